This is an optimization exercise on Yosys and OpenROAD, whose aim is small area, a short achievable clock period and few clock cycles, not a production implementation.
RTL that was checked went through simulation tests only; none was proved equivalent to the original.
Order is by start time. A run may have started before the one above it ended, and the first run may already hold edits.
Some runs may be left out. An edit can pass the tests and still lose a function that they never use.
For run 3, only the layout was checked, not whether the RTL still works.
Power is estimated from default activity; no workload was simulated.

### flow/design.v
  typedef enum logic [3:0] {
    resetState,
    fetch,
    decode,
    executeReg,
    executeImmSigned,
    executeImmZero,
    aluWriteBack,
    loadRead,
    loadWriteBack,
    storeRead,
    storeWrite,
    branchRead,
    branchDone,
    jumpDone
  } cpuState;
  typedef enum logic [1:0] {classJumpNop, classReg, classBranch, classImm} opClass;
  typedef enum logic [3:0] {
    aluAdd = 4'd2,
    aluSub = 4'd3,
    aluOr  = 4'd4,
    aluAnd = 4'd5,
    aluXor = 4'd6,
    aluSlt = 4'd7
  } aluOp;
  localparam logic [3:0] codeJump   = 4'd1;
  localparam logic [3:0] codeBranch = 4'd0;
  localparam logic [3:0] codeLoad   = 4'd11;
  localparam logic [3:0] codeStore  = 4'd12;
  typedef enum logic [1:0] {srcBReg, srcBOne, srcBSignImm, srcBZeroImm} aluSrcBSel;
  typedef enum logic [1:0] {pcFromAlu, pcFromAluOut, pcFromJump} pcSourceSel;
`timescale 1ns/100ps
module controlFsm (
  input  logic                          clk,
  input  logic                          reset,
  input  logic [6-1:0]  opcode,
  output logic                          pcWrite,
  output logic                          pcWriteCond,
  output logic                          irWrite,
  output logic                          regWrite,
  output logic                          dataWrite,
  output logic                          aluSrcA,
  output logic                          regReadSel,
  output logic                          memToReg,
  output logic [1:0]                            aluSrcB,
  output logic [1:0]                            pcSource,
  output logic [3:0]                            aluSel
);
  cpuState    state;
  cpuState    stateNext;
  logic       pcWriteNext;
  logic       pcWriteCondNext;
  logic       irWriteNext;
  logic       regWriteNext;
  logic       dataWriteNext;
  logic       aluSrcANext;
  logic       regReadSelNext;
  logic       memToRegNext;
  aluSrcBSel  aluSrcBNext;
  pcSourceSel pcSourceNext;
  logic [3:0] aluSelNext;
  always_comb begin
    stateNext       = state;
    pcWriteNext     = 1'b0;
    pcWriteCondNext = 1'b0;
    irWriteNext     = 1'b0;
    regWriteNext    = 1'b0;
    dataWriteNext   = 1'b0;
    aluSrcANext     = 1'b0;
    regReadSelNext  = 1'b0;
    memToRegNext    = 1'b0;
    aluSrcBNext     = srcBOne;
    pcSourceNext    = pcFromAlu;
    aluSelNext      = aluAdd;
    case (state)
      resetState: stateNext = fetch;
      fetch: begin
        stateNext = decode;
        aluSrcBNext = srcBSignImm;
      end
      decode: begin
        stateNext = fetch;
        case (opcode[5:4])
          classReg: begin
            case (opcode[3:0])
              aluAdd, aluSub, aluOr, aluAnd, aluXor, aluSlt: begin
                stateNext   = executeReg;
                aluSrcANext = 1'b1;
                aluSrcBNext = srcBReg;
                aluSelNext  = opcode[3:0];
              end
              default: stateNext = fetch;
            endcase
          end
          classImm: begin
            case (opcode[3:0])
              aluAdd, aluSub, aluSlt: begin
                stateNext   = executeImmSigned;
                aluSrcANext = 1'b1;
                aluSrcBNext = srcBSignImm;
                aluSelNext  = opcode[3:0];
              end
              aluOr, aluAnd, aluXor: begin
                stateNext   = executeImmZero;
                aluSrcANext = 1'b1;
                aluSrcBNext = srcBZeroImm;
                aluSelNext  = opcode[3:0];
              end
              codeLoad: stateNext = loadRead;
              codeStore: begin
                stateNext      = storeRead;
                regReadSelNext = 1'b1;
              end
              default: stateNext = fetch;
            endcase
          end
          classBranch: begin
            if (opcode[3:0] == codeBranch) begin
              stateNext      = branchRead;
              regReadSelNext = 1'b1;
              aluSrcBNext    = srcBSignImm;
            end
          end
          default: begin
            if (opcode[3:0] == codeJump) begin
              stateNext    = jumpDone;
              pcWriteNext  = 1'b1;
              pcSourceNext = pcFromJump;
            end
          end
        endcase
      end
      executeReg, executeImmSigned, executeImmZero: begin
        stateNext    = aluWriteBack;
        regWriteNext = 1'b1;
      end
      loadRead: begin
        stateNext    = loadWriteBack;
        regWriteNext = 1'b1;
        memToRegNext = 1'b1;
      end
      storeRead: begin
        stateNext     = storeWrite;
        dataWriteNext = 1'b1;
      end
      branchRead: begin
        stateNext       = branchDone;
        pcWriteCondNext = 1'b1;
        pcSourceNext    = pcFromAluOut;
        aluSelNext      = aluSub;
        aluSrcANext     = 1'b1;
        aluSrcBNext     = srcBReg;
      end
      default: stateNext = fetch;
    endcase
    if (stateNext == fetch) begin
      pcWriteNext = 1'b1;
      irWriteNext = 1'b1;
    end
  end
  always_ff @(posedge clk) begin
    if (reset) begin
      state       <= resetState;
      pcWrite     <= 1'b0;
      pcWriteCond <= 1'b0;
      irWrite     <= 1'b0;
      regWrite    <= 1'b0;
      dataWrite   <= 1'b0;
      aluSrcA     <= 1'b0;
      regReadSel  <= 1'b0;
      memToReg    <= 1'b0;
      aluSrcB     <= srcBOne;
      pcSource    <= pcFromAlu;
      aluSel      <= aluAdd;
    end else begin
      state       <= stateNext;
      pcWrite     <= pcWriteNext;
      pcWriteCond <= pcWriteCondNext;
      irWrite     <= irWriteNext;
      regWrite    <= regWriteNext;
      dataWrite   <= dataWriteNext;
      aluSrcA     <= aluSrcANext;
      regReadSel  <= regReadSelNext;
      memToReg    <= memToRegNext;
      aluSrcB     <= aluSrcBNext;
      pcSource    <= pcSourceNext;
      aluSel      <= aluSelNext;
    end
  end
endmodule
`timescale 1ns/100ps
module registerFile (
  input  logic                            clk,
  input  logic                            reset,
  input  logic [5-1:0]  readAddrA,
  input  logic [5-1:0]  readAddrB,
  input  logic [5-1:0]  writeAddr,
  input  logic [32-1:0]      writeData,
  input  logic                            writeEnable,
  output logic [32-1:0]      readDataA,
  output logic [32-1:0]      readDataB
);
  logic [32-1:0] regs [32];
  assign readDataA = regs[readAddrA];
  assign readDataB = regs[readAddrB];
  always_ff @(posedge clk) begin
    if (reset) begin
      for (int i = 0; i < 32; i++) begin
        regs[i] <= '0;
      end
    end else if (writeEnable) begin
      regs[writeAddr] <= writeData;
    end
  end
endmodule
`timescale 1ns/100ps
module alu (
  input  logic [32-1:0] srcA,
  input  logic [32-1:0] srcB,
  input  logic [3:0]                         op,
  output logic [32-1:0] result,
  output logic                       zero
);
  always_comb begin
    case (op)
      aluAdd: result = srcA + srcB;
      aluSub: result = srcA - srcB;
      aluOr:  result = srcA | srcB;
      aluAnd: result = srcA & srcB;
      aluXor: result = srcA ^ srcB;
      aluSlt: begin
        if ($signed(srcA) < $signed(srcB)) begin
          result = 32'(1);
        end else begin
          result = '0;
        end
      end
      default: result = '0;
    endcase
  end
  assign zero = (result == '0);
endmodule
`timescale 1ns/100ps
module datapath (
  input  logic                              clk,
  input  logic                              reset,
  input  logic                              pcWrite,
  input  logic                              pcWriteCond,
  input  logic                              irWrite,
  input  logic                              regWrite,
  input  logic                              aluSrcA,
  input  logic                              regReadSel,
  input  logic                              memToReg,
  input  logic [1:0]                                aluSrcB,
  input  logic [1:0]                                pcSource,
  input  logic [3:0]                                aluSel,
  input  logic [32-1:0]        instr,
  input  logic [32-1:0]        dataReadData,
  output logic [6-1:0]      opcode,
  output logic [32-1:0]        instrAddr,
  output logic [9-1:0]   dataAddr,
  output logic [32-1:0]        dataWriteData
);
  logic [32-1:0]     pc;
  logic [32-1:0]     ir;
  logic [32-1:0]     aReg;
  logic [32-1:0]     bReg;
  logic [32-1:0]     aluOut;
  logic [32-1:0]     mdr;
  logic [32-1:0]     pcNext;
  logic [16-1:0]      imm;
  logic [32-1:0]     signImm;
  logic [32-1:0]     zeroImm;
  logic [32-1:0]     jumpTarget;
  logic [5-1:0] readAddrB;
  logic [32-1:0]     readDataA;
  logic [32-1:0]     readDataB;
  logic [32-1:0]     writeData;
  logic [32-1:0]     aluA;
  logic [32-1:0]     aluB;
  logic [32-1:0]     aluResult;
  logic                           aluZero;
  logic                           pcEnable;
  assign opcode = ir[31:26];
  assign imm    = ir[16-1:0];
  assign signImm = {{(32-16){imm[16-1]}}, imm};
  assign zeroImm = {{(32-16){1'b0}}, imm};
  assign jumpTarget = pc + signImm;
  assign readAddrB = regReadSel ? ir[25:21] : ir[15:11];
  assign writeData = memToReg ? mdr : aluOut;
  registerFile registerFile_i (
    .clk         (clk),
    .reset       (reset),
    .readAddrA   (ir[20:16]),
    .readAddrB   (readAddrB),
    .writeAddr   (ir[25:21]),
    .writeData   (writeData),
    .writeEnable (regWrite),
    .readDataA   (readDataA),
    .readDataB   (readDataB)
  );
  assign aluA = aluSrcA ? aReg : pc;
  always_comb begin
    case (aluSrcB)
      srcBReg:     aluB = bReg;
      srcBOne:     aluB = 32'(1);
      srcBSignImm: aluB = signImm;
      default:     aluB = zeroImm;
    endcase
  end
  alu alu_i (
    .srcA   (aluA),
    .srcB   (aluB),
    .op     (aluSel),
    .result (aluResult),
    .zero   (aluZero)
  );
  always_comb begin
    case (pcSource)
      pcFromAluOut: pcNext = aluOut;
      pcFromJump:   pcNext = jumpTarget;
      default:      pcNext = aluResult;
    endcase
  end
  assign pcEnable = pcWrite | (pcWriteCond & aluZero);
  always_ff @(posedge clk) begin
    if (reset) begin
      pc <= '0;
      ir <= '0;
    end else begin
      if (pcEnable) begin
        pc <= pcNext;
      end
      if (irWrite) begin
        ir <= instr;
      end
    end
  end
  always_ff @(posedge clk) begin
    aReg   <= readDataA;
    bReg   <= readDataB;
    aluOut <= aluResult;
    mdr    <= dataReadData;
  end
  assign instrAddr     = pc;
  assign dataAddr      = imm[9-1:0];
  assign dataWriteData = bReg;
endmodule
`timescale 1ns/100ps
module multiCycleCpu (
  input  logic                              clk,
  input  logic                              reset,
  input  logic [32-1:0]        instr,
  input  logic [32-1:0]        dataReadData,
  output logic [32-1:0]        instrAddr,
  output logic [9-1:0]   dataAddr,
  output logic [32-1:0]        dataWriteData,
  output logic                              dataWrite
);
  logic                          pcWrite;
  logic                          pcWriteCond;
  logic                          irWrite;
  logic                          regWrite;
  logic                          aluSrcA;
  logic                          regReadSel;
  logic                          memToReg;
  aluSrcBSel                     aluSrcB;
  pcSourceSel                    pcSource;
  aluOp                          aluSel;
  logic [6-1:0]  opcode;
  controlFsm controlFsm_i (
    .clk         (clk),
    .reset       (reset),
    .opcode      (opcode),
    .pcWrite     (pcWrite),
    .pcWriteCond (pcWriteCond),
    .irWrite     (irWrite),
    .regWrite    (regWrite),
    .dataWrite   (dataWrite),
    .aluSrcA     (aluSrcA),
    .regReadSel  (regReadSel),
    .memToReg    (memToReg),
    .aluSrcB     (aluSrcB),
    .pcSource    (pcSource),
    .aluSel      (aluSel)
  );
  datapath datapath_i (
    .clk           (clk),
    .reset         (reset),
    .pcWrite       (pcWrite),
    .pcWriteCond   (pcWriteCond),
    .irWrite       (irWrite),
    .regWrite      (regWrite),
    .aluSrcA       (aluSrcA),
    .regReadSel    (regReadSel),
    .memToReg      (memToReg),
    .aluSrcB       (aluSrcB),
    .pcSource      (pcSource),
    .aluSel        (aluSel),
    .instr         (instr),
    .dataReadData  (dataReadData),
    .opcode        (opcode),
    .instrAddr     (instrAddr),
    .dataAddr      (dataAddr),
    .dataWriteData (dataWriteData)
  );
endmodule
### flow/run.sh
#!/bin/bash
# synth_recipe.tcl (not shown) runs the flow's synth.tcl, then flattens the netlist and writes it again
# the make line also repeats each setting of config.mk as NAME=value (left out here)
make -C /OpenROAD-flow-scripts/flow DESIGN_CONFIG=/design/flow/config.mk WORK_HOME=/design/flow/orfs CLKGATE_MAP_FILE= SYNTH_SCRIPT=/design/flow/synth_recipe.tcl finish
### flow/config.mk
export PLATFORM = sky130hd
export DESIGN_NAME = multiCycleCpu
export DESIGN_NICKNAME = multiCycleCpu
export VERILOG_FILES = /design/flow/design.v
export SDC_FILE = /design/flow/constraint.sdc
export NUM_CORES = 4
export LEC_CHECK = 0
export CAP_MARGIN = 20
export CORE_MARGIN = 2
export CORE_UTILIZATION = 40
export SLEW_MARGIN = 20
### flow/constraint.sdc
create_clock -name core_clock -period 8.0 [get_ports {clk}]
set_input_delay 1.6000 -clock core_clock [delete_from_list [all_inputs] [get_ports {clk}]]
set_output_delay 1.6000 -clock core_clock [all_outputs]
set_load 0.01 [all_outputs]
==> impl_metrics.toml, run 1 <==
[clock_tree]
cts_buffer_depth = 3
clkTransAtPathRegs_ns = 0.06
hold_buffers = 0
cts_root_buf = "clkbuf_16"
ctsResizeCount = 0
h-tree-depth = 4
cts_made_buffers = 138
cts_sinks = 1236
post_cts_buffers = 0
tritoncts = "built"
clock_latency_ns = 0.80

[detailed_routing]
drt-total-wl_um = 235000
via_count = 48600
drc = 0
dr.pass1.iters = 6
ant_nets = 0
drtIter0Drc = 6535
wl_per_cell_um = 30.8
via_per_inst = 6.37

[floorplanning]
die_w_um = 412
initial_core_util = 0.403
coreArea_um2 = 165000
die_y_um = 412
rows = 149
io_pins = 140
dieArea_um2 = 170000

[synth]
ys_ff_latch = 1236
synthesis.area_um2 = 66700
syn_area_per_cell_um2 = 12.4
seq_area_frac_synth = 0.525
yosysUniqueCellTypes = 97
ys.flop_type = "edfxtp_1"
async_reset_ff_frac = 0
synthCells = 5393
ys_warn_count = 4
synth-edff-count = 1024

[sta]
setup_viol = 0
rsz0062_at_grt = "no"
hold_viol = 0
min_period_over_period = 0.806
slew_violations = 0
fin_setup_tns_ns = 0
fin_skew_ns = 0.0365
fmax_mhz = 155
slew_headroom = 0.243
period_needed_ns = 6.45
worstMarginPinSlew_ns = 1.13

[layout]
nets = 5525
drive_gt1_frac = 0.216
area_growth_pct = 13.9
instances_no_fill = 7628

[power_and_ir_drop]
comb_power_share = 0.184
p_clk_frac = 0.373
ir_drop_mv = 0.243
seq_power_share = 0.443
intPower_mw = 12.3
p_switching_mw = 4.93
p_leak_nw = 26.0
pwr_density_cell_nw_per_um2 = 227
p_sw_frac = 0.285

[setup_path]
r2r_slack_ns = 1.55
path_max_fanout = 24
worst_ep_required_time_ns = 8.67
startpoint_type = "register"
critPathCaptureType = "register"
crit_arrival_ns = 7.12
crit_chain = "nor2_2, buf_4, a22o_1, ha_1, nor2b_1, a2111oi_0, nor3b_1, a2111oi_0, a311o_1, or4_1, or3_1, nor4_4, a41oi_4, buf_4, mux2_4"
critPathKind = "reg -> reg"
max_stage_delay_ns = 0.82
worst-path-buf-inv = 2
critPathTopFamily = "simple AND/OR/NAND/NOR gates"
slowest_stage = "a2111oi_0"

[placed_design]
io_buffers = 139
dp_hpwl_um = 145000
dp_cells = 7348
gp_congestion = 0.926

[global_routing]
track_usage = 0.274
grt_pass1_vias = 47600
antenna_found_initial = 11
grt_overflow_total = 0
grt_pass1_wl_um = 338000
grt_max_degree = 102

[hold_path]
hold_path.class = "reg -> reg"

[status]
status = "finished clean"

[job]
drv_cap = 0
[cells in the final DEF (no fill, tap or decap), drive strengths merged, types with 82 or more instances in the layout]
| cell | n |
|---|---|
| inv | 126 |
| mux2 | 82 |
| a21oi | 127 |
| clkbuf | 180 |
| nor2 | 1203 |
| mux2i | 89 |
| ha | 130 |
| mux4 | 576 |
| edfxtp | 1024 |
| nand2 | 424 |
| dfxtp | 212 |
| buf | 153 |
| nand3 | 180 |
| clkdlybuf4s50 | 138 |
| o21ai | 122 |
[power groups by stage]
| stage | clock, mW | sequential (mW) | combinational, mW |
|---|---|---|---|
| 5_1_grt | 6.75 | 7.68 | 3.34 |
| 3_3_place_gp | 0 | 7.76 | 2.98 |
| 2_1_floorplan | 0 | 7.55 | 1.96 |
| 4_1_cts | 6.49 | 7.64 | 3.02 |
| 3_5_place_dp | 0 | 7.77 | 3.01 |
| 6_report | 6.45 | 7.65 | 3.18 |
[layout make-up]
class,count,area (um2)
inverters,117,439
repair buffers,296,3250
clock buffers,175,3800
multi-input cells,3537,30000
fillers,14600,89400
flip-flops and latches,1236,35000
well taps,2189,2740
diodes,5,12.5
clock inverters,73,717
[synthesized netlist by cell type, drive strengths merged (17+ instances only)]
cell,n,share of area
nor2,1203,0.068
edfxtp,1024,0.46
mux4,576,0.19
nand2,424,0.024
clkbuf,415,0.023
dfxtp,212,0.064
nand3,180,0.014
ha,130,0.024
a21oi,127,0.0095
o21ai,122,0.0092
inv,116,0.0065
mux2i,89,0.013
buf,88,0.0059
mux2,82,0.015
nand2b,68,0.0064
nor3,46,0.0035
nor2b,44,0.0041
a221oi,37,0.0049
a21o,22,0.0025
nand4,20,0.0019
o211ai,20,0.0023
a31oi,19,0.0018
a211oi,18,0.0021
nor4,18,0.0020
xnor2,18,0.0024
a22o,17,0.0022
[final timing paths]
| check | start | endpoint | cells after the start |
|---|---|---|---|
| hold reg to reg | datapath_i.ir[20]$_SDFFE_PP0P_ | datapath_i.ir[20]$_SDFFE_PP0P_ | 2 |
| setup / recovery | controlFsm_i.aluSrcB[1]$_SDFF_PP0_ | datapath_i.pc[7]$_SDFFE_PP0P_ | 15 |
| hold / removal | datapath_i.ir[20]$_SDFFE_PP0P_ | datapath_i.ir[20]$_SDFFE_PP0P_ | 2 |
| setup reg to reg | controlFsm_i.aluSrcB[1]$_SDFF_PP0_ | datapath_i.pc[7]$_SDFFE_PP0P_ | 15 |
[stage by stage]
step	total power, mW	hold WS (ns)	util	cell area (um2)	setup WS (ns)
finish	17.3	0.504	0.460	76000	1.55
global route	17.8	0.554	0.460	76000	1.13
CTS	17.2	0.514	0.455	75300	1.60
detailed placement	10.8	0.500	0.428	70800	1.61
global placement	10.7	0.464	0.427	70600	1.63
floorplan	9.51	0.488	-	66700	2.98
[state kept, by name (all words and copies together), names as in the netlist, 2 cells and up]
signal                          count
datapath_i.mdr                     32
datapath_i.aluOut                  32
controlFsm_i.pcSource               2
datapath_i.ir                      32
controlFsm_i.aluSel                 4
datapath_i.pc                      32
datapath_i.registerFile_i.regs   1024
datapath_i.bReg                    32
controlFsm_i.state                  4
datapath_i.aReg                    32
controlFsm_i.aluSrcB                2
[routing by layer]
| layer | global-route usage | part of all wire |
|---|---|---|
| met1 | 0.373 | 0.38 |
| met2 | 0.428 | 0.46 |
| met3 | 0.0721 | 0.13 |
| met4 | 0.0899 | 0.034 |
| met5 | 0.0105 | 0.0012 |
[cell families (layout without fill, tap and decap cells)]
group / Yosys count / in the layout / share of synthesized area
and+or+nand+nor: 2080 / 2080 / 0.131
DFF: 1236 / 1236 / 0.525
xor gates and xnor gates: 28 / 28 / 0.00368
adders and majority gates: 133 / 133 / 0.0253
muxes: 747 / 747 / 0.223
AOI/OAI and AO/OA: 548 / 548 / 0.0568
other: 1 / 6 / 0.0000562
buffers and inverters: 620 / 661 / 0.0358
[worst register-to-register path: stages, from the launching register on]
cell and delay (ns):
dfxtp_1 0.56, nor2_2 0.17, buf_4 0.26, a22o_1 0.27, ha_1 0.61, nor2b_1 0.19, a2111oi_0 0.82, nor3b_1 0.45
a2111oi_0 0.14, a311o_1 0.40, or4_1 0.63, or3_1 0.42, nor4_4 0.34, a41oi_4 0.30, buf_4 0.39, mux2_4 0.38
Testbench counts, summed over its fixed seeds: cycles 48,146.
==> run 2, diff against run 1 <==
==> flow/design.v (replaced) <==
  typedef enum logic [3:0] {
    resetState,
    fetch,
    decode,
    executeReg,
    executeImmSigned,
    executeImmZero,
    aluWriteBack,
    loadRead,
    loadWriteBack,
    storeRead,
    storeWrite,
    branchRead,
    branchDone,
    jumpDone
  } cpuState;
  typedef enum logic [1:0] {classJumpNop, classReg, classBranch, classImm} opClass;
  typedef enum logic [3:0] {
    aluAdd = 4'd2,
    aluSub = 4'd3,
    aluOr  = 4'd4,
    aluAnd = 4'd5,
    aluXor = 4'd6,
    aluSlt = 4'd7
  } aluOp;
  localparam logic [3:0] codeJump   = 4'd1;
  localparam logic [3:0] codeBranch = 4'd0;
  localparam logic [3:0] codeLoad   = 4'd11;
  localparam logic [3:0] codeStore  = 4'd12;
  typedef enum logic [1:0] {srcBReg, srcBOne, srcBSignImm, srcBZeroImm} aluSrcBSel;
  typedef enum logic [1:0] {pcFromAlu, pcFromAluOut, pcFromJump} pcSourceSel;
`timescale 1ns/100ps
module registerFile (
  input  logic                            clk,
  input  logic                            reset,
  input  logic [5-1:0]  readAddrA,
  input  logic [5-1:0]  readAddrB,
  input  logic [5-1:0]  writeAddr,
  input  logic [32-1:0]      writeData,
  input  logic                            writeEnable,
  output logic [32-1:0]      readDataA,
  output logic [32-1:0]      readDataB
);
  logic [32-1:0] regs [32];
  logic [32-1:0]  valid;
  assign readDataA = valid[readAddrA] ? regs[readAddrA] : '0;
  assign readDataB = valid[readAddrB] ? regs[readAddrB] : '0;
  always_ff @(posedge clk) begin
    if (reset) begin
      valid <= '0;
    end else if (writeEnable) begin
      valid[writeAddr] <= 1'b1;
    end
  end
  always_ff @(posedge clk) begin
    if (writeEnable) begin
      regs[writeAddr] <= writeData;
    end
  end
endmodule
`timescale 1ns/100ps
module alu (
  input  logic [32-1:0] srcA,
  input  logic [32-1:0] srcB,
  input  logic                       sub,
  input  logic [1:0]                 logicSel,   
  input  logic                       isArith,    
  output logic [32-1:0] result
);
  logic [32-1:0] sum;
  logic                       lt;
  assign sum = srcA + (srcB ^ {32{sub}}) + 32'(sub);
  assign lt  = (srcA[32-1] != srcB[32-1]) ?
               srcA[32-1] : sum[32-1];
  always_comb begin
    if (isArith) begin
      result = sum;
    end else begin
      case (logicSel)
        2'd0:    result = srcA | srcB;
        2'd1:    result = srcA & srcB;
        2'd2:    result = srcA ^ srcB;
        default: result = 32'(lt);
      endcase
    end
  end
endmodule
`timescale 1ns/100ps
module multiCycleCpu (
  input  logic                              clk,
  input  logic                              reset,
  input  logic [32-1:0]        instr,
  input  logic [32-1:0]        dataReadData,
  output logic [32-1:0]        instrAddr,
  output logic [9-1:0]   dataAddr,
  output logic [32-1:0]        dataWriteData,
  output logic                              dataWrite
);
  localparam int W = 32;
  logic [W-1:0] pc;
  logic [W-1:0] ir;
  logic         dValid;
  logic [5:0]   dOp;
  logic [3:0]   dCode;
  logic         dRegOp, dImmOp, dAluOp, dZimm, dLoad, dStore, dBeq, dJump;
  logic         dPredTaken;
  logic [4:0]   dRs, dRd, dRb;
  logic [W-1:0] dSimm, dImmExt, dTarget;
  logic [W-1:0] rfA, rfB, dA, dB;
  logic         dRedirect;
  logic [W-1:0] eA, eB, eAlt;
  logic         eWen, eLoad, eStore, eBeq, ePredTaken;
  logic         eSub, eArith;
  logic [1:0]   eLogicSel;
  logic [4:0]   eWaddr;
  logic [8:0]   eAddr;
  logic [W-1:0] aluResult, eResult;
  logic         eRedirect;
  assign dOp    = ir[31:26];
  assign dCode  = ir[29:26];
  assign dRd    = ir[25:21];
  assign dRs    = ir[20:16];
  assign dAluOp = (dCode >= 4'd2) && (dCode <= 4'd7);
  assign dRegOp = (dOp[5:4] == 2'b01) && dAluOp;
  assign dImmOp = (dOp[5:4] == 2'b11) && dAluOp;
  assign dZimm  = (dCode >= 4'd4) && (dCode <= 4'd6);
  assign dLoad  = (dOp == 6'h3B);
  assign dStore = (dOp == 6'h3C);
  assign dBeq   = (dOp == 6'h20);
  assign dJump  = (dOp == 6'h01);
  assign dRb = (dOp[5:4] == 2'b01) ? ir[15:11] : dRd;
  assign dSimm   = {{(W-16){ir[15]}}, ir[15:0]};
  assign dImmExt = dZimm ? {{(W-16){1'b0}}, ir[15:0]} : dSimm;
  assign dTarget    = pc + dSimm;
  assign dPredTaken = ir[15];
  assign dRedirect  = dValid && (dJump || (dBeq && dPredTaken));
  registerFile registerFile_i (
    .clk         (clk),
    .reset       (reset),
    .readAddrA   (dRs),
    .readAddrB   (dRb),
    .writeAddr   (eWaddr),
    .writeData   (eResult),
    .writeEnable (eWen),
    .readDataA   (rfA),
    .readDataB   (rfB)
  );
  assign dA = (eWen && (eWaddr == dRs)) ? eResult : rfA;
  assign dB = (eWen && (eWaddr == dRb)) ? eResult : rfB;
  alu alu_i (
    .srcA     (eA),
    .srcB     (eB),
    .sub      (eSub),
    .logicSel (eLogicSel),
    .isArith  (eArith),
    .result   (aluResult)
  );
  assign eResult   = eLoad ? dataReadData : aluResult;
  assign eRedirect = eBeq && ((eA == eB) != ePredTaken);
  always_ff @(posedge clk) begin
    if (reset) begin
      pc <= '0;
    end else if (eRedirect) begin
      pc <= eAlt;
    end else if (dRedirect) begin
      pc <= dTarget;
    end else begin
      pc <= pc + W'(1);
    end
  end
  always_ff @(posedge clk) begin
    ir <= instr;
    if (reset) begin
      dValid <= 1'b0;
    end else begin
      dValid <= !(eRedirect || dRedirect);
    end
  end
  always_ff @(posedge clk) begin
    if (reset || eRedirect || !dValid) begin
      eWen   <= 1'b0;
      eStore <= 1'b0;
      eBeq   <= 1'b0;
    end else begin
      eWen   <= dRegOp || dImmOp || dLoad;
      eStore <= dStore;
      eBeq   <= dBeq;
    end
  end
  always_ff @(posedge clk) begin
    eA         <= dA;
    eB         <= dImmOp ? dImmExt : dB;
    eAlt       <= dPredTaken ? pc : dTarget;
    ePredTaken <= dPredTaken;
    eLoad      <= dLoad;
    eSub       <= (dCode == 4'd3) || (dCode == 4'd7);
    eArith     <= (dCode == 4'd2) || (dCode == 4'd3);
    eLogicSel  <= dCode[1:0];
    eWaddr     <= dRd;
    eAddr      <= ir[8:0];
  end
  assign instrAddr     = pc;
  assign dataAddr      = eAddr;
  assign dataWriteData = eB;
  assign dataWrite     = eStore;
endmodule
==> run 2 against run 1 <==
Compared with the run above:
- still clean
- final area decreased by 7.3%
- die area decreased by 6.4%
- clock power decreased by 5.6%
- hold slack got worse by 0.079 ns
- count of clock-buffer cells in the layout increased by 2
- register-to-register slack improved by 1.2 ns
- worst setup slack improved by 1.2 ns
- critical path depth decreased by 4
==> impl_metrics.toml, run 2 <==
[power_and_ir_drop]
ir_drop_mv = 0.200
p_leak_nw = 24.7
pwr_density_cell_nw_per_um2 = 217

[sta]
slew_headroom = 0.235
hold_viol = 0
fin_skew_ns = 0.0322
rsz0062_at_grt = "no"
fmax_mhz = 189
min_period_over_period = 0.661
fin_setup_tns_ns = 0
setup_viol = 0
period_needed_ns = 5.29
slew_violations = 0
holdWs_ns = 0.425
worstMarginPinSlew_ns = 1.12

[detailed_routing]
dr.pass1.iters = 7
drc = 0
drtIter0Drc = 6532
via_count = 46500
wl_per_cell_um = 28.7
via_per_inst = 6.29
drt-total-wl_um = 212000
ant_nets = 0

[layout]
fillerInstances = 13700
nets = 5428
largest_reg_flops = 1024
area_growth_pct = 12.9
layout_commonest_cell = "nand2_1"
final_cell_mix = "1165 x nand2_1, 1024 x edfxtp_1, 494 x nand3_1, 335 x mux4_2, 208 x dfxtp_1"
top_register = "registerFile_i.regs"
drive_gt1_frac = 0.138

[floorplanning]
rows = 144
initial_core_util = 0.404
coreArea_um2 = 154000
die_y_um = 399
dieArea_um2 = 159000
io_pins = 140
die_w_um = 399

[setup_path]
crit_arrival_ns = 5.94
worstRegToRegCells = 11
crit_chain = "nand2b_1, mux2i_4, buf_12, mux4_2, mux2i_1, a221o_1, or4_1, buf_4, nor2_8, o21ai_0, o311ai_1"
critPathCaptureType = "register"
worst_ep_required_time_ns = 8.65
path_max_fanout = 131
slowest_stage = "nand2b_1"
crit_start = "ir[31]$_DFF_P_"
critPathKind = "reg -> reg"
max_stage_delay_ns = 0.82
startpoint_type = "register"
rr_startpoint = "ir[31]$_DFF_P_"

[clock_tree]
cts_buffer_depth = 3
clock_latency_ns = 0.78
tritoncts = "built"
cts_sinks = 1240
h-tree-depth = 4
cts_made_buffers = 130
post_cts_buffers = 0
ctsResizeCount = 0
hold_buffers = 0
clkTransAtPathRegs_ns = 0.07
cts_root_buf = "clkbuf_16"

[synth]
yosysUniqueCellTypes = 75
synth_top_area_share = 0.493
synth_commonest_cells = "1165 x nand2_1, 1024 x edfxtp_1, 495 x nand3_1, 335 x mux4_2, 253 x clkbuf_1"
async_reset_ff_frac = 0
ys_ff_latch = 1240
ys_warn_count = 3
synth_top_cell_by_area = "edfxtp_1"
synthCells = 5236
syn_area_per_cell_um2 = 11.9
synthTopCellsByArea = "edfxtp_1 49%, mux4_2 12%, nand2_1 7.0%"
ys.flop_type = "edfxtp_1"
synthesis.area_um2 = 62400
seq_area_frac_synth = 0.562
synth-edff-count = 1024
synth_most_common_cell = "nand2_1"

[global_routing]
grt_overflow_total = 0
grt_max_degree = 179
grt_pass1_vias = 44000
grt_pass1_wl_um = 304000
antenna_found_initial = 5
track_usage = 0.262

[hold_path]
hp-start = "ir[4]$_DFF_P_"
hold_path.class = "reg -> reg"
min_path_cells = 0

[status]
status = "finished clean"

[placed_design]
gp_congestion = 0.910
dp_hpwl_um = 119000
io_buffers = 139

[job]
drv_cap = 0
run 2: cell count changes after synthesis, sizes merged, moves of 63 or more:
| cell | before | now |
|---|---|---|
| nor2 | 1203 | 192 |
| nand2 | 424 | 1165 |
| nand3 | 180 | 495 |
| mux4 | 576 | 335 |
| a311oi | 7 | 184 |
| clkbuf | 415 | 253 |
| and3 | 16 | 101 |
| mux2 | 82 | 19 |
run 2: area by class of cell:
cell class                 instances  area (um2)  area share
clock inverter                    61         632     0.00897
antenna                            1        2.50   0.0000355
multi-input combinational       3500       25800       0.366
inverter                         114         428     0.00607
sequential                      1240       35100       0.498
timing repair buffer             244        2310      0.0328
clock buffer                     177        3630      0.0515
tap                             2044        2560      0.0363
run 2: critical path: cells and delay by family, from the launching register on:
kind | cells | cell delay (ns)
flip-flops | 1 | 0.49
AND/OR/NAND/NOR | 3 | 2.08
buffers and inverters | 2 | 1.01
AO/OA/AOI/OAI | 3 | 0.74
multiplexers | 3 | 0.82
run 2: through the flow:
stage / total power [mW] / area (um2) / cells / utilization / setup WS, ns
floorplan: 8.55 / 62400 / 5236 / - / 3.65
global placement: 9.24 / 66200 / 7141 / 0.428 / 3.02
detailed placement: 9.26 / 66200 / 7142 / 0.429 / 2.86
CTS: 15.3 / 70400 / 7380 / 0.456 / 2.83
global route: 15.7 / 70400 / 7380 / 0.456 / 2.46
finish: 15.3 / 70400 / 7381 / 0.456 / 2.71
run 2: cells by family (layout without fill, tap and decap cells):
logic type                 Yosys count  count (layout)  synth area share
muxes                              416             416             0.135
adders and majority gates          132             132            0.0267
xor gates and xnor gates           126             126            0.0177
DFF                               1240            1240             0.562
buffers and inverters              496             596            0.0315
AOI/OAI and AO/OA                  740             740            0.0822
other                                0               1                 0
and+or+nand+nor                   2086            2086             0.145
run 2: report_power, final:
group	internal (mW)	switching [mW]
Combinational	0.650	1.21
Clock	3.50	2.59
Sequential	7.16	0.146
run 2: final timing paths:
| check | end | slack, ns |
|---|---|---|
| worst max-delay path | eB[31]$_DFF_P_ | 2.71 |
| worst max register to register | eB[31]$_DFF_P_ | 2.71 |
| worst min register to register | eAddr[4]$_DFF_P_ | 0.43 |
| worst min-delay path | eAddr[4]$_DFF_P_ | 0.43 |
run 2: routing by layer:
metal | wire [um] | part of all wire | global-route usage
met5 | 53 | 0.00025 | 0
met4 | 9510 | 0.045 | 0.114
met3 | 25300 | 0.12 | 0.0630
met2 | 94700 | 0.45 | 0.404
met1 | 81900 | 0.39 | 0.351
Testbench counts for the RTL of run 2, summed over its fixed seeds: cycles 14,483.
==> run 3, diff against run 2 <==
--- a/flow/design.v
+++ b/flow/design.v
@@ -45,4 +45,17 @@
   logic [32-1:0]  valid;
-  assign readDataA = valid[readAddrA] ? regs[readAddrA] : '0;
-  assign readDataB = valid[readAddrB] ? regs[readAddrB] : '0;
+  logic [32-1:0]  selA, selB;
+  always_comb begin
+    for (int i = 0; i < 32; i++) begin
+      selA[i] = valid[i] && (readAddrA == 5'(i));
+      selB[i] = valid[i] && (readAddrB == 5'(i));
+    end
+  end
+  always_comb begin
+    readDataA = '0;
+    readDataB = '0;
+    for (int i = 0; i < 32; i++) begin
+      readDataA = readDataA | ({32{selA[i]}} & regs[i]);
+      readDataB = readDataB | ({32{selB[i]}} & regs[i]);
+    end
+  end
   always_ff @(posedge clk) begin
@@ -102,5 +115,4 @@
   logic         dValid;
-  logic [5:0]   dOp;
   logic [3:0]   dCode;
-  logic         dRegOp, dImmOp, dAluOp, dZimm, dLoad, dStore, dBeq, dJump;
+  logic         dRegOp, dImmOp, dZimm, dLoad, dStore, dBeq, dJump;
   logic         dPredTaken;
@@ -118,3 +130,18 @@
   logic         eRedirect;
-  assign dOp    = ir[31:26];
+  logic [5:0] fOp;
+  logic [3:0] fCode;
+  logic       fAluOp;
+  assign fOp    = instr[31:26];
+  assign fCode  = instr[29:26];
+  assign fAluOp = (fCode >= 4'd2) && (fCode <= 4'd7);
+  always_ff @(posedge clk) begin
+    dRegOp <= (fOp[5:4] == 2'b01) && fAluOp;
+    dImmOp <= (fOp[5:4] == 2'b11) && fAluOp;
+    dZimm  <= (fCode >= 4'd4) && (fCode <= 4'd6);
+    dLoad  <= (fOp == 6'h3B);
+    dStore <= (fOp == 6'h3C);
+    dBeq   <= (fOp == 6'h20);
+    dJump  <= (fOp == 6'h01);
+    dRb    <= (fOp[5:4] == 2'b01) ? instr[15:11] : instr[25:21];
+  end
   assign dCode  = ir[29:26];
@@ -122,11 +149,2 @@
   assign dRs    = ir[20:16];
-  assign dAluOp = (dCode >= 4'd2) && (dCode <= 4'd7);
-  assign dRegOp = (dOp[5:4] == 2'b01) && dAluOp;
-  assign dImmOp = (dOp[5:4] == 2'b11) && dAluOp;
-  assign dZimm  = (dCode >= 4'd4) && (dCode <= 4'd6);
-  assign dLoad  = (dOp == 6'h3B);
-  assign dStore = (dOp == 6'h3C);
-  assign dBeq   = (dOp == 6'h20);
-  assign dJump  = (dOp == 6'h01);
-  assign dRb = (dOp[5:4] == 2'b01) ? ir[15:11] : dRd;
   assign dSimm   = {{(W-16){ir[15]}}, ir[15:0]};
--- a/flow/config.mk
+++ b/flow/config.mk
@@ -10,2 +10,3 @@
 export CORE_UTILIZATION = 40
+export SETUP_SLACK_MARGIN = 4
 export SLEW_MARGIN = 20
==> run 3 against run 2 <==
Compared with the run above:
- synthesized area down 9.5%
- clock skew is 0.019 ns higher
- die area down 9.4%
==> impl_metrics.toml, run 3 <==
[power_and_ir_drop]
ir_drop_mv = 0.165
power.total_mw = 13.8
p_leak_nw = 22.1
pwr_density_cell_nw_per_um2 = 213

[floorplanning]
coreArea_um2 = 140000
rows = 137
io_pins = 140
die_y_um = 380
initial_core_util = 0.404
die_w_um = 380
dieArea_um2 = 144000

[setup_path]
crit_start = "dRb[0]$_DFF_P_"
critPathKind = "reg -> reg"
rr_startpoint = "dRb[0]$_DFF_P_"
critPathCaptureType = "register"
worst_ep_required_time_ns = 8.65
crit_arrival_ns = 4.83
worstRegToRegCells = 10
r2r_slack_ns = 3.82
setup.worst_path.end = "eB[13]$_DFF_P_"
startpoint_type = "register"
path_max_fanout = 19
timing.rr.end = "eB[13]$_DFF_P_"

[layout]
drive_gt1_frac = 0.114
stdcell_area_um2 = 65000
fillerInstances = 12400
fin_util = 0.464
top_register = "registerFile_i.regs"
layout_commonest_cell = "edfxtp_1"
nets = 4738
area_growth_pct = 15.0
largest_reg_flops = 1024
final_cell_mix = "1024 x edfxtp_1, 514 x a22oi_1, 258 x a221oi_1, 258 x a22o_1, 221 x dfxtp_1"

[sta]
min_period_over_period = 0.523
fin_skew_ns = 0.0510
hold_viol = 0
setup_slack_ns = 3.82
slew_headroom = 0.153
slew_violations = 0
rsz0062_at_grt = "no"
fmax_mhz = 239
fin_setup_tns_ns = 0
worstMarginPinSlew_ns = 1.27
setup_viol = 0
period_needed_ns = 4.18

[synth]
ys_ff_latch = 1250
ys_warn_count = 3
synth_top_area_share = 0.544
synthCells = 4485
synthesis.area_um2 = 56500
synthTopCellsByArea = "edfxtp_1 54%, dfxtp_1 8.0%, a22oi_1 6.8%"
syn_area_per_cell_um2 = 12.6
synth_commonest_cells = "1024 x edfxtp_1, 514 x a22oi_1, 319 x clkbuf_1, 258 x a221oi_1, 258 x a22o_1"
seq_area_frac_synth = 0.625
yosysUniqueCellTypes = 84
synth-edff-count = 1024
synth_top_cell_by_area = "edfxtp_1"
synth_most_common_cell = "edfxtp_1"
ys.flop_type = "edfxtp_1"
async_reset_ff_frac = 0

[clock_tree]
tritoncts = "built"
cts_sinks = 1250
clkTransAtPathRegs_ns = 0.06
h-tree-depth = 4
clock_latency_ns = 0.82
cts_made_buffers = 131
cts_buffer_depth = 3
hold_buffers = 0
cts_root_buf = "clkbuf_16"

[detailed_routing]
drtIter0Drc = 10900
drc = 0
ant_nets = 0
via_count = 48700
dr.pass1.iters = 13
via_per_inst = 7.45
wl_per_cell_um = 41.2
drt-total-wl_um = 269000

[global_routing]
met2_usage = 0.512
track_usage = 0.358
grt_busiest_layer = "met2"
grt_max_degree = 61
grt_pass1_vias = 44500
grtUsageMet3 = 0.160
grt_pass1_wl_um = 362000
antenna_found_initial = 15
grt_overflow_total = 0
met1_usage = 0.439

[status]
status = "finished clean"

[placed_design]
gp_congestion = 0.944
io_buffers = 139
dp_slack_ns = 2.87
place_area_um2 = 60400
dp_hpwl_um = 147000

[job]
drv_cap = 0

[hold_path]
hold_path.class = "reg -> reg"
-- run 3: cell types whose count changed after synthesis, sizes merged, moves of 162 or more --
cell,change
nand4,+162
a22oi,+511
nand3,-421
nand2,-1002
a22o,+257
a221oi,+257
a311oi,-182
mux4,-335
-- run 3: cells by family after synthesis --
group,share of synthesized area
and+or+nand+nor,0.0835
xor gates and xnor gates,0.0191
buffers and inverters,0.0313
adders and majority gates,0.0295
DFF,0.625
muxes,0.00605
AOI/OAI and AO/OA,0.206
-- run 3: final cells by class --
type | count | area [um2] | share of cell area
timing repair inverter | 1 | 7.51 | 0.000116
antenna | 17 | 42.5 | 0.000655
multi-input combinational | 2768 | 20000 | 0.309
clock buffer | 170 | 3550 | 0.0546
tap | 1876 | 2350 | 0.0361
clock inverter | 68 | 767 | 0.0118
sequential | 1250 | 35300 | 0.543
timing repair buffer | 284 | 2520 | 0.0388
inverter | 104 | 394 | 0.00607
-- run 3: how the worst min path moves through the flow --
stage | start | end | slack (ns) | cells past startpoint
floorplan | ir[21]$_DFF_P_ | eWaddr[0]$_DFF_P_ | 0.31 | 0
global route | ir[25]$_DFF_P_ | eWaddr[4]$_DFF_P_ | 0.33 | 0
CTS | ir[25]$_DFF_P_ | eWaddr[4]$_DFF_P_ | 0.33 | 0
detailed placement | ir[25]$_DFF_P_ | eWaddr[4]$_DFF_P_ | 0.31 | 0
global placement | ir[21]$_DFF_P_ | eWaddr[0]$_DFF_P_ | 0.31 | 0
finish | ir[25]$_DFF_P_ | eWaddr[4]$_DFF_P_ | 0.33 | 0
-- run 3: worst max-delay path: stages, from the launching register on --
cell      delay [ns]
dfxtp_1         0.55
nor3b_1         0.60
and3_2          0.87
buf_4           0.71
a22o_1          0.26
a221oi_1        0.05
nand4_1         0.10
nor3_1          0.10
nand2_1         0.23
o21ai_0         0.13
o21ai_0         0.39
-- run 3: per-stage QoR --
stage | hold slack, ns | std cells
floorplan | 0.310 | 4485
global placement | 0.314 | 6275
detailed placement | 0.314 | 6276
CTS | 0.329 | 6515
global route | 0.331 | 6523
finish | 0.326 | 6538
-- run 3: layer usage --
layer | up-vias | share of wire
met2 | 5323 | 0.40
met1 | 23500 | 0.34
met4 | 25 | 0.082
li1 | 18200 | -
met3 | 1629 | 0.17
met5 | - | 0.0019
-- run 3: power breakdown --
| group | leakage, nW | internal (mW) | switching [mW] |
|---|---|---|---|
| combinational | 8.72 | 0.156 | 0.318 |
| clock | 2.08 | 3.47 | 2.75 |
| sequential | 11.3 | 7.08 | 0.0540 |
-- run 3: repair_timing --
item	4_1_cts	5_1_grt
setup endpoints to repair	534	140
cloned	0	3
resized for setup	6	17
pin swaps	0	4
setup buffers	1	3
==> run 4, diff against run 3 <==
==> flow/design.v (replaced) <==
  typedef enum logic [3:0] {
    resetState,
    fetch,
    decode,
    executeReg,
    executeImmSigned,
    executeImmZero,
    aluWriteBack,
    loadRead,
    loadWriteBack,
    storeRead,
    storeWrite,
    branchRead,
    branchDone,
    jumpDone
  } cpuState;
  typedef enum logic [1:0] {classJumpNop, classReg, classBranch, classImm} opClass;
  typedef enum logic [3:0] {
    aluAdd = 4'd2,
    aluSub = 4'd3,
    aluOr  = 4'd4,
    aluAnd = 4'd5,
    aluXor = 4'd6,
    aluSlt = 4'd7
  } aluOp;
  localparam logic [3:0] codeJump   = 4'd1;
  localparam logic [3:0] codeBranch = 4'd0;
  localparam logic [3:0] codeLoad   = 4'd11;
  localparam logic [3:0] codeStore  = 4'd12;
  typedef enum logic [1:0] {srcBReg, srcBOne, srcBSignImm, srcBZeroImm} aluSrcBSel;
  typedef enum logic [1:0] {pcFromAlu, pcFromAluOut, pcFromJump} pcSourceSel;
`timescale 1ns/100ps
module pfxPg (
  input  logic a,
  input  logic b,
  output logic g,
  output logic p
);
  assign g = a & b;
  assign p = a ^ b;
endmodule
module pfxNode (
  input  logic gHi,
  input  logic tHi,
  input  logic gLo,
  input  logic tLo,
  output logic g,
  output logic t
);
  assign g = gHi | (tHi & gLo);
  assign t = tHi & tLo;
endmodule
module pfxCarry (
  input  logic gHi,
  input  logic tHi,
  input  logic gLo,
  output logic g
);
  assign g = gHi | (tHi & gLo);
endmodule
module prefixAdd #(
  parameter int N = 32
) (
  input  logic [N-1:0] a,
  input  logic [N-1:0] b,
  input  logic         cin,
  output logic [N-1:0] sum,
  output logic [N-1:0] cout
);
  localparam int L = (N >= 32) ? 6 : (N >= 16) ? 5 : (N >= 8) ? 4 : (N >= 4) ? 3 : (N >= 2) ? 2 : 1;
  logic [N-1:0] p, g0;
  logic [N:0]   g [L+1];
  logic [N:0]   t [L+1];
  for (genvar i = 0; i < N; i++) begin : gPg
    pfxPg pg_i (.a (a[i]), .b (b[i]), .g (g0[i]), .p (p[i]));
  end
  assign g[0] = {g0, cin};
  assign t[0] = {p, 1'b0};
  for (genvar l = 0; l < L + 1; l++) begin : gLevel
    if (l < L) begin : gL
      for (genvar i = 0; i <= N; i++) begin : gBit
        if ((i >> l) & 1) begin : gComb
          localparam int J = ((i >> l) << l) - 1;
          if (J < (1 << l)) begin : gLast
            pfxCarry c_i (.gHi (g[l][i]), .tHi (t[l][i]), .gLo (g[l][J]), .g (g[l+1][i]));
            assign t[l+1][i] = 1'b0;
          end else begin : gMid
            pfxNode n_i (.gHi (g[l][i]), .tHi (t[l][i]), .gLo (g[l][J]), .tLo (t[l][J]),
                         .g (g[l+1][i]), .t (t[l+1][i]));
          end
        end else begin : gPass
          assign g[l+1][i] = g[l][i];
          assign t[l+1][i] = t[l][i];
        end
      end
    end
  end
  assign cout = g[L][N:1];
  assign sum  = p ^ g[L][N-1:0];
endmodule
module alu (
  input  logic [32-1:0] srcA,
  input  logic [32-1:0] srcB,
  input  logic [32-1:0] srcBx,
  input  logic                       sub,
  input  logic [1:0]                 logicSel,   
  input  logic                       isArith,    
  output logic [32-1:0] result
);
  localparam int W = 32;
  logic [W-1:0] sum, carries;
  logic         lt;
  prefixAdd #(.N(W)) add_i (
    .a    (srcA),
    .b    (srcBx),
    .cin  (sub),
    .sum  (sum),
    .cout (carries)
  );
  assign lt = (srcA[W-1] != srcB[W-1]) ? srcA[W-1] : sum[W-1];
  always_comb begin
    if (isArith) begin
      result = sum;
    end else begin
      case (logicSel)
        2'd0:    result = srcA | srcB;
        2'd1:    result = srcA & srcB;
        2'd2:    result = srcA ^ srcB;
        default: result = W'(lt);
      endcase
    end
  end
endmodule
module incDec #(
  parameter int N = 16
) (
  input  logic [N-1:0] a,
  output logic [N-1:0] inc,
  output logic [N-1:0] dec
);
  assign inc = a + N'(1);
  assign dec = a - N'(1);
endmodule
module selOr #(
  parameter int N = 32
) (
  input  logic [N-1:0] sel,
  input  logic [N-1:0] d,
  output logic         y
);
  assign y = |(sel & d);
endmodule
module fetchNext #(
  parameter int W = 32
) (
  input  logic              selTarget,   
  input  logic              immSign,     
  input  logic              loCarry,     
  input  logic [15:0]       lo,          
  input  logic [W-17:0]     hiSame,      
  input  logic [W-17:0]     hiInc,       
  input  logic [W-17:0]     hiDec,       
  input  logic [W-1:0]      other,       
  output logic [W-1:0]      target,
  output logic [W-1:0]      next
);
  logic [W-17:0] hi;
  always_comb begin
    case ({immSign, loCarry})
      2'b01:   hi = hiInc;
      2'b10:   hi = hiDec;
      default: hi = hiSame;
    endcase
  end
  assign target = {hi, lo};
  assign next   = selTarget ? target : other;
endmodule
module eqWord #(
  parameter int N = 32
) (
  input  logic [N-1:0] a,
  input  logic [N-1:0] b,
  output logic         eq
);
  assign eq = (a == b);
endmodule
`timescale 1ns/100ps
module multiCycleCpu (
  input  logic                              clk,
  input  logic                              reset,
  input  logic [32-1:0]        instr,
  input  logic [32-1:0]        dataReadData,
  output logic [32-1:0]        instrAddr,
  output logic [9-1:0]   dataAddr,
  output logic [32-1:0]        dataWriteData,
  output logic                              dataWrite
);
  localparam int W = 32;
  localparam int R = 32;
  logic [W-1:0] pc, pc1;
  logic [5:0]   fOp;
  logic [3:0]   fCode;
  logic         fAluOp, fRegOp, fBeq, fTaken;
  logic [4:0]   fRb;
  logic [15:0]  fLoSum, fLoCarry, pcHiInc, pcHiDec;
  logic [W-1:0] pcOther, pcNext;
  logic         selFetch;
  logic [W-1:0] fTarget;
  logic [W-1:0] ir, dAlt;
  logic         dValid, dReplay;
  logic         useAlt;
  logic [W-1:0] altPc;
  logic [3:0]   dCode;
  logic         dSub;
  logic         dRegOp, dImmOp, dZimm, dLoad, dStore, dBeq, dPredTaken;
  logic [4:0]   dRs, dRd, dRb;
  logic [R-1:0] dSelA, dSelB;
  logic [W-1:0] dSimm, dImmExt;
  logic [W-1:0] rfA, rfB, dA, dB;
  logic [W-1:0] eA, eBx, eAlt, eOpA, eOpB, eOpBx;
  logic         eWen, eLoad, eStore, eBeq, ePredTaken, eFwdA, eFwdB;
  logic         eSub, eArith;
  logic [1:0]   eLogicSel;
  logic [4:0]   eWaddr;
  logic [8:0]   eAddr;
  logic [W-1:0] aluResult;
  logic         eRedirect;
  logic [W-1:0] wData;
  logic         wWen;
  logic [4:0]   wWaddr;
  assign fOp    = instr[31:26];
  assign fCode  = instr[29:26];
  assign fAluOp = (fCode >= 4'd2) && (fCode <= 4'd7);
  assign fRegOp = (fOp[5:4] == 2'b01);
  assign fRb    = fRegOp ? instr[15:11] : instr[25:21];
  assign fBeq   = (fOp == 6'h20);
  assign fTaken = (fOp == 6'h01) || (fBeq && (instr[15] || (instr[25:21] == instr[20:16])));
  assign pc1 = pc + W'(1);
  prefixAdd #(.N(16)) fLo_i (
    .a (pc[15:0]), .b (instr[15:0]), .cin (1'b1), .sum (fLoSum), .cout (fLoCarry)
  );
  incDec #(.N(16)) pcHi_i (.a (pc[W-1:16]), .inc (pcHiInc), .dec (pcHiDec));
  assign pcOther  = reset ? '0 : (useAlt ? altPc : pc1);
  assign selFetch = fTaken && !useAlt && !reset;
  fetchNext #(.W(W)) fetchNext_i (
    .selTarget (selFetch),
    .immSign   (instr[15]),
    .loCarry   (fLoCarry[15]),
    .lo        (fLoSum),
    .hiSame    (pc[W-1:16]),
    .hiInc     (pcHiInc),
    .hiDec     (pcHiDec),
    .other     (pcOther),
    .target    (fTarget),
    .next      (pcNext)
  );
  always_ff @(posedge clk) begin
    ir     <= instr;
    dRegOp <= fRegOp && fAluOp;
    dImmOp <= (fOp[5:4] == 2'b11) && fAluOp;
    dZimm  <= (fCode >= 4'd4) && (fCode <= 4'd6);
    dLoad  <= (fOp == 6'h3B);
    dStore <= (fOp == 6'h3C);
    dBeq   <= fBeq;
    dPredTaken <= fTaken;
    dRb    <= fRb;
    dAlt   <= fTaken ? pc1 : (fBeq ? fTarget : pc);
  end
  assign dCode   = ir[29:26];
  assign dSub    = (dCode == 4'd3) || (dCode == 4'd7);
  assign dRd     = ir[25:21];
  assign dRs     = ir[20:16];
  always_comb begin
    for (int i = 0; i < R; i++) begin
      dSelA[i] = (dRs == 5'(i));
      dSelB[i] = (dRb == 5'(i));
    end
  end
  assign dSimm   = {{(W-16){ir[15]}}, ir[15:0]};
  assign dImmExt = dZimm ? {{(W-16){1'b0}}, ir[15:0]} : dSimm;
  assign dReplay = dValid && dStore && eWen && (eWaddr == dRd);
  logic [W-1:0] regs [R];
  logic [R-1:0] regValid, rdSelA, rdSelB;
  assign rdSelA = dSelA & regValid;
  assign rdSelB = dSelB & regValid;
  for (genvar b = 0; b < W; b++) begin : gRead
    logic [R-1:0] column;
    for (genvar i = 0; i < R; i++) begin : gCol
      assign column[i] = regs[i][b];
    end
    selOr #(.N(R)) readA_i (.sel (rdSelA), .d (column), .y (rfA[b]));
    selOr #(.N(R)) readB_i (.sel (rdSelB), .d (column), .y (rfB[b]));
  end
  always_ff @(posedge clk) begin
    if (reset) begin
      regValid <= '0;
    end else if (wWen) begin
      regValid[wWaddr] <= 1'b1;
    end
  end
  always_ff @(posedge clk) begin
    if (wWen) begin
      regs[wWaddr] <= wData;
    end
  end
  assign dA = (wWen && (wWaddr == dRs)) ? wData : rfA;
  assign dB = (wWen && (wWaddr == dRb)) ? wData : rfB;
  assign eOpA = eFwdA ? wData : eA;
  assign eOpB = eFwdB ? wData : (eBx ^ {W{eSub}});
  assign eOpBx = eFwdB ? (wData ^ {W{eSub}}) : eBx;
  alu alu_i (
    .srcA     (eOpA),
    .srcB     (eOpB),
    .srcBx    (eOpBx),
    .sub      (eSub),
    .logicSel (eLogicSel),
    .isArith  (eArith),
    .result   (aluResult)
  );
  logic eqAB, eqWB, eqAW, eEqual;
  eqWord #(.N(W)) eqAB_i (.a (eA),    .b (eBx),   .eq (eqAB));
  eqWord #(.N(W)) eqWB_i (.a (wData), .b (eBx),   .eq (eqWB));
  eqWord #(.N(W)) eqAW_i (.a (eA),    .b (wData), .eq (eqAW));
  always_comb begin
    case ({eFwdA, eFwdB})
      2'b00:   eEqual = eqAB;
      2'b01:   eEqual = eqAW;
      2'b10:   eEqual = eqWB;
      default: eEqual = 1'b1;
    endcase
  end
  assign eRedirect = eBeq && (eEqual != ePredTaken);
  assign useAlt = eRedirect || dReplay;
  assign altPc  = eRedirect ? eAlt : dAlt;
  always_ff @(posedge clk) begin
    pc <= pcNext;
  end
  always_ff @(posedge clk) begin
    if (reset) begin
      dValid <= 1'b0;
    end else begin
      dValid <= !useAlt;
    end
  end
  always_ff @(posedge clk) begin
    if (reset || eRedirect || !dValid || dReplay) begin
      eWen   <= 1'b0;
      eStore <= 1'b0;
      eBeq   <= 1'b0;
    end else begin
      eWen   <= dRegOp || dImmOp || dLoad;
      eStore <= dStore;
      eBeq   <= dBeq;
    end
  end
  always_ff @(posedge clk) begin
    eA         <= dA;
    eBx        <= (dImmOp ? dImmExt : dB) ^ {W{dSub}};
    eFwdA      <= eWen && (eWaddr == dRs);
    eFwdB      <= eWen && (eWaddr == dRb) && !dImmOp;
    eAlt       <= dAlt;
    ePredTaken <= dPredTaken;
    eLoad      <= dLoad;
    eSub       <= dSub;
    eArith     <= (dCode == 4'd2) || (dCode == 4'd3);
    eLogicSel  <= dCode[1:0];
    eWaddr     <= dRd;
    eAddr      <= ir[8:0];
  end
  always_ff @(posedge clk) begin
    if (reset) begin
      wWen <= 1'b0;
    end else begin
      wWen <= eWen;
    end
    wWaddr <= eWaddr;
    wData  <= eLoad ? dataReadData : aluResult;
  end
  assign instrAddr     = pc;
  assign dataAddr      = eAddr;
  assign dataWriteData = eBx;
  assign dataWrite     = eStore;
endmodule
--- a/flow/config.mk
+++ b/flow/config.mk
@@ -10,3 +10,5 @@
 export CORE_UTILIZATION = 40
-export SETUP_SLACK_MARGIN = 4
+export SETUP_SLACK_MARGIN = 4.6
 export SLEW_MARGIN = 20
+export SYNTH_HIERARCHICAL = 1
+export SYNTH_MINIMUM_KEEP_SIZE = 0
==> run 4 against run 3 <==
Compared with the run above:
- first-iteration DRC count decreased by 40%
- routed wire length down 18%
- sequential cell count is 72 higher
- register-to-register slack better by 0.77 ns
- via count decreased by 3.9%
- die area grew 8.7%
- total power is 7.8% higher
- final cell count increased by 11%
- final area up 12%
- clock power rose by 3%
- sequential power is 6.9% higher
- critical path depth increased by 4
==> impl_metrics.toml, run 4 <==
[status]
status = "finished clean"

[floorplanning]
die_y_um = 396
io_pins = 140
initial_core_util = 0.404
dieArea_um2 = 157000
coreArea_um2 = 152000
rows = 143
die_w_um = 396

[layout]
layout_commonest_cell = "edfxtp_1"
top_register = "regs"
drive_gt1_frac = 0.173
final_cell_mix = "1024 x edfxtp_1, 961 x a22oi_1, 275 x nand4_1, 225 x dfxtp_1, 194 x xor2_1"
nets = 5289
multi_input_area_um2 = 25000
fillerInstances = 13400
seqCellArea_um2 = 36900
stdcell_area_um2 = 72900
area_growth_pct = 18.6
largest_reg_flops = 1024
fin_util = 0.479

[setup_path]
critPathKind = "in -> reg"
path_max_fanout = 8
rr_startpoint = "eFwdA$_DFF_P_"
worst-path-buf-inv = 3
crit_start = "instr[9]"
path_depth = 14
r2r_slack_ns = 4.59
critPathTopFamily = "compound AO/OA/AOI/OAI gates"
worstRegToRegCells = 15
crit_chain = "clkdlybuf4s15_1, ha_4, and2_1, a21o_1, a21o_1, a21o_1, a21o_1, ha_4, buf_12, buf_16, a221oi_4, nor2_1, nor2_1, nor3_2"
critPathCaptureType = "register"
worst_ep_required_time_ns = 8.67
startpoint_type = "input port"
path_common_cell = "a21o_1"
slowest_stage = "ha_4"
max_stage_delay_ns = 0.30
crit_arrival_ns = 4.11

[power_and_ir_drop]
ir_drop_mv = 0.209
p_leak_nw = 25.9
pwr_density_cell_nw_per_um2 = 205

[sta]
worstMarginPinSlew_ns = 1.13
hold_viol = 0
slew_violations = 0
setup_viol = 0
period_needed_ns = 3.44
fin_skew_ns = 0.0324
holdWs_ns = 0.327
fmax_mhz = 290
fin_setup_tns_ns = 0
rsz0062_at_grt = "yes"
min_period_over_period = 0.431
slew_headroom = 0.247
setup_slack_ns = 4.56

[hold_path]
hp-start = "dPredTaken$_DFF_P_"
min_path_cells = 0
hold_path.class = "reg -> reg"

[placed_design]
gp_congestion = 0.937
io_buffers = 139
dp_hpwl_um = 134000
dp_slack_ns = 2.44
place_area_um2 = 66000

[synth]
syn_area_per_cell_um2 = 13.0
synthesis.area_um2 = 61500
synthCells = 4743
ys_warn_count = 19

[detailed_routing]
wl_per_cell_um = 30.5
drtIter0Drc = 6583
ant_nets = 0
drt-total-wl_um = 221000
via_count = 46800
drc = 0
dr.pass1.iters = 7
via_per_inst = 6.46

[global_routing]
grt_overflow_total = 0
track_usage = 0.273
grt_pass1_vias = 45300
grt_pass1_wl_um = 316000
antenna_found_initial = 2
grt_max_degree = 67

[clock_tree]
cts_sinks = 1322
hold_buffers = 0
clkTransAtPathRegs_ns = 0.06
h-tree-depth = 4
cts_made_buffers = 138
clock_latency_ns = 0.78
tritoncts = "built"
cts_buffer_depth = 3
cts_root_buf = "clkbuf_16"

[job]
drv_cap = 0
run 4: path summary, 6_finish.rpt:
path                                            to
worst max-delay path              dAlt[31]$_DFF_P_
worst min register to register  ePredTaken$_DFF_P_
worst min-delay path            ePredTaken$_DFF_P_
worst max register to register    wData[0]$_DFF_P_
run 4: worst register-to-register path: cells and delay by family, from the launching register on:
kind,cells,cell delay (ns)
buffers and inverters,3,0.44
xor gates and xnor gates,1,0.15
DFF,1,0.37
AOI/OAI and AO/OA,7,1.27
adders and majority gates,1,0.23
muxes,3,0.84
run 4: power by group:
group          switching, mW  total, mW  internal (mW)
Combinational          0.551      0.890          0.339
Sequential             0.101       7.63           7.53
Clock                   2.74       6.39           3.66
run 4: layer usage:
metal  GRT usage  share of wire  wire (um)  vias up
met5           0              0          0        -
met4       0.120          0.048      10500        0
met3      0.0459          0.093      20600      490
met2       0.421           0.45     100000     2781
met1       0.379           0.41      89700    23600
li1            -              -          -    19900
run 4: per-stage QoR:
step,power (mW),cells
floorplan,8.22,4744
global placement,8.54,6904
detailed placement,8.56,6904
CTS,14.9,7207
global route,15.3,7242
finish,14.9,7245
run 4: repair_timing:
| item | CTS | global route |
|---|---|---|
| setup endpoints to repair | 171 | 80 |
| setup buffers | 47 | 33 |
| gates cloned | 7 | 1 |
| pin swaps | 22 | 43 |
| resized for setup | 308 | 132 |
| hold endpoints to repair | 0 | 0 |
run 4: area by class of cell:
| type | count | area share |
|---|---|---|
| clock buffer | 193 | 0.0533 |
| antenna | 4 | 0.000137 |
| multi-input combinational | 3181 | 0.343 |
| clock inverter | 56 | 0.00730 |
| timing repair buffer | 370 | 0.0496 |
| inverter | 88 | 0.00462 |
| sequential | 1322 | 0.507 |
| timing repair inverter | 1 | 0.000103 |
| tap | 2030 | 0.0349 |
Testbench counts for the RTL of run 4, summed over its fixed seeds: cycles 12,958.
==> run 5, diff against run 4 <==
--- a/flow/config.mk
+++ b/flow/config.mk
@@ -9,3 +9,5 @@
 export CORE_MARGIN = 2
-export CORE_UTILIZATION = 40
+export CORE_UTILIZATION = 55
+export CTS_CLUSTER_DIAMETER = 60
+export CTS_CLUSTER_SIZE = 24
 export SETUP_SLACK_MARGIN = 4.6
==> run 5 against run 4 <==
Compared with the run above:
- hold slack got worse by 0.020 ns
- synthesized area unchanged
- count of clock-buffer cells in the layout decreased by 62
- largest power group unchanged
- highest routed layer is now met5
==> impl_metrics.toml, run 5 <==
[synth]
synthesis.area_um2 = 61500
ys_warn_count = 19
syn_area_per_cell_um2 = 13.0
synthCells = 4743

[global_routing]
grt_pass1_vias = 45400
grt_max_degree = 67
grt_pass1_wl_um = 313000
track_usage = 0.371
grt_overflow_total = 0
antenna_found_initial = 11

[detailed_routing]
wl_per_cell_um = 33.1
drt-total-wl_um = 221000
drc = 0
via_count = 47100
dr.pass1.iters = 6
ant_nets = 0
via_per_inst = 7.05
drtIter0Drc = 6306

[setup_path]
worst_ep_required_time_ns = 8.62
crit_arrival_ns = 4.05
critPathKind = "in -> reg"
r2r_slack_ns = 4.59
critPathCaptureType = "register"
startpoint_type = "input port"
path_max_fanout = 8

[sta]
holdWs_ns = 0.307
fmax_mhz = 292
setup_viol = 0
fin_setup_tns_ns = 0
worstMarginPinSlew_ns = 1.17
hold_viol = 0
min_period_over_period = 0.429
slew_headroom = 0.217
slew_violations = 0
fin_skew_ns = 0.0362
rsz0062_at_grt = "yes"
setup_slack_ns = 4.57
period_needed_ns = 3.43

[floorplanning]
die_w_um = 338
coreArea_um2 = 111000
die_y_um = 338
io_pins = 140
initial_core_util = 0.555
dieArea_um2 = 114000
rows = 122

[clock_tree]
tritoncts = "built"
cts_root_buf = "clkbuf_16"
clkTransAtPathRegs_ns = 0.08
cts_sinks = 1322
clock_latency_ns = 0.74
h-tree-depth = 3
cts_made_buffers = 116
cts_buffer_depth = 3

[power_and_ir_drop]
intPower_mw = 11.1
p_clk_frac = 0.416
power.total_mw = 14.6
p_sw_frac = 0.240
ir_drop_mv = 0.206
p_leak_nw = 25.7
seq_power_share = 0.522
comb_power_share = 0.062
pwr_density_cell_nw_per_um2 = 202
p_switching_mw = 3.51

[layout]
layout_commonest_cell = "edfxtp_1"
area_growth_pct = 17.5
drive_gt1_frac = 0.184
top_register = "regs"
instances_no_fill = 6684
largest_reg_flops = 1024
final_cell_mix = "1024 x edfxtp_1, 963 x a22oi_1, 275 x nand4_1, 223 x dfxtp_1, 196 x xor2_1"
nets = 5279

[placed_design]
dp_cells = 6359
dp_hpwl_um = 131000
io_buffers = 139
dp_slack_ns = 2.64
gp_congestion = 0.915

[status]
status = "finished clean"

[job]
drv_cap = 0

[hold_path]
hold_path.class = "reg -> reg"
[run 5: layout make-up]
class,instances,area (um2)
antenna,3,7.51
clock buffer,131,3150
clock inverter,88,1040
fill,8450,38600
inverter,88,337
multi-input combinational,3181,25000
sequential,1322,36900
tap,1488,1860
timing repair buffer,382,3870
timing repair inverter,1,7.51
[run 5: through the flow]
stage               instance area (um2)   util
finish                            72200  0.651
global route                      72200  0.651
CTS                               71200  0.642
detailed placement                65300  0.589
global placement                  65300  0.589
floorplan                         61600      -
[run 5: worst paths after layout]
| path | start | to | depth (start not counted) |
|---|---|---|---|
| hold / removal | dPredTaken$_DFF_P_ | ePredTaken$_DFF_P_ | 0 |
| hold reg to reg | dPredTaken$_DFF_P_ | ePredTaken$_DFF_P_ | 0 |
| setup reg to reg | dRb[2]$_DFF_P_ | eBx[0]$_DFF_P_ | 10 |
| setup / recovery | instr[5] | dAlt[27]$_DFF_P_ | 12 |
[run 5: power groups by stage]
stage	sequential (mW)	clock [mW]	combinational, mW
finish	7.63	6.08	0.905
floorplan	7.84	0	0.387
detailed placement	7.79	0	0.757
CTS	7.63	6.12	0.822
global route	7.63	6.40	0.966
global placement	7.79	0	0.740
[run 5: what timing repair did]
item                                    4_1_cts  5_1_grt
endpoints found under the hold margin         0        0
endpoints found under the setup margin      167       83
setup buffers                                49       43
gates resized for setup                     321      146
pin swaps                                    22       47
gates cloned                                  6        5
hold buffers                                  0        0
[run 5: critical path, cell delays in order]
cell and delay, ns:
clkbuf_4 0.16, ha_4 0.26, and2_4 0.14, and2_4 0.15
a21o_4 0.23, a21o_1 0.21, a21o_1 0.21, ha_4 0.40
buf_6 0.18, nor2b_4 0.17, nor2_2 0.05, o221a_2 0.28
[run 5: layer usage]
layer | wire length, um | track usage | vias up | part of all wire
met1 | 83500 | 0.507 | 23500 | 0.38
met3 | 24700 | 0.0679 | 548 | 0.11
met4 | 12300 | 0.177 | 8 | 0.055
li1 | - | - | 19900 | -
met2 | 101000 | 0.576 | 3201 | 0.46
met5 | 53 | 0 | - | 0.00024
==> run 6, diff against run 5 <==
--- a/flow/config.mk
+++ b/flow/config.mk
@@ -12,3 +12,3 @@
 export CTS_CLUSTER_SIZE = 24
-export SETUP_SLACK_MARGIN = 4.6
+export SETUP_SLACK_MARGIN = 5.0
 export SLEW_MARGIN = 20
==> run 6 against run 5 <==
Compared with the run above:
- largest cell class unchanged
- critical path depth grew 2
- non-clock buffer count rose by 141
- first-iteration DRC count rose by 9.3%
- core utilization rose by 2.2 points
- combinational power increased by 16%
- count of clock-buffer cells in the layout down 23
- still clean on timing, DRC and antenna
- synthesized area did not move
- clock skew about the same
- via count grew 3.7%
==> impl_metrics.toml, run 6 <==
[power_and_ir_drop]
ir_drop_mv = 0.229
power.total_mw = 14.5
p_leak_nw = 26.8
pwr_density_cell_nw_per_um2 = 194

[sta]
worstMarginPinSlew_ns = 1.13
rsz0062_at_grt = "yes"
holdWs_ns = 0.344
period_needed_ns = 3.40
setup_viol = 0
slew_violations = 0
setup_slack_ns = 4.60
slew_headroom = 0.236
min_period_over_period = 0.425
hold_viol = 0
fmax_mhz = 294
fin_skew_ns = 0.0364
fin_setup_tns_ns = 0

[clock_tree]
h-tree-depth = 3
cts_buffer_depth = 3
cts_root_buf = "clkbuf_16"
tritoncts = "built"
cts_sinks = 1322
cts_made_buffers = 106
clkTransAtPathRegs_ns = 0.09
clock_latency_ns = 0.74

[detailed_routing]
drc = 0
via_per_inst = 7.17
ant_nets = 0
dr.pass1.iters = 8
drtIter0Drc = 6895
via_count = 48900
wl_per_cell_um = 35.6
drt-total-wl_um = 243000

[floorplanning]
die_w_um = 338
io_pins = 140
initial_core_util = 0.555
rows = 122
dieArea_um2 = 114000
die_y_um = 338
coreArea_um2 = 111000

[layout]
layout_commonest_cell = "edfxtp_1"
stdcell_area_um2 = 74700
fin_util = 0.674
largest_reg_flops = 1024
top_register = "regs"
instances_no_fill = 6811
final_cell_mix = "1024 x edfxtp_1, 947 x a22oi_1, 275 x nand4_1, 236 x buf_4, 193 x xor2_1"
nets = 5412
area_growth_pct = 21.5
drive_gt1_frac = 0.235
fillerInstances = 8121

[setup_path]
worstRegToRegCells = 14
rr_startpoint = "eFwdA$_DFF_P_"
critPathTopFamily = "compound AO/OA/AOI/OAI gates"
r2r_slack_ns = 4.68
startpoint_type = "input port"
timing.rr.end = "wData[0]$_DFF_P_"
crit_arrival_ns = 4.05
critPathKind = "in -> reg"
worst_ep_required_time_ns = 8.65
crit_chain = "buf_6, ha_4, a21o_1, a21o_1, a21o_4, a21o_1, a21o_1, ha_4, buf_12, buf_6, a221oi_4, nor2_1, o22ai_1, a311oi_2"
slowest_stage = "ha_4"
path_max_fanout = 4
max_stage_delay_ns = 0.33
crit_start = "instr[0]"
path_common_cell = "a21o_1"
worst-path-buf-inv = 3
critPathCaptureType = "register"

[job]
drv_cap = 0

[synth]
syn_area_per_cell_um2 = 13.0
synthCells = 4743
ys_warn_count = 19
synthesis.area_um2 = 61500

[placed_design]
place_area_um2 = 65500
gp_congestion = 0.918
dp_cells = 6345
io_buffers = 139
dp_slack_ns = 2.62
dp_hpwl_um = 132000

[hold_path]
hold_path.class = "reg -> reg"
min_path_cells = 0
hp-start = "dAlt[1]$_DFF_P_"
hold_end = "eAlt[1]$_DFF_P_"

[global_routing]
grt_max_degree = 67
grt_overflow_total = 0
grt_pass1_vias = 46600
grt_pass1_wl_um = 329000
track_usage = 0.394
antenna_found_initial = 4

[status]
status = "finished clean"
[run 6: cell count changes in the layout (fill, tap and decap cells not counted), sizes merged, moves of 2 or more]
| cell | before | now |
|---|---|---|
| buf | 247 | 393 |
| clkdlybuf4s50 | 112 | 36 |
| clkdlybuf4s15 | 3 | 32 |
| dlygate4sd2 | 9 | 36 |
| inv | 113 | 133 |
| clkbuf | 140 | 129 |
| bufinv | 9 | 1 |
| bufbuf | 0 | 5 |
| clkinvlp | 11 | 7 |
| clkinv | 44 | 42 |
| diode | 3 | 5 |
| dlymetal6s2s | 2 | 0 |
[run 6: how the worst max path moves through the flow]
stage	end	slack, ns	cells past startpoint
global route	dAlt[30]$_DFF_P_	4.52	14
finish	dAlt[30]$_DFF_P_	4.60	14
CTS	wData[0]$_DFF_P_	4.69	15
floorplan	dAlt[27]$_DFF_P_	4.05	12
global placement	dAlt[18]$_DFF_P_	2.71	13
detailed placement	dAlt[18]$_DFF_P_	2.62	13
[run 6: where the power goes]
part	switching (mW)	internal, mW	leakage, nW
clock	3.05	2.74	1.88
sequential	0.164	7.52	11.8
combinational	0.613	0.435	13.1
total	3.83	10.7	26.8
[run 6: routing by layer]
metal	vias to the layer above	track usage	wire, um
met4	0	0.228	18900
met2	3699	0.608	108000
li1	20200	-	-
met5	-	0.00250	0
met1	24200	0.523	87500
met3	736	0.0772	28600
[run 6: area by class of cell]
type                       count  area, um2  area share
antenna                        5       12.5    0.000168
clock buffer                 108       2680      0.0359
clock inverter                93       1230      0.0165
inverter                      88        343     0.00459
multi-input combinational   3182      25700       0.344
sequential                  1322      37100       0.497
tap                         1488       1860      0.0249
timing repair buffer         523       5760      0.0772
timing repair inverter         2       12.5    0.000168
[run 6: worst register-to-register path, cell delays in order, from the launching register on]
cell	delay, ns
dfxtp_4	0.41
buf_12	0.15
buf_8	0.14
mux2_4	0.32
ha_4	0.23
and2_4	0.16
a21o_4	0.23
a21o_4	0.22
a21o_4	0.24
a21o_1	0.19
xor2_1	0.17
mux2_4	0.28
a31oi_1	0.12
a2bb2oi_1	0.07
mux2_2	0.26
[run 6: what timing repair did]
action | CTS | global route
setup endpoints to repair | 256 | 136
hold endpoints to repair | 0 | 0
gates cloned | 13 | 18
gates resized for setup | 718 | 165
hold buffers | 0 | 0
setup buffers | 160 | 69
pin swaps | 73 | 79
==> run 7, diff against run 6 <==
--- a/flow/config.mk
+++ b/flow/config.mk
@@ -9,6 +9,6 @@
 export CORE_MARGIN = 2
-export CORE_UTILIZATION = 55
+export CORE_UTILIZATION = 65
 export CTS_CLUSTER_DIAMETER = 60
 export CTS_CLUSTER_SIZE = 24
-export SETUP_SLACK_MARGIN = 5.0
+export SETUP_SLACK_MARGIN = 4.6
 export SLEW_MARGIN = 20
==> run 7 against run 6 <==
Compared with the run above:
- critical path type unchanged
- still clean on timing, DRC and antenna
- combinational power is 12% lower
- worst setup slack worse by 0.10 ns
- largest cell class unchanged
- highest routed layer is now met5
- die area is 15% lower
==> impl_metrics.toml, run 7 <==
[status]
status = "finished clean"

[sta]
hold_viol = 0
rsz0062_at_grt = "yes"
setup_viol = 0
min_period_over_period = 0.438
fin_skew_ns = 0.0270
holdWs_ns = 0.341
setup_slack_ns = 4.50
slew_violations = 0
worstMarginPinSlew_ns = 1.18
period_needed_ns = 3.50
slew_headroom = 0.202
fin_setup_tns_ns = 0
fmax_mhz = 286

[setup_path]
critPathCaptureType = "register"
rr_startpoint = "ir[18]$_DFF_P_"
max_stage_delay_ns = 0.29
path_max_fanout = 8
path_depth = 13
worstRegToRegCells = 7
r2r_slack_ns = 4.57
critPathTopFamily = "compound AO/OA/AOI/OAI gates"
startpoint_type = "input port"
critPathKind = "in -> reg"
path_common_cell = "a21o_1"
worst-path-buf-inv = 2
timing.rr.end = "eA[6]$_DFF_P_"
crit_arrival_ns = 4.08
slowest_stage = "ha_4"
worst_ep_required_time_ns = 8.58
crit_chain = "buf_8, ha_4, a21o_1, a21o_4, a21o_4, a21o_1, a21o_1, ha_4, buf_12, a221oi_4, nor2_1, mux2i_1, mux2i_1"
setup.worst_path.end = "dAlt[23]$_DFF_P_"
crit_start = "instr[2]"

[hold_path]
hold_path.class = "reg -> reg"

[layout]
seqCellArea_um2 = 36900
largest_reg_flops = 1024
fin_util = 0.766
area_growth_pct = 16.4
final_cell_mix = "1024 x edfxtp_1, 963 x a22oi_1, 275 x nand4_1, 224 x dfxtp_1, 194 x xor2_1"
layout_commonest_cell = "edfxtp_1"
nets = 5278
top_register = "regs"
drive_gt1_frac = 0.183
multi_input_area_um2 = 25100
instances_no_fill = 6434
fillerInstances = 5750

[global_routing]
track_usage = 0.408
antenna_found_initial = 3
grt_overflow_total = 0
grt_max_degree = 67
grt_pass1_wl_um = 294000
grt_pass1_vias = 44700

[synth]
ys_warn_count = 19
synthCells = 4743
syn_area_per_cell_um2 = 13.0
synthesis.area_um2 = 61500

[power_and_ir_drop]
comb_power_share = 0.065
p_sw_frac = 0.247
p_clk_frac = 0.393
ir_drop_mv = 0.232
intPower_mw = 10.6
seq_power_share = 0.542
pwr_density_cell_nw_per_um2 = 197
p_leak_nw = 25.6
p_switching_mw = 3.48

[clock_tree]
cts_sinks = 1322
tritoncts = "built"
hold_buffers = 0
cts_made_buffers = 101
h-tree-depth = 3
cts_root_buf = "clkbuf_16"
cts_buffer_depth = 3
clock_latency_ns = 0.72
clkTransAtPathRegs_ns = 0.09

[detailed_routing]
wl_per_cell_um = 32.2
drtIter0Drc = 7805
drt-total-wl_um = 207000
via_count = 47600
ant_nets = 0
dr.pass1.iters = 9
drc = 0
via_per_inst = 7.40

[floorplanning]
die_y_um = 311
coreArea_um2 = 93500
die_w_um = 311
io_pins = 140
initial_core_util = 0.658
dieArea_um2 = 97000
rows = 112

[placed_design]
io_buffers = 139
dp_cells = 6131
dp_hpwl_um = 126000
gp_congestion = 0.985
dp_slack_ns = 2.66

[job]
drv_cap = 0
[run 7: area by class of cell]
| type | count | area share |
|---|---|---|
| Tap cell | 1254 | 0.0219 |
| Clock buffer | 110 | 0.0370 |
| Inverter | 88 | 0.00470 |
| Multi-Input combinational cell | 3181 | 0.350 |
| Sequential cell | 1322 | 0.516 |
| Clock inverter | 80 | 0.0142 |
| Timing Repair inverter | 1 | 0.000105 |
| Antenna cell | 2 | 0.0000699 |
| Timing Repair Buffer | 396 | 0.0562 |
[run 7: through the flow]
stage          instance area, um2  power (mW)
5_1_grt                     71600        14.4
3_5_place_dp                65100        8.53
4_1_cts                     70300        14.0
2_1_floorplan               61600        8.22
6_report                    71600        14.1
3_3_place_gp                65100        8.51
[run 7: worst min path at each step]
stage / startpoint / endpoint / slack (ns) / depth (start not counted)
floorplan: dPredTaken$_DFF_P_ / ePredTaken$_DFF_P_ / 0.31 / 0
global placement: dPredTaken$_DFF_P_ / ePredTaken$_DFF_P_ / 0.33 / 0
detailed placement: dPredTaken$_DFF_P_ / ePredTaken$_DFF_P_ / 0.33 / 0
CTS: dAlt[6]$_DFF_P_ / eAlt[6]$_DFF_P_ / 0.34 / 0
global route: dAlt[6]$_DFF_P_ / eAlt[6]$_DFF_P_ / 0.35 / 0
finish: dAlt[6]$_DFF_P_ / eAlt[6]$_DFF_P_ / 0.34 / 0
[run 7: worst reg2reg max path, cell delays in order (launching register included)]
cell and delay (ns):
dfxtp_1 0.58, nor3b_1 0.84, and3_2 0.31, buf_4 0.59
a22oi_2 0.20, nand4_1 0.31, or4_1 0.34, mux2_2 0.22
[run 7: power groups by stage]
stage / Combinational [mW] / Clock, mW / Sequential [mW]
finish: 0.921 / 5.53 / 7.63
global placement: 0.727 / 0 / 7.78
floorplan: 0.387 / 0 / 7.84
global route: 0.973 / 5.80 / 7.63
detailed placement: 0.750 / 0 / 7.78
CTS: 0.814 / 5.54 / 7.62
[run 7: what timing repair did]
item	CTS	global route
pin swaps	24	57
setup buffers	41	58
gates resized for setup	293	157
endpoints found under the setup margin	157	89
cloned	5	7
[run 7: layer usage]
layer / GRT usage / share of wire / vias up / routed length [um]
met3: 0.0789 / 0.12 / 677 / 25400
met1: 0.549 / 0.35 / 23100 / 73500
met2: 0.623 / 0.45 / 3865 / 93500
met4: 0.235 / 0.073 / 4 / 15100
met5: 0 / 0.00014 / - / 30
li1: - / - / 19900 / -
==> run 8, diff against run 7 <==
--- a/flow/config.mk
+++ b/flow/config.mk
@@ -7,5 +7,6 @@
 export LEC_CHECK = 0
+export ABC_AREA = 1
 export CAP_MARGIN = 20
 export CORE_MARGIN = 2
-export CORE_UTILIZATION = 65
+export CORE_UTILIZATION = 55
 export CTS_CLUSTER_DIAMETER = 60
==> run 8 against run 7 <==
Compared with the run above:
- critical endpoint is now eA[16]$_DFF_P_
- worst setup slack gained 0.056 ns
- highest routed layer unchanged
- final cell count grew 75%
- largest power group unchanged
- routed wire length grew 30%
==> impl_metrics.toml, run 8 <==
[global_routing]
met1_usage = 0.520
grt_overflow_total = 0
grt_busiest_layer = "met2"
met2_usage = 0.622
antenna_found_initial = 26
grt_max_degree = 64
track_usage = 0.395
grtUsageMet3 = 0.0858
grt_pass1_wl_um = 380000
grt_pass1_vias = 59500

[detailed_routing]
dr.pass1.iters = 9
ant_nets = 0
via_count = 64200
drtIter0Drc = 8443
drt-total-wl_um = 271000
wl_per_cell_um = 24.0
drc = 0
via_per_inst = 5.69

[sta]
setup_slack_ns = 4.55
period_needed_ns = 3.45
slew_headroom = 0.346
setup_viol = 0
fin_setup_tns_ns = 0
hold_viol = 0
slew_violations = 0
fmax_mhz = 290
fin_skew_ns = 0.0353
worstMarginPinSlew_ns = 0.981
rsz0062_at_grt = "yes"
min_period_over_period = 0.431
holdWs_ns = 0.339

[layout]
drive_gt1_frac = 0.0890
final_cell_mix = "4994 x nand2_1, 1024 x edfxtp_1, 922 x nor2_1, 692 x inv_1, 268 x nand3_1"
top_register = "regs"
stdcell_area_um2 = 80500
instances_no_fill = 11300
fillerInstances = 10800
largest_reg_flops = 1024
multi_input_area_um2 = 30500
fin_util = 0.640
seqCellArea_um2 = 37000
area_growth_pct = 15.3
nets = 9705
layout_commonest_cell = "nand2_1"

[setup_path]
startpoint_type = "register"
max_stage_delay_ns = 0.53
worst-path-buf-inv = 2
slowest_stage = "buf_4"
crit_chain = "inv_1, nor2_1, nand2_1, nor3_2, buf_4, nand2_1, nand2_1, nor2_1, nand2_1, nor2_1, nand2_1, nand2_1, o21ai_1"
critPathTopFamily = "simple AND/OR/NAND/NOR gates"
worst_ep_required_time_ns = 8.68
path_max_fanout = 32
r2r_slack_ns = 4.55
path_common_cell = "nand2_1"
crit_arrival_ns = 4.13
critPathKind = "reg -> reg"
critPathCaptureType = "register"

[power_and_ir_drop]
p_leak_nw = 36.8
power.total_mw = 15.0
ir_drop_mv = 0.170
pwr_density_cell_nw_per_um2 = 187

[clock_tree]
h-tree-depth = 3
clkTransAtPathRegs_ns = 0.08
clock_latency_ns = 0.77
cts_made_buffers = 118
tritoncts = "built"
cts_buffer_depth = 3
cts_sinks = 1322
hold_buffers = 0
cts_root_buf = "clkbuf_16"

[floorplanning]
dieArea_um2 = 130000
die_w_um = 360
coreArea_um2 = 126000
die_y_um = 360
rows = 130
initial_core_util = 0.555
io_pins = 140

[placed_design]
io_buffers = 139
dp_hpwl_um = 159000
gp_congestion = 0.903
place_area_um2 = 74100
dp_cells = 11000
dp_slack_ns = 2.40

[synth]
synthesis.area_um2 = 69900
syn_area_per_cell_um2 = 7.60
synthCells = 9197
ys_warn_count = 19

[job]
drv_cap = 0

[hold_path]
hold_path.class = "reg -> reg"

[status]
status = "finished clean"
==> run 8: repair_timing <==
item,CTS,global route
setup buffers,28,50
endpoints found under the setup margin,192,91
cloned,5,12
pin swaps,4,17
resized for setup,231,104
==> run 8: power breakdown <==
part	internal, mW	switching [mW]	leakage, nW
Sequential	7.50	0.198	12.0
Clock	3.29	3.04	2.07
Combinational	0.356	0.665	22.6
==> run 8: worst register-to-register path, cell delays in order (launching register included) <==
cell     delay (ns)
dfxtp_1        0.52
inv_1          0.10
nor2_1         0.51
nand2_1        0.23
nor3_2         0.19
buf_4          0.53
nand2_1        0.18
nand2_1        0.09
nor2_1         0.04
nand2_1        0.14
nor2_1         0.16
nand2_1        0.42
nand2_1        0.14
o21ai_1        0.12
==> run 8: cell type report <==
| type | count | share of cell area |
|---|---|---|
| Inverter | 722 | 0.0343 |
| Clock inverter | 90 | 0.0145 |
| Antenna cell | 6 | 0.000186 |
| Clock buffer | 133 | 0.0388 |
| Timing Repair Buffer | 363 | 0.0484 |
| Multi-Input combinational cell | 6989 | 0.378 |
| Tap cell | 1650 | 0.0256 |
| Timing Repair inverter | 2 | 0.000186 |
| Sequential cell | 1322 | 0.460 |
==> run 8: routing by layer <==
layer / vias to the layer above / share of wire
met2: 4015 / 0.44
met1: 29800 / 0.37
met4: 18 / 0.055
li1: 29500 / -
met5: - / 0.00045
met3: 837 / 0.13
==> run 8: path summary, 6_finish.rpt <==
kind,to,depth (start not counted),startpoint
setup / recovery,eA[16]$_DFF_P_,13,ir[16]$_DFF_P_
hold / removal,eAlt[6]$_DFF_P_,0,dAlt[6]$_DFF_P_
setup reg to reg,eA[16]$_DFF_P_,13,ir[16]$_DFF_P_
hold reg to reg,eAlt[6]$_DFF_P_,0,dAlt[6]$_DFF_P_
==> run 9, diff against run 8 <==
--- a/flow/config.mk
+++ b/flow/config.mk
@@ -7,3 +7,2 @@
 export LEC_CHECK = 0
-export ABC_AREA = 1
 export CAP_MARGIN = 20
@@ -13,3 +12,3 @@
 export CTS_CLUSTER_SIZE = 24
-export SETUP_SLACK_MARGIN = 4.6
+export SETUP_SLACK_MARGIN = 4.3
 export SLEW_MARGIN = 20
==> run 9 against run 8 <==
Compared with the run above:
- worst setup slack worse by 0.21 ns
- register-to-register slack got worse by 0.16 ns
- first-iteration DRC count shrank 25%
- largest power group unchanged
- still clean
- clock skew rose by 0.021 ns
- critical path type is now in -> reg
- final cell count shrank 41%
==> impl_metrics.toml, run 9 <==
[status]
status = "finished clean"

[power_and_ir_drop]
ir_drop_mv = 0.186
pwr_density_cell_nw_per_um2 = 204
p_leak_nw = 25.2

[clock_tree]
hold_buffers = 0
cts_buffer_depth = 3
clkTransAtPathRegs_ns = 0.09
cts_made_buffers = 113
h-tree-depth = 3
tritoncts = "built"
clock_latency_ns = 0.75
cts_sinks = 1322
cts_root_buf = "clkbuf_16"

[global_routing]
grt_pass1_wl_um = 313000
grt_max_degree = 67
track_usage = 0.372
grt_overflow_total = 0
grt_pass1_vias = 45100
antenna_found_initial = 17

[floorplanning]
initial_core_util = 0.555
io_pins = 140
rows = 122
dieArea_um2 = 114000
die_w_um = 338
coreArea_um2 = 111000
die_y_um = 338

[detailed_routing]
via_count = 46700
ant_nets = 0
drt-total-wl_um = 219000
drtIter0Drc = 6309
via_per_inst = 7.05
drc = 0
wl_per_cell_um = 33.0
dr.pass1.iters = 7

[layout]
top_register = "regs"
area_growth_pct = 14.5
final_cell_mix = "1024 x edfxtp_1, 963 x a22oi_1, 281 x dfxtp_1, 275 x nand4_1, 196 x xor2_1"
drive_gt1_frac = 0.146
largest_reg_flops = 1024
stdcell_area_um2 = 70300
fin_util = 0.635
nets = 5221
layout_commonest_cell = "edfxtp_1"

[setup_path]
crit_start = "instr[31]"
r2r_slack_ns = 4.39
timing.rr.end = "eBx[13]$_DFF_P_"
rr_startpoint = "dRb[1]$_DFF_P_"
worstRegToRegCells = 10
critPathKind = "in -> reg"
crit_arrival_ns = 4.26
worst_ep_required_time_ns = 8.60
startpoint_type = "input port"
critPathCaptureType = "register"
path_max_fanout = 14

[synth]
synthesis.area_um2 = 61500
syn_area_per_cell_um2 = 13.0
ys_warn_count = 19
synthCells = 4743

[placed_design]
dp_slack_ns = 2.37
dp_hpwl_um = 131000
io_buffers = 139
place_area_um2 = 65300
gp_congestion = 0.901

[hold_path]
hp-start = "dAlt[2]$_DFF_P_"
hold_end = "eAlt[2]$_DFF_P_"
min_path_cells = 0
hold_path.class = "reg -> reg"

[sta]
worstMarginPinSlew_ns = 1.12
min_period_over_period = 0.458
fin_skew_ns = 0.0561
setup_slack_ns = 4.34
slew_violations = 0
fmax_mhz = 273
fin_setup_tns_ns = 0
rsz0062_at_grt = "yes"
setup_viol = 0
hold_viol = 0
slew_headroom = 0.252
period_needed_ns = 3.66

[job]
drv_cap = 0
run 9: cell types whose count changed in the layout (fill, tap and decap cells not counted), sizes merged, moves of 81 or more:
cell,delta
nand2,-4909
a22oi,+1027
nor2,-764
inv,-619
nand3,-250
nand4,+225
xor2,+161
o21ai,-119
a21o,+117
mux2,+84
nand2b,+84
and3,+81
run 9: how the worst max path moves through the flow:
stage,endpoint,slack (ns),cells after the start
global route,instrAddr[29],4.29,1
CTS,instrAddr[30],4.30,1
finish,dAlt[1]$_DFF_P_,4.34,8
global placement,pc[23]$_DFF_P_,2.52,9
floorplan,dAlt[27]$_DFF_P_,4.05,12
detailed placement,pc[20]$_DFF_P_,2.37,9
run 9: critical path: stages:
cell and delay (ns):
clkdlybuf4s50_1 0.48, nor2b_2 0.25, and3_1 0.18, a221o_2 0.48, nand2_4 0.28, clkinvlp_2 0.64, nand2_1 0.23, o21ai_0 0.10
run 9: per-layer routing:
| metal | part of all wire | global-route usage | up-vias |
|---|---|---|---|
| met1 | 0.38 | 0.501 | 23100 |
| met4 | 0.056 | 0.182 | 4 |
| met2 | 0.45 | 0.581 | 3156 |
| li1 | - | - | 19800 |
| met5 | 0.00011 | 0.000833 | - |
| met3 | 0.11 | 0.0706 | 575 |
run 9: metrics by stage:
| step | hold WS [ns] | cells | power, mW |
|---|---|---|---|
| final | 0.339 | 6624 | 14.3 |
| after global routing | 0.346 | 6618 | 14.7 |
| after CTS | 0.337 | 6608 | 14.3 |
| after detailed placement | 0.318 | 6364 | 8.55 |
| after global placement | 0.315 | 6364 | 8.53 |
| after floorplan | 0.310 | 4744 | 8.22 |
run 9: layout make-up:
| type | instances | area, um2 |
|---|---|---|
| Fill cell | 8622 | 40500 |
| Sequential cell | 1322 | 36700 |
| Multi-Input combinational cell | 3181 | 24300 |
| Timing Repair Buffer | 327 | 3140 |
| Clock buffer | 126 | 2980 |
| Tap cell | 1488 | 1860 |
| Clock inverter | 85 | 1000 |
| Inverter | 88 | 337 |
| Antenna cell | 6 | 15.0 |
| Timing Repair inverter | 1 | 5.00 |
run 9: what timing repair did:
| action | CTS | global route |
|---|---|---|
| endpoints found under the setup margin | 89 | 48 |
| gates cloned | 2 | 2 |
| resized for setup | 79 | 42 |
| setup buffers | 31 | 8 |
| pin swaps | 9 | 4 |
run 9: power by group:
part	leakage (nW)	switching, mW	internal, mW	total [mW]
logic	11.5	0.531	0.310	0.842
registers	11.8	0.0872	7.53	7.61
clock network	1.93	2.98	2.89	5.87
total	25.2	3.60	10.7	14.3
==> run 10, diff against run 9 <==
--- a/flow/config.mk
+++ b/flow/config.mk
@@ -12,3 +12,3 @@
 export CTS_CLUSTER_SIZE = 24
-export SETUP_SLACK_MARGIN = 4.3
+export SETUP_SLACK_MARGIN = 4.8
 export SLEW_MARGIN = 20
==> run 10 against run 9 <==
Compared with the run above:
- still clean on timing, DRC and antenna
- synthesized area unchanged
- register-to-register slack better by 0.29 ns
- first-iteration DRC count up 4.6%
- via count up 3.4%
- sequential power up 1%
- largest cell class unchanged
==> impl_metrics.toml, run 10 <==
[status]
status = "finished clean"

[clock_tree]
cts_sinks = 1322
clkTransAtPathRegs_ns = 0.09
cts_buffer_depth = 3
tritoncts = "built"
cts_root_buf = "clkbuf_16"
cts_made_buffers = 109
clock_latency_ns = 0.74
h-tree-depth = 3

[setup_path]
critPathCaptureType = "register"
crit_arrival_ns = 4.02
max_stage_delay_ns = 0.40
critPathKind = "in -> reg"
crit_chain = "buf_8, ha_4, a21o_1, a21o_4, a21o_4, a21o_1, a21o_1, ha_4, buf_6, a221oi_4, nor2_1, o22ai_1, a311oi_1"
worst_ep_required_time_ns = 8.61
worst-path-buf-inv = 2
path_common_cell = "a21o_1"
critPathTopFamily = "compound AO/OA/AOI/OAI gates"
startpoint_type = "input port"
path_max_fanout = 8
slowest_stage = "ha_4"

[detailed_routing]
via_per_inst = 7.17
dr.pass1.iters = 6
ant_nets = 0
via_count = 48300
wl_per_cell_um = 35.4
drt-total-wl_um = 238000
drtIter0Drc = 6599
drc = 0

[power_and_ir_drop]
p_sw_frac = 0.255
power.total_mw = 14.7
pwr_density_cell_nw_per_um2 = 200
intPower_mw = 10.9
p_switching_mw = 3.74
ir_drop_mv = 0.221
comb_power_share = 0.063
p_leak_nw = 26.4
p_clk_frac = 0.411
seq_power_share = 0.526

[sta]
hold_viol = 0
worstMarginPinSlew_ns = 1.09
setup_viol = 0
rsz0062_at_grt = "yes"
fin_setup_tns_ns = 0
fin_skew_ns = 0.0379
slew_violations = 0
fmax_mhz = 294
period_needed_ns = 3.41
setup_slack_ns = 4.59
min_period_over_period = 0.426
slew_headroom = 0.270

[global_routing]
grt_max_degree = 67
grt_pass1_vias = 46100
grt_overflow_total = 0
antenna_found_initial = 11
grt_pass1_wl_um = 326000
track_usage = 0.391

[floorplanning]
rows = 122
io_pins = 140
coreArea_um2 = 111000
dieArea_um2 = 114000
die_w_um = 338
initial_core_util = 0.555
die_y_um = 338

[hold_path]
hold_path.class = "reg -> reg"

[synth]
ys_warn_count = 19
synthCells = 4743
synthesis.area_um2 = 61500
syn_area_per_cell_um2 = 13.0

[layout]
layout_commonest_cell = "edfxtp_1"
nets = 5333
top_register = "regs"
largest_reg_flops = 1024
drive_gt1_frac = 0.203
fillerInstances = 8187
area_growth_pct = 19.4
final_cell_mix = "1024 x edfxtp_1, 959 x a22oi_1, 275 x nand4_1, 200 x buf_4, 196 x xor2_1"

[job]
drv_cap = 0

[placed_design]
dp_slack_ns = 2.66
io_buffers = 139
dp_hpwl_um = 133000
gp_congestion = 0.925
## run 10: per-layer routing
| layer | vias up | GRT usage | wire [um] |
|---|---|---|---|
| met3 | 713 | 0.0680 | 28000 |
| met2 | 3599 | 0.605 | 107000 |
| li1 | 20000 | - | - |
| met4 | 8 | 0.219 | 17900 |
| met5 | - | 0 | 62 |
| met1 | 23900 | 0.523 | 85500 |
## run 10: worst paths after layout
| path | slack (ns) | startpoint | to | cells past startpoint |
|---|---|---|---|---|
| max reg2reg | 4.68 | eFwdA$_DFF_P_ | wData[0]$_DFF_P_ | 14 |
| min | 0.35 | dAlt[26]$_DFF_P_ | eAlt[26]$_DFF_P_ | 0 |
| min reg2reg | 0.35 | dAlt[26]$_DFF_P_ | eAlt[26]$_DFF_P_ | 0 |
| max | 4.59 | instr[0] | dAlt[30]$_DFF_P_ | 13 |
## run 10: final cells by class
cell class / count / area (um2) / share of cell area
Clock inverter: 94 / 1310 / 0.0178
Clock buffer: 113 / 2750 / 0.0375
Multi-Input combinational cell: 3181 / 25300 / 0.345
Antenna cell: 3 / 7.51 / 0.000102
Inverter: 88 / 340 / 0.00464
Timing Repair Buffer: 442 / 4730 / 0.0645
Tap cell: 1488 / 1860 / 0.0254
Timing Repair inverter: 2 / 12.5 / 0.000171
Sequential cell: 1322 / 37000 / 0.505
## run 10: through the flow
step	util	std cells	hold WS, ns	instance area (um2)
2_1_floorplan	-	4744	0.310	62000
3_3_place_gp	0.591	6344	0.322	65400
3_5_place_dp	0.591	6344	0.327	65400
4_1_cts	0.651	6667	0.344	72200
5_1_grt	0.662	6730	0.351	73300
6_report	0.662	6733	0.349	73400
## run 10: timing repair
action                     CTS  global route
gates resized for setup    488           116
pin swaps                   59            43
gates cloned                 9            12
hold buffers                 0             0
setup buffers              107            51
setup endpoints to repair  205           122
## run 10: power groups by stage
stage	logic (mW)	clock network [mW]	registers, mW
after floorplan	0.395	0	7.84
after global placement	0.610	0	7.91
after detailed placement	0.622	0	7.92
after CTS	0.788	6.04	7.72
after global routing	0.988	6.30	7.71
final	0.931	6.03	7.71
==> run 11, diff against run 10 <==
--- a/flow/config.mk
+++ b/flow/config.mk
@@ -9,6 +9,6 @@
 export CORE_MARGIN = 2
-export CORE_UTILIZATION = 55
+export CORE_UTILIZATION = 50
 export CTS_CLUSTER_DIAMETER = 60
 export CTS_CLUSTER_SIZE = 24
-export SETUP_SLACK_MARGIN = 4.8
+export SETUP_SLACK_MARGIN = 4.6
 export SLEW_MARGIN = 20
==> run 11 against run 10 <==
Compared with the run above:
- still clean
- synthesized cell count unchanged
- sequential share of layout area up 0.56 points
- count of clock-buffer cells in the layout is 13 higher
- clock power up 4.0%
- worst setup slack got worse by 0.025 ns
- clock skew grew 0.013 ns
- sequential cell count unchanged
- largest cell class unchanged
==> impl_metrics.toml, run 11 <==
[global_routing]
track_usage = 0.338
grt_max_degree = 67
antenna_found_initial = 2
grt_overflow_total = 0
grt_pass1_wl_um = 311000
grt_pass1_vias = 44800

[layout]
stdcell_area_um2 = 72300
final_cell_mix = "1024 x edfxtp_1, 963 x a22oi_1, 275 x nand4_1, 225 x dfxtp_1, 196 x xor2_1"
largest_reg_flops = 1024
area_growth_pct = 17.7
diodes = 0
drive_gt1_frac = 0.179
layout_commonest_cell = "edfxtp_1"
instances_no_fill = 6816
top_register = "regs"
nets = 5278

[setup_path]
startpoint_type = "register"
crit_start = "wData[6]$_DFF_P_"
path_max_fanout = 37
worst_ep_required_time_ns = 8.63
path_common_cell = "a21o_4"
rr_startpoint = "wData[6]$_DFF_P_"
r2r_slack_ns = 4.57
timing.rr.end = "wData[0]$_DFF_P_"
critPathKind = "reg -> reg"
crit_chain = "buf_8, xnor2_1, a21oi_1, ha_4, and2_1, and2_1, a21o_4, a21o_4, a21o_4, xor2_1, mux2_4, a31oi_1, a2bb2oi_1, mux2_2"
slowest_stage = "dfxtp_2"
setup.worst_path.end = "wData[0]$_DFF_P_"
max_stage_delay_ns = 0.46
critPathCaptureType = "register"
crit_arrival_ns = 4.06
worstRegToRegCells = 14

[placed_design]
place_area_um2 = 65500
dp_cells = 6500
dp_hpwl_um = 132000
io_buffers = 139
gp_congestion = 0.907

[clock_tree]
cts_buffer_depth = 3
tritoncts = "built"
clock_latency_ns = 0.78
cts_made_buffers = 114
cts_root_buf = "clkbuf_16"
hold_buffers = 0
clkTransAtPathRegs_ns = 0.09
h-tree-depth = 3
cts_sinks = 1322

[detailed_routing]
via_per_inst = 6.82
met3WireLength_um = 21400
wl_met1_um = 84300
drc = 0
via_count = 46500
met2_length_um = 99500
ant_nets = 0
wl_per_cell_um = 32.2
drt-total-wl_um = 220000
drtIter0Drc = 6247
dr.pass1.iters = 6
top_layer_used = "met4"

[floorplanning]
initial_core_util = 0.504
die_w_um = 355
io_pins = 140
coreArea_um2 = 122000
rows = 128
die_y_um = 355
dieArea_um2 = 126000

[hold_path]
hold_path.class = "reg -> reg"

[synth]
synthesis.area_um2 = 61500
ys_warn_count = 19
synthCells = 4743
syn_area_per_cell_um2 = 13.0

[sta]
setup_viol = 0
fmax_mhz = 291
rsz0062_at_grt = "yes"
period_needed_ns = 3.43
holdWs_ns = 0.339
min_period_over_period = 0.429
slew_headroom = 0.184
hold_viol = 0
worstMarginPinSlew_ns = 1.21
fin_setup_tns_ns = 0
fin_skew_ns = 0.0510
slew_violations = 0

[power_and_ir_drop]
seq_power_share = 0.516
intPower_mw = 11.1
p_sw_frac = 0.251
ir_drop_mv = 0.220
pwr_density_cell_nw_per_um2 = 204
p_leak_nw = 25.8
p_switching_mw = 3.71
comb_power_share = 0.060
p_clk_frac = 0.424

[job]
drv_cap = 0

[status]
status = "finished clean"
[run 11: how the worst min path moves through the flow]
stage                               to          startpoint  cells past startpoint  slack (ns)
floorplan           ePredTaken$_DFF_P_  dPredTaken$_DFF_P_                      0        0.31
global placement      eAlt[10]$_DFF_P_    dAlt[10]$_DFF_P_                      0        0.33
detailed placement    eAlt[17]$_DFF_P_    dAlt[17]$_DFF_P_                      0        0.34
CTS                    eAlt[4]$_DFF_P_     dAlt[4]$_DFF_P_                      0        0.33
global route           eAlt[4]$_DFF_P_     dAlt[4]$_DFF_P_                      0        0.34
finish                 eAlt[4]$_DFF_P_     dAlt[4]$_DFF_P_                      0        0.34
[run 11: metrics by stage]
| stage | util | power (mW) | setup WS (ns) |
|---|---|---|---|
| CTS | 0.589 | 14.8 | 4.54 |
| global placement | 0.538 | 8.54 | 2.70 |
| finish | 0.594 | 14.8 | 4.57 |
| detailed placement | 0.538 | 8.55 | 2.55 |
| global route | 0.594 | 15.2 | 4.54 |
| floorplan | - | 8.22 | 4.05 |
[run 11: per-layer routing]
layer | up-vias | GRT usage
met5 | - | 0
met4 | 0 | 0.203
met3 | 531 | 0.0514
met2 | 2871 | 0.519
met1 | 23200 | 0.456
li1 | 19900 | -
[run 11: power groups by stage]
stage,combinational (mW),sequential [mW],clock [mW]
2_1_floorplan,0.387,7.84,0
3_5_place_dp,0.763,7.79,0
6_report,0.887,7.62,6.27
3_3_place_gp,0.747,7.79,0
4_1_cts,0.846,7.61,6.31
5_1_grt,0.950,7.62,6.58
[run 11: cell type report]
cell class	instances	area, um2
multi-input combinational	3182	24900
inverter	88	337
timing repair buffer	382	3780
fill	9652	49500
clock buffer	126	3070
clock inverter	90	1230
sequential	1322	36900
timing repair inverter	1	7.51
tap	1625	2030
[run 11: what timing repair did]
action | 4_1_cts | 5_1_grt
cloned | 9 | 3
endpoints found under the setup margin | 168 | 84
setup buffers | 65 | 23
gates resized for setup | 346 | 88
pin swaps | 28 | 33
[run 11: worst max-delay path: cells and delay by family (launching register included)]
family / cells / cell delay [ns]
adder cells (fa/ha/maj): 1 / 0.25
buffers and inverters: 1 / 0.28
multiplexers: 2 / 0.52
AND/OR/NAND/NOR: 2 / 0.34
flip-flops: 1 / 0.46
AO/OA/AOI/OAI: 6 / 1.17
XOR/XNOR: 2 / 0.27

what the ideal ports hide:
How much do the figures lean on ideal ports? The routed layouts below were timed once more, with nothing changed but the port constraints.
Step 1 sets driving cells, clkbuf_16 on the clock port and buf_2 on the other inputs (assumed; they add their load-dependent delay and slew).
Step 2 also shifts input and output timing later by t, the mid clock arrival at the registers, as if the neighbouring blocks saw the same clock.
a / b / c = ideal ports / drivers / drivers and shift; a / b = the first two.
run	t, ns	setup WS [ns]	hold WS [ns]	cell pins on the clock port's net
run 1	0.862	1.552 / 1.552 / 1.552	0.504 / 0.504 / 0.504	1
run 2	0.851	2.711 / 2.711 / 2.711	0.425 / 0.425 / 0.425	1
run 3	0.878	3.817 / 3.817 / 3.817	0.326 / 0.326 / 0.326	1
run 4	0.842	4.555 / 4.559 / 3.765	0.327 / 0.327 / 0.327	1
run 5	0.801	4.570 / 4.561 / 3.822	0.307 / 0.307 / 0.307	1
run 6	0.816	4.599 / 4.649 / 3.833	0.344 / 0.344 / 0.344	1
run 7	0.782	4.498 / 4.535 / 3.752	0.341 / 0.341 / 0.341	1
run 8	0.834	4.554 / 4.534 / 3.921	0.339 / 0.339 / 0.339	1
run 9	0.806	4.340 / 4.268 / 3.578	0.339 / 0.339 / 0.339	1
run 10	0.805	4.594 / 4.635 / 3.829	0.349 / 0.349 / 0.349	1
run 11	0.839	4.569 / 4.553 / 3.798	0.339 / 0.339 / 0.339	1
After both steps setup and hold are still met in every run listed. For run 4, which loses most, drivers alone change the setup slack by +0.004 ns; drivers and shift together by -0.790 ns.
